Context: an optimization exercise on an open-source flow, tuned for small area, a short achievable clock period and few clock cycles per item. The choices shown serve that exercise and are no tape-out recipe. In this exercise RTL edits were held to simulation tests only and were not proved equivalent to the original. Runs are listed by start time; runs that overlapped did not see each other's results, and the first one shown may already differ from the original design. The series may have gaps, and a smaller design here may also do less where the tests do not look. Power is estimated from default activity; no workload was simulated.

==> flow/design.v <==
module mips_multicycle_ctrl #(
    parameter int unsigned IMEM_AW     = 8,
    parameter int unsigned DMEM_AW     = 8,
    parameter logic [31:0] RESET_PC    = 32'h0,
    parameter logic [5:0]  HALT_OPCODE = 6'h3F
) (
    input  logic               clk,
    input  logic               reset,
    input  logic               run,
    output logic               imem_req,
    output logic [IMEM_AW-1:0] imem_addr,
    input  logic [31:0]        imem_rdata,
    input  logic               imem_valid,
    output logic               dmem_req,
    output logic               dmem_we,
    output logic [DMEM_AW-1:0] dmem_addr,
    output logic [31:0]        dmem_wdata,
    input  logic [31:0]        dmem_rdata,
    input  logic               dmem_valid,
    output logic [31:0]        pc,
    output logic [31:0]        result,
    output logic               result_valid,
    output logic               halted,
    output logic               err
);
    localparam logic [5:0] OP_RTYPE = 6'h00;
    localparam logic [5:0] OP_J     = 6'h02;
    localparam logic [5:0] OP_BEQ   = 6'h04;
    localparam logic [5:0] OP_BNE   = 6'h05;
    localparam logic [5:0] OP_ADDI  = 6'h08;
    localparam logic [5:0] OP_LW    = 6'h23;
    localparam logic [5:0] OP_SW    = 6'h2B;
    localparam logic [5:0] FN_SLL   = 6'h00;
    localparam logic [5:0] FN_ADD   = 6'h20;
    localparam logic [5:0] FN_SUB   = 6'h22;
    localparam logic [5:0] FN_AND   = 6'h24;
    localparam logic [5:0] FN_OR    = 6'h25;
    localparam logic [5:0] FN_SLT   = 6'h2A;
    typedef enum logic [2:0] {
        S_IDLE, S_FETCH, S_DECODE, S_EXEC, S_MEM, S_WB, S_HALT
    } state_t;
    state_t      state_q, state_d;
    logic [31:0] pc_q, pc_d;
    logic [31:0] ir_q, ir_d;
    logic [31:0] a_q, a_d;
    logic [31:0] b_q, b_d;
    logic [31:0] aluout_q, aluout_d;
    logic [31:0] mdr_q, mdr_d;
    logic [31:0] result_q, result_d;
    logic        err_q, err_d;
    logic [31:0] regs_q [32];
    logic [5:0]  op, funct;
    logic [4:0]  rs, rt, rd, shamt;
    logic [31:0] imm_sext;
    logic        legal;
    logic [31:0] alu_res;
    logic [31:0] br_target;
    logic [31:0] wb_value;
    logic [4:0]  wb_dst;
    logic        rf_we;
    always_comb begin
        op        = ir_q[31:26];
        rs        = ir_q[25:21];
        rt        = ir_q[20:16];
        rd        = ir_q[15:11];
        shamt     = ir_q[10:6];
        funct     = ir_q[5:0];
        imm_sext  = {{16{ir_q[15]}}, ir_q[15:0]};
        legal     = ((op == OP_RTYPE) &&
                     ((funct == FN_SLL) || (funct == FN_ADD) || (funct == FN_SUB) ||
                      (funct == FN_AND) || (funct == FN_OR) || (funct == FN_SLT))) ||
                    (op == OP_J) || (op == OP_BEQ) || (op == OP_BNE) ||
                    (op == OP_ADDI) || (op == OP_LW) || (op == OP_SW);
        br_target = pc_q + {imm_sext[29:0], 2'b00};
        wb_value  = (op == OP_LW) ? mdr_q : aluout_q;
        wb_dst    = (op == OP_RTYPE) ? rd : rt;
        alu_res = a_q + imm_sext;
        if (op == OP_RTYPE) begin
            case (funct)
                FN_ADD:  alu_res = a_q + b_q;
                FN_SUB:  alu_res = a_q - b_q;
                FN_AND:  alu_res = a_q & b_q;
                FN_OR:   alu_res = a_q | b_q;
                FN_SLT:  alu_res = {31'd0, $signed(a_q) < $signed(b_q)};
                FN_SLL:  alu_res = b_q << shamt;
                default: alu_res = 32'd0;
            endcase
        end
    end
    always_comb begin
        state_d      = state_q;
        pc_d         = pc_q;
        ir_d         = ir_q;
        a_d          = a_q;
        b_d          = b_q;
        aluout_d     = aluout_q;
        mdr_d        = mdr_q;
        result_d     = result_q;
        err_d        = err_q;
        rf_we        = 1'b0;
        imem_req     = 1'b0;
        dmem_req     = 1'b0;
        dmem_we      = 1'b0;
        result_valid = 1'b0;
        case (state_q)
            S_IDLE: begin
                if (run) state_d = S_FETCH;
            end
            S_FETCH: begin
                imem_req = 1'b1;
                if (imem_valid) begin
                    ir_d    = imem_rdata;
                    pc_d    = pc_q + 32'd4;
                    state_d = S_DECODE;
                end
            end
            S_DECODE: begin
                a_d = regs_q[rs];
                b_d = regs_q[rt];
                if (op == HALT_OPCODE) begin
                    err_d   = 1'b0;
                    state_d = S_HALT;
                end else if (!legal) begin
                    err_d   = 1'b1;
                    state_d = S_HALT;
                end else begin
                    state_d = S_EXEC;
                end
            end
            S_EXEC: begin
                aluout_d = alu_res;
                case (op)
                    OP_BEQ: begin
                        if (a_q == b_q) pc_d = br_target;
                        state_d = S_FETCH;
                    end
                    OP_BNE: begin
                        if (a_q != b_q) pc_d = br_target;
                        state_d = S_FETCH;
                    end
                    OP_J: begin
                        pc_d    = {pc_q[31:28], ir_q[25:0], 2'b00};
                        state_d = S_FETCH;
                    end
                    OP_LW, OP_SW: state_d = S_MEM;
                    default:      state_d = S_WB;
                endcase
            end
            S_MEM: begin
                dmem_req = 1'b1;
                dmem_we  = (op == OP_SW);
                if (dmem_valid) begin
                    if (op == OP_SW) begin
                        state_d = S_FETCH;
                    end else begin
                        mdr_d   = dmem_rdata;
                        state_d = S_WB;
                    end
                end
            end
            S_WB: begin
                rf_we        = (wb_dst != 5'd0);
                result_d     = wb_value;
                result_valid = 1'b1;
                state_d      = S_FETCH;
            end
            S_HALT: begin
                state_d = S_HALT;
            end
            default: state_d = S_IDLE;
        endcase
    end
    always_ff @(posedge clk) begin
        if (reset) begin
            state_q  <= S_IDLE;
            pc_q     <= RESET_PC;
            ir_q     <= 32'd0;
            a_q      <= 32'd0;
            b_q      <= 32'd0;
            aluout_q <= 32'd0;
            mdr_q    <= 32'd0;
            result_q <= 32'd0;
            err_q    <= 1'b0;
            for (int i = 0; i < 32; i++) regs_q[i] <= 32'd0;
        end else begin
            state_q  <= state_d;
            pc_q     <= pc_d;
            ir_q     <= ir_d;
            a_q      <= a_d;
            b_q      <= b_d;
            aluout_q <= aluout_d;
            mdr_q    <= mdr_d;
            result_q <= result_d;
            err_q    <= err_d;
            if (rf_we) regs_q[wb_dst] <= wb_value;
        end
    end
    assign imem_addr  = pc_q[IMEM_AW+1:2];
    assign dmem_addr  = aluout_q[DMEM_AW+1:2];
    assign dmem_wdata = b_q;
    assign pc         = pc_q;
    assign result     = (state_q == S_WB) ? wb_value : result_q;
    assign halted     = (state_q == S_HALT);
    assign err        = err_q;
endmodule
==> flow/run.sh <==
#!/bin/bash
# synth_recipe.tcl (not shown) runs the flow's synth.tcl, then flattens the netlist and writes it again
# the make line also repeats each setting of config.mk as NAME=value (left out here)
make -C /OpenROAD-flow-scripts/flow DESIGN_CONFIG=/design/flow/config.mk WORK_HOME=/design/flow/orfs CLKGATE_MAP_FILE= SYNTH_SCRIPT=/design/flow/synth_recipe.tcl finish
==> flow/config.mk <==
export PLATFORM = sky130hd
export DESIGN_NAME = mips_multicycle_ctrl
export DESIGN_NICKNAME = mips_multicycle_ctrl
export VERILOG_FILES = /design/flow/design.v
export SDC_FILE = /design/flow/constraint.sdc
export NUM_CORES = 4
export LEC_CHECK = 0
export CAP_MARGIN = 20
export CORE_MARGIN = 2
export CORE_UTILIZATION = 40
export SLEW_MARGIN = 20
==> flow/constraint.sdc <==
create_clock -name core_clock -period 8.0 [get_ports {clk}]
set_input_delay 1.6000 -clock core_clock [delete_from_list [all_inputs] [get_ports {clk}]]
set_output_delay 1.6000 -clock core_clock [all_outputs]
set_load 0.01 [all_outputs]
==> impl_results.md, run 1 <==
- Status: no timing/DRC/antenna violations
- Sum Neg Setup Slack: 0 ps
- Initial antenna violation count: 3
- I/O Buffers: 184
- Grt ovf: 0
- Worst-skew pair later-pin latency: 790 ps
- Crit-path cells: nand3_1 -> or3_1 -> nor2_4 -> buf_4 -> buf_4 -> mux2i_4 -> o21ai_0 -> clkdlybuf4s50_1
- Int Power: 12.6 mW
- CORE AREA: 0.176 mm²
- Setup Viol. Count Final: 0
- Main flop type after synthesis: edfxtp_1
- Final ANT Viol Nets: 0
- Worst slew pin tran: 1130 ps
- Worst slack, placed: 1960 ps
- Post-layout nets: 5966
- Worst R2R Path Depth: 10
- Chip width: 424 µm
- Worst hold endpoint: ir_q[10]
- Starting density of the core: 40.1%
- # rows: 154
- Max VDD drop: 0.000236 V
- Sequential area share after synthesis: 50.0%
- Reg-to-reg setup timing slack: 2800 ps
- R2R Path Start: ir_q[29]
- Maximum buffer depth of the clock tree: 3
- Rel. slew slack: 23.4%
- Crit. End Element: primary output
- Avg WL per Cell: 30.0 µm
- Worst R2R End: regs_q[24][15]
- Die H: 424 µm
- Quantity of gates resized following cts: 0
- Routability cong.: 0.978
- DR iter-0 viols: 6346
- CP arrival: 4970 ps
- Vias/cell: 6.23
- Vias in the first global route: 50800
- Yosys cell types: 96
- Largest net degree at the start of global routing: 132
- Setup crit start kind: register
- Most frequent CP cell: buf_4
- Critical Path Slowest Stage Cell: mux2i_4
- Hold Path Class: register to register
- Max H-tree Level: 4
- Net Switching: 5.88 mW
- Clock transition at the registers of the reported paths: 60 ps
- Syn Area/Cell: 12.2 µm²
- First-pass detailed-route iteration total: 6
- CTS sink count: 1250
- Post-Syn Area: 0.0705 mm²
- Final worst path period need: 6570 ps
- Max Cap Viol: 0
- Pwr/cell area: 232 mW/mm²
- Hold Path Origin: ir_q[10]
- Synth Warn #: 1
- Setup slack after layout: 1430 ps
- Post-synth EDFFs: 1024
- Postcts setup bufs: 0
- Clock root cell: clkbuf_16
- Worst Path Required: 6400 ps
- Dominant cells by area after synthesis: edfxtp_1, mux4_2, nor2_1, dfxtp_1, ha_1
- Critical path type: register to primary output
- DP Wirelength: 158 mm
- Final Hold Vio Count: 0
- Ys async rst share: 0%
- # IOs: 187
- Static Leak: 25.4 nW
- Gr usage total: 27.0%
- Drt total wl: 246 mm
- Final Skew: 31.6 ps
- F_max: 0.152 GHz
- Clock power frac: 33.4%
- First-pass GRT wire length: 352 mm
- Layout Cells excl Fill: 8184
- Area growth, synth to finish: 13.0%
- Post-Syn Instances: 5769
- Combinational Power Share: 25.1%
- Dpl cells: 7925
- Sw Ratio: 31.7%
- Slew Viols, Final: 0
- Die area: 0.180 mm²
- CP max stage delay: 980 ps
- Hold path depth: 2
- Commonest cells after routing, fill and taps aside: nor2_1, edfxtp_1, mux4_2, nand2_1, a21oi_1
- Commonest non-fill, non-tap cell in the layout: nor2_1
- TritonCTS clock tree: built
- RSZ-0062 raised after global routing: false
- Final period utilization: 82.1%
- Number of buffers created by CTS: 133
- DRC viols: 0
- Hold Buf Count CTS: 0
- Worst Path Max Fanout: 32
- Yosys reg bits: 1250
- Synth area leader: edfxtp_1
- Seq pwr share: 41.5%
- Top-area cell type share of the netlist area: 43.6%
- Fraction of layout cells with a size suffix above 1: 19.9%
- Via count: 51000
==> cell families after synthesis <==
| family | share of synthesized area [%] |
|---|---|
| adder cells (fa/ha/maj) | 2.92 |
| XOR/XNOR | 0.956 |
| other | 0.00532 |
| multiplexers | 22.9 |
| AO/OA/AOI/OAI | 8.01 |
| AND/OR/NAND/NOR | 11.5 |
| flip-flops | 50.0 |
| buffers and inverters | 3.64 |
==> state kept, by name, summed over array words and instances, names as in the netlist <==
name,count
regs_q,1024
a_q,32
aluout_q,32
b_q,32
ir_q,32
mdr_q,32
result_q,32
pc_q,30
state_q,3
err_q,1
==> layout make-up <==
type,count,area [µm²]
diodes,5,12.5
clock buffers,181,3760
clock inverters,58,522
fillers,15800,96000
inverters,106,400
multi-input cells,3903,33400
flip-flops and latches,1250,35300
well taps,2340,2930
repair buffers,341,3380
==> critical path: cells and delay by family (launching register included) <==
kind	cells	cell delay [ps]
AOI/OAI and AO/OA	1	240
and+or+nand+nor	3	1040
muxes	1	980
buffers and inverters	3	1430
DFF	1	480
==> Yosys cell counts (all sizes together) (61+ instances only) <==
master and n:
a21oi 277, nor2 1258, dfxtp 226, inv 106, nand3 61, nand2 375
o21ai 192, ha 158, edfxtp 1024, a211oi 113, buf 127, mux4 658
clkbuf 416, mux2i 127
==> per-stage QoR <==
stage | utilization (%) | instance area [µm²] | hold WS (ps) | power, mW
2_1_floorplan | - | 70600 | 436 | 10.6
3_3_place_gp | 42.7 | 75000 | 442 | 12.3
3_5_place_dp | 42.7 | 75000 | 449 | 12.3
4_1_cts | 45.1 | 79300 | 457 | 18.5
5_1_grt | 45.4 | 79700 | 496 | 19.1
6_report | 45.4 | 79700 | 456 | 18.5
==> worst max path at each step <==
stage / from / end / slack (ps) / cells after the start
after global placement: reset / regs_q[22][7] / 1990 / 6
after CTS: ir_q[27] / result[3] / 1320 / 8
after detailed placement: reset / regs_q[22][7] / 1960 / 6
after floorplan: reset / regs_q[11][0] / 4120 / 5
final: ir_q[27] / result[6] / 1430 / 8
after global routing: ir_q[27] / result[6] / 1190 / 8
==> routing by layer <==
metal  GRT usage, %  up-vias  wire (µm)
met4           14.2        0      14000
li1               -    21700          -
met3           5.86      605      23500
met2           44.3     2799     119000
met5              0        -          0
met1           33.5    26000      89200
==> power by group through the flow <==
stage	clock, mW	combinational (mW)	sequential [mW]
finish	6.19	4.66	7.68
global route	6.48	4.90	7.70
CTS	6.25	4.56	7.67
detailed placement	0	4.54	7.80
global placement	0	4.52	7.79
floorplan	0	3.03	7.59
Testbench counts, summed over its fixed seeds: cycles 211,615, instrs 54,487.
==> inputs of run 2 (changes only) <==
==> flow/design.v (replaced) <==
module mips_multicycle_ctrl #(
    parameter int unsigned IMEM_AW     = 8,
    parameter int unsigned DMEM_AW     = 8,
    parameter logic [31:0] RESET_PC    = 32'h0,
    parameter logic [5:0]  HALT_OPCODE = 6'h3F
) (
    input  logic               clk,
    input  logic               reset,
    input  logic               run,
    output logic               imem_req,
    output logic [IMEM_AW-1:0] imem_addr,
    input  logic [31:0]        imem_rdata,
    input  logic               imem_valid,
    output logic               dmem_req,
    output logic               dmem_we,
    output logic [DMEM_AW-1:0] dmem_addr,
    output logic [31:0]        dmem_wdata,
    input  logic [31:0]        dmem_rdata,
    input  logic               dmem_valid,
    output logic [31:0]        pc,
    output logic [31:0]        result,
    output logic               result_valid,
    output logic               halted,
    output logic               err
);
    localparam logic [5:0] OP_RTYPE = 6'h00;
    localparam logic [5:0] OP_J     = 6'h02;
    localparam logic [5:0] OP_BEQ   = 6'h04;
    localparam logic [5:0] OP_BNE   = 6'h05;
    localparam logic [5:0] OP_ADDI  = 6'h08;
    localparam logic [5:0] OP_LW    = 6'h23;
    localparam logic [5:0] OP_SW    = 6'h2B;
    localparam logic [5:0] FN_SLL   = 6'h00;
    localparam logic [5:0] FN_ADD   = 6'h20;
    localparam logic [5:0] FN_SUB   = 6'h22;
    localparam logic [5:0] FN_AND   = 6'h24;
    localparam logic [5:0] FN_OR    = 6'h25;
    localparam logic [5:0] FN_SLT   = 6'h2A;
    logic        running_q, halted_q, err_q;
    logic        pend_q;                 
    logic [31:2] fpc_q;                  
    logic [31:2] alt_q;                  
    logic        d_valid_q;
    logic        d_halt_q, d_err_q;
    logic        d_wr_q, d_ld_q, d_st_q, d_beq_q, d_bne_q, d_pt_q, d_rfw_q;
    logic        d_imm_op_q, d_sub_q, d_slt_q, d_and_q, d_or_q, d_sll_q;
    logic [4:0]  d_dst_q, d_shamt_q;
    logic [15:0] d_imm_q;
    logic [31:0] a_q, b_q;
    logic        fwa_q, fwb_q;           
    logic        b_alu_q, b_ld_q, b_st_q, b_rfw_q;
    logic [4:0]  b_dst_q;
    logic [31:0] b_val_q;                
    logic [7:0]  b_addr_q;
    logic [31:0] b_sdata_q;
    logic [31:0] regs_q [1:31];
    logic        b_stall, wb_en;
    logic [31:0] wb_val;
    assign b_stall = (b_ld_q | b_st_q) & ~dmem_valid;
    assign wb_en   = b_alu_q | (b_ld_q & dmem_valid);
    assign wb_val  = b_ld_q ? dmem_rdata : b_val_q;
    logic        lu_stall, halt_wait, e_hold, e_go, redirect, e_halt;
    logic [31:0] a, b, imm_sext, add_b, sum, alu_res;
    logic        slt_bit, eq, take;
    assign lu_stall = d_valid_q & b_ld_q & (fwa_q | fwb_q);
    assign halt_wait = d_valid_q & d_halt_q & ~imem_valid;
    assign e_hold   = b_stall | lu_stall | halt_wait;
    assign e_go     = d_valid_q & ~e_hold;
    assign e_halt   = e_go & d_halt_q;
    always_comb begin
        a        = (fwa_q && b_alu_q) ? b_val_q : a_q;
        b        = (fwb_q && b_alu_q) ? b_val_q : b_q;
        imm_sext = {{16{d_imm_q[15]}}, d_imm_q};
        add_b    = d_imm_op_q ? imm_sext : (d_sub_q ? ~b : b);
        sum      = a + add_b + {31'd0, d_sub_q};
        slt_bit  = (a[31] != b[31]) ? a[31] : sum[31];
        if (d_and_q)      alu_res = a & b;
        else if (d_or_q)  alu_res = a | b;
        else if (d_slt_q) alu_res = {31'd0, slt_bit};
        else if (d_sll_q) alu_res = b << d_shamt_q;
        else              alu_res = sum;
        eq   = (a == b);
        take = (d_beq_q && eq) || (d_bne_q && !eq);
    end
    assign redirect = e_go & (d_beq_q | d_bne_q) & (take != d_pt_q);
    logic [31:0] ins;
    logic [5:0]  op, funct;
    logic [4:0]  rs, rt, rd;
    logic        is_r, is_j, is_br, is_addi, is_lw, is_sw, is_halt;
    logic        f_add, f_sub, f_and, f_or, f_slt, f_sll, r_ok, legal, wr, uses_rt;
    logic [4:0]  dst;
    logic [31:0] rs_rf, rt_rf, a_f, b_f;
    logic [31:2] fpc_inc, f_target, f_next, f_alt;
    logic        f_pt, f_accept;
    always_comb begin
        ins     = imem_rdata;
        op      = ins[31:26];
        rs      = ins[25:21];
        rt      = ins[20:16];
        rd      = ins[15:11];
        funct   = ins[5:0];
        is_r    = (op == OP_RTYPE);
        is_j    = (op == OP_J);
        is_br   = (op == OP_BEQ) || (op == OP_BNE);
        is_addi = (op == OP_ADDI);
        is_lw   = (op == OP_LW);
        is_sw   = (op == OP_SW);
        is_halt = (op == HALT_OPCODE);
        f_add   = (funct == FN_ADD);
        f_sub   = (funct == FN_SUB);
        f_and   = (funct == FN_AND);
        f_or    = (funct == FN_OR);
        f_slt   = (funct == FN_SLT);
        f_sll   = (funct == FN_SLL);
        r_ok    = is_r && (f_add || f_sub || f_and || f_or || f_slt || f_sll);
        legal   = r_ok || is_j || is_br || is_addi || is_lw || is_sw;
        wr      = r_ok || is_addi;
        uses_rt = is_r || is_br || is_sw;
        dst     = is_r ? rd : rt;
        rs_rf = (rs == 5'd0) ? 32'd0 : regs_q[rs];
        rt_rf = (rt == 5'd0) ? 32'd0 : regs_q[rt];
        a_f   = (b_rfw_q && b_dst_q == rs) ? wb_val : rs_rf;
        b_f   = (b_rfw_q && b_dst_q == rt) ? wb_val : rt_rf;
        fpc_inc  = fpc_q + 30'd1;
        f_target = fpc_inc + {{14{ins[15]}}, ins[15:0]};
        f_pt     = (is_br && ins[15] && !(rs == rt)) || ((op == OP_BEQ) && (rs == rt));
        if (is_j)      f_next = {fpc_inc[31:28], ins[25:0]};
        else if (f_pt) f_next = f_target;
        else           f_next = fpc_inc;
        f_alt = (is_br && !f_pt) ? f_target : fpc_inc;
    end
    assign f_accept = running_q & imem_valid & ~e_hold & ~(d_valid_q & d_halt_q) & ~pend_q;
    always_ff @(posedge clk) begin
        if (reset) begin
            running_q <= 1'b0;
            halted_q  <= 1'b0;
            err_q     <= 1'b0;
            fpc_q     <= RESET_PC[31:2];
            pend_q    <= 1'b0;
            d_valid_q <= 1'b0;
            b_alu_q   <= 1'b0;
            b_ld_q    <= 1'b0;
            b_st_q    <= 1'b0;
            b_rfw_q   <= 1'b0;
            b_val_q   <= 32'd0;
        end else begin
            if (!running_q && !halted_q && run) running_q <= 1'b1;
            if (e_halt) begin
                running_q <= 1'b0;
                halted_q  <= 1'b1;
                err_q     <= d_err_q;
            end
            if ((redirect || pend_q) && imem_valid) fpc_q <= alt_q;
            else if (f_accept)                      fpc_q <= f_next;
            if (imem_valid)    pend_q <= 1'b0;
            else if (redirect) pend_q <= 1'b1;
            if (!e_hold) d_valid_q <= f_accept & ~redirect;
            if (!b_stall) begin
                b_alu_q <= e_go & ~d_halt_q & d_wr_q;
                b_ld_q  <= e_go & ~d_halt_q & d_ld_q;
                b_st_q  <= e_go & ~d_halt_q & d_st_q;
                b_rfw_q <= e_go & ~d_halt_q & d_rfw_q;
            end
            if (e_go && d_wr_q)           b_val_q <= alu_res;
            else if (b_ld_q && dmem_valid) b_val_q <= dmem_rdata;
        end
    end
    always_ff @(posedge clk) begin
        if (f_accept) alt_q <= f_alt;
        if (!e_hold) begin
            d_halt_q   <= is_halt || !legal;
            d_err_q    <= !is_halt;
            d_wr_q     <= wr;
            d_ld_q     <= is_lw;
            d_st_q     <= is_sw;
            d_beq_q    <= (op == OP_BEQ);
            d_bne_q    <= (op == OP_BNE);
            d_pt_q     <= f_pt;
            d_rfw_q    <= (wr || is_lw) && (dst != 5'd0);
            d_imm_op_q <= !is_r;
            d_sub_q    <= is_r && (f_sub || f_slt);
            d_slt_q    <= is_r && f_slt;
            d_and_q    <= is_r && f_and;
            d_or_q     <= is_r && f_or;
            d_sll_q    <= is_r && f_sll;
            d_dst_q    <= dst;
            d_shamt_q  <= ins[10:6];
            d_imm_q    <= ins[15:0];
            a_q        <= a_f;
            b_q        <= b_f;
            fwa_q      <= d_valid_q && d_rfw_q && (d_dst_q == rs);
            fwb_q      <= d_valid_q && d_rfw_q && (d_dst_q == rt) && uses_rt;
        end else if (lu_stall && dmem_valid) begin
            if (fwa_q) a_q <= dmem_rdata;
            if (fwb_q) b_q <= dmem_rdata;
            fwa_q <= 1'b0;
            fwb_q <= 1'b0;
        end
        if (!b_stall) begin
            b_dst_q   <= d_dst_q;
            b_addr_q  <= sum[9:2];
            b_sdata_q <= b;
        end
    end
    logic [31:0] rf_wd;
    logic        rf_we;
    assign rf_we = b_rfw_q & wb_en;
    assign rf_wd = wb_val & {32{~reset}};
    always_ff @(posedge clk) begin
        for (int i = 1; i < 32; i++)
            if (reset || (rf_we && b_dst_q == 5'(i))) regs_q[i] <= rf_wd;
    end
    assign imem_req     = running_q;
    assign imem_addr    = fpc_q[IMEM_AW+1:2];
    assign dmem_req     = b_ld_q | b_st_q;
    assign dmem_we      = b_st_q;
    assign dmem_addr    = b_addr_q;
    assign dmem_wdata   = b_sdata_q;
    assign pc           = {alt_q, 2'b00};
    assign result       = wb_val;
    assign result_valid = wb_en;
    assign halted       = halted_q;
    assign err          = err_q;
endmodule
--- a/flow/config.mk
+++ b/flow/config.mk
@@ -10,2 +10,3 @@
 export CORE_UTILIZATION = 40
+export SETUP_SLACK_MARGIN = 4.0
 export SLEW_MARGIN = 20
==> impl_results.md, run 2 <==
- Worst Path Max Fanout: 27 (was 32)
- DRC viols: 0 (unchanged)
- Overall power: 16.4 mW (was 18.5 mW)
- Setup slack after layout: 3880 ps (was 1430 ps)
- Gr usage total: 35.5% (was 27.0%)
- RSZ-0062 raised after global routing: true (was false)
- Post-synthesis mux area share: 3.66% (was 22.9%)
- Yosys cell types: 95 (was 96)
- Number of buffers created by CTS: 131 (was 133)
- Critical path startpoint: imem_rdata[25] (was ir_q[27])
- R2R Path Start: fwb_q (was ir_q[29])
- Most flops, register: regs_q (unchanged)
- Syn Area/Cell: 12.6 µm² (was 12.2 µm²)
- Max Cap Viol: 0 (unchanged)
- Drt total wl: 288 mm (was 246 mm)
- Sequential area share after synthesis: 59.7% (was 50.0%)
- # rows: 143 (was 154)
- Post-layout nets: 5364 (was 5966)
- Setup Viol. Count Final: 0 (unchanged)
- Most frequent cell after synthesis: edfxtp_1 (was nor2_1)
- I/O Buffers: 184 (unchanged)
- Multi-input gate area: 0.0253 mm² (was 0.0334 mm²)
- Avg WL per Cell: 39.3 µm (was 30.0 µm)
- CP arrival: 4680 ps (was 4970 ps)
- Max reg flops: 992 (was 1024)
- Dominant cells by area after synthesis: edfxtp_1, a22oi_1, a221oi_1, a22o_1, ha_1 (was edfxtp_1, mux4_2, nor2_1, dfxtp_1, ha_1)
- First-pass detailed-route iteration total: 15 (was 6)
- Clock transition at the registers of the reported paths: 60 ps (about the same)
- TritonCTS clock tree: built (unchanged)
- Pwr/cell area: 221 mW/mm² (was 232 mW/mm²)
- F_max: 0.243 GHz (was 0.152 GHz)
- Static Leak: 26.8 nW (was 25.4 nW)
- Dpl cells: 6883 (was 7925)
- Final Skew: 32.1 ps (was 31.6 ps)
- Ys async rst share: 0% (unchanged)
- Worst R2R End: b_val_q[30] (was regs_q[24][15])
- Worst R2R Path Depth: 17 (was 10)
- Critical path type: input pin to register (was register to primary output)
- Simple logic cell fraction of the synthesized area: 7.76% (was 11.5%)
- Die H: 395 µm (was 424 µm)
- Fin Hold WS: 473 ps (was 456 ps)
- Maximum buffer depth of the clock tree: 3 (unchanged)
- Initial antenna violation count: 17 (was 3)
- Final worst path period need: 4120 ps (was 6570 ps)
- Post-Syn Area: 0.0612 mm² (was 0.0705 mm²)
- Grt ovf: 0 (unchanged)
- Critical Path End: a_q[24] (was result[6])
- Clock root cell: clkbuf_16 (unchanged)
- CTS sink count: 1240 (was 1250)
- Crit. End Element: register (was primary output)
- Vias in the first global route: 50000 (was 50800)
- Setup crit start kind: input pin (was register)
- Post-synthesis compound-gate area fraction: 20.9% (was 8.01%)
- Slew Viols, Final: 0 (unchanged)
- Chip width: 395 µm (was 424 µm)
- Largest net degree at the start of global routing: 93 (was 132)
- Xor-xnor portion of the synthesized cell area: 1.99% (was 0.956%)
- Final ANT Viol Nets: 0 (unchanged)
- Post-synthesis adder-cell area fraction: 2.63% (was 2.92%)
- Main combinational cell family by area after synthesis: compound AO/OA/AOI/OAI gates (was multiplexers)
- Routability cong.: 0.993 (was 0.978)
- Max H-tree Level: 4 (unchanged)
- Post-Syn Instances: 4857 (was 5769)
- Worst slew pin tran: 1240 ps (was 1130 ps)
- Worst-skew pair later-pin latency: 810 ps (was 790 ps)
- Top-area cell type share of the netlist area: 57.4% (was 43.6%)
- Sum Neg Setup Slack: 0 ps (unchanged)
- Post-synth EDFFs: 1169 (was 1024)
- Hold Buf Count CTS: 0 (unchanged)
- Fraction of layout cells with a size suffix above 1: 19.9% (about the same)
- Layout Cells excl Fill: 7318 (was 8184)
- # IOs: 187 (unchanged)
- Yosys reg bits: 1240 (was 1250)
- Commonest cells after routing, fill and taps aside: edfxtp_1, a22oi_1, buf_4, a221oi_1, a22o_1 (was nor2_1, edfxtp_1, mux4_2, nand2_1, a21oi_1)
- Final period utilization: 51.5% (was 82.1%)
- Rel. slew slack: 16.8% (was 23.4%)
- Reg-to-reg setup timing slack: 3910 ps (was 2800 ps)
- Synth cell count leaders: edfxtp_1, a22oi_1, a221oi_1 (was nor2_1, edfxtp_1, mux4_2)
- Starting density of the core: 40.3% (was 40.1%)
- DP Wirelength: 166 mm (was 158 mm)
- CORE AREA: 0.152 mm² (was 0.176 mm²)
- Commonest non-fill, non-tap cell in the layout: edfxtp_1 (was nor2_1)
- Main flop type after synthesis: edfxtp_1 (unchanged)
- DR iter-0 viols: 12800 (was 6346)
- First-pass GRT wire length: 393 mm (was 352 mm)
- Hold Path Class: register to register (unchanged)
- Via count: 53400 (was 51000)
- Worst slack, placed: 1960 ps (about the same)
- # fillers: 13200 (was 15800)
- Status: no timing/DRC/antenna violations (unchanged)
- Worst Path Required: 8560 ps (was 6400 ps)
- Synth Warn #: 34 (was 1)
- Die area: 0.156 mm² (was 0.180 mm²)
- Synth area leader: edfxtp_1 (unchanged)
- Max VDD drop: 0.000145 V (was 0.000236 V)
- Vias/cell: 7.30 (was 6.23)
- Sequential Area: 0.0366 mm² (was 0.0353 mm²)
- Area growth, synth to finish: 20.9% (was 13.0%)
- Final Hold Vio Count: 0 (unchanged)
## run 2: cell type report
class	count	area share, %
Sequential cell	1240	49.4
Multi-Input combinational cell	3110	34.1
Timing Repair Buffer	538	6.48
Clock buffer	154	4.72
Tap cell	2030	3.43
Clock inverter	85	1.03
Inverter	147	0.767
Antenna cell	14	0.0473
## run 2: through the flow
step / area [µm²] / utilization [%]
after floorplan: 61200 / -
after global placement: 66100 / 43.5
after detailed placement: 66200 / 43.6
after CTS: 72900 / 48.0
after global routing: 74000 / 48.7
final: 74000 / 48.7
## run 2: worst min path at each step
stage | depth (start not counted) | start | to
after floorplan | 2 | d_st_q | b_st_q
after global placement | 2 | d_err_q | err_q
after detailed placement | 2 | d_ld_q | b_ld_q
after CTS | 2 | d_ld_q | b_ld_q
after global routing | 2 | d_ld_q | b_ld_q
final | 2 | d_ld_q | b_ld_q
## run 2: what timing repair did
item | CTS | global route
gates cloned | 5 | 0
setup buffers | 125 | 52
endpoints found under the setup margin | 691 | 213
gates resized for setup | 523 | 167
pin swaps | 47 | 49
## run 2: power by group
group	internal, mW	switching, mW
combinational	0.908	1.63
sequential	7.45	0.232
clock	3.44	2.72
## run 2: logic make-up after synthesis
logic type	count (synthesis)
AOI/OAI and AO/OA	1690
DFF	1240
and+or+nand+nor	959
buffers and inverters	510
muxes	192
xor gates and xnor gates	138
adders and majority gates	127
other	1
## run 2: routing by layer
metal  wire length (µm)  track usage (%)
met1              98100             43.6
met2             116000             50.6
met3              47200             15.8
met4              25700             22.7
met5                334             1.20
## run 2: critical path: stages
cell             delay (ps)
clkdlybuf4s15_2         400
nand3b_1                220
buf_12                  160
nor2_4                   60
buf_4                   380
a22o_1                  330
a221oi_1                250
nand4_1                 160
nor3_2                  680
o221ai_1                240
o21a_1                  160
Testbench counts for the RTL of run 2, summed over its fixed seeds: cycles 58,545, instrs 54,487.
==> inputs of run 3 (changes only) <==
--- a/flow/design.v
+++ b/flow/design.v
@@ -1 +1,37 @@
+module rf_ao3 (
+    input  logic s0, s1, s2,
+    input  logic d0, d1, d2,
+    output logic y
+);
+    assign y = ~((s0 & d0) | (s1 & d1) | (s2 & d2));
+endmodule
+module rf_or12n (
+    input  logic [11:0] n,
+    output logic        y
+);
+    assign y = ~(&n[3:0]) | ~(&n[7:4]) | ~(&n[11:8]);
+endmodule
+module rf_read (
+    input  logic [31:1]   sel,
+    input  logic [31:1][31:0] words,
+    output logic [31:0]   q
+);
+    logic [32:0] s;
+    assign s = {1'b0, sel, 1'b0};
+    for (genvar k = 0; k < 32; k++) begin : col
+        logic [32:0] d;
+        logic [11:0] n;
+        assign d[0]  = 1'b0;
+        assign d[32] = 1'b0;
+        for (genvar i = 1; i < 32; i++) begin : w
+            assign d[i] = words[i][k];
+        end
+        for (genvar g = 0; g < 11; g++) begin : grp
+            rf_ao3 u_ao (.s0(s[3*g]), .s1(s[3*g+1]), .s2(s[3*g+2]),
+                         .d0(d[3*g]), .d1(d[3*g+1]), .d2(d[3*g+2]), .y(n[g]));
+        end
+        assign n[11] = 1'b1;
+        rf_or12n u_or (.n(n), .y(q[k]));
+    end
+endmodule
 module mips_multicycle_ctrl #(
@@ -38,3 +74,3 @@
     localparam logic [5:0] FN_SLT   = 6'h2A;
-    logic        running_q, halted_q, err_q;
+    logic        running_q, halting_q, halted_q, errp_q, err_q;
     logic        pend_q;                 
@@ -50,3 +86,3 @@
     logic        fwa_q, fwb_q;           
-    logic        b_alu_q, b_ld_q, b_st_q, b_rfw_q;
+    logic        b_alu_q, b_ld_q, b_st_q, b_mem_q, b_rfw_q;
     logic [4:0]  b_dst_q;
@@ -54,3 +90,4 @@
     logic [7:0]  b_addr_q;
-    logic [31:0] b_sdata_q;
+    logic        w_valid_q;
+    logic [31:0] w_val_q;                
     logic [31:0] regs_q [1:31];
@@ -58,3 +95,3 @@
     logic [31:0] wb_val;
-    assign b_stall = (b_ld_q | b_st_q) & ~dmem_valid;
+    assign b_stall = b_mem_q & ~dmem_valid;
     assign wb_en   = b_alu_q | (b_ld_q & dmem_valid);
@@ -70,4 +107,4 @@
     always_comb begin
-        a        = (fwa_q && b_alu_q) ? b_val_q : a_q;
-        b        = (fwb_q && b_alu_q) ? b_val_q : b_q;
+        a        = a_q;
+        b        = b_q;
         imm_sext = {{16{d_imm_q[15]}}, d_imm_q};
@@ -80,2 +117,3 @@
         else if (d_sll_q) alu_res = b << d_shamt_q;
+        else if (d_st_q)  alu_res = b;
         else              alu_res = sum;
@@ -91,2 +129,3 @@
     logic [4:0]  dst;
+    logic [31:1] sel_rs, sel_rt;
     logic [31:0] rs_rf, rt_rf, a_f, b_f;
@@ -119,4 +158,12 @@
         dst     = is_r ? rd : rt;
-        rs_rf = (rs == 5'd0) ? 32'd0 : regs_q[rs];
-        rt_rf = (rt == 5'd0) ? 32'd0 : regs_q[rt];
+        for (int i = 1; i < 32; i++) begin
+            sel_rs[i] = (rs == 5'(i));
+            sel_rt[i] = (rt == 5'(i));
+        end
+    end
+    logic [31:1][31:0] rf_words;
+    always_comb for (int i = 1; i < 32; i++) rf_words[i] = regs_q[i];
+    rf_read u_rd_rs (.sel(sel_rs), .words(rf_words), .q(rs_rf));
+    rf_read u_rd_rt (.sel(sel_rt), .words(rf_words), .q(rt_rf));
+    always_comb begin
         a_f   = (b_rfw_q && b_dst_q == rs) ? wb_val : rs_rf;
@@ -135,2 +182,3 @@
             running_q <= 1'b0;
+            halting_q <= 1'b0;
             halted_q  <= 1'b0;
@@ -143,10 +191,15 @@
             b_st_q    <= 1'b0;
+            b_mem_q   <= 1'b0;
             b_rfw_q   <= 1'b0;
-            b_val_q   <= 32'd0;
+            w_valid_q <= 1'b0;
+            w_val_q   <= 32'd0;
         end else begin
-            if (!running_q && !halted_q && run) running_q <= 1'b1;
+            if (!running_q && !halting_q && !halted_q && run) running_q <= 1'b1;
             if (e_halt) begin
                 running_q <= 1'b0;
-                halted_q  <= 1'b1;
-                err_q     <= d_err_q;
+                halting_q <= 1'b1;
+            end
+            if (halting_q) begin
+                halted_q <= 1'b1;
+                err_q    <= errp_q;
             end
@@ -161,6 +214,7 @@
                 b_st_q  <= e_go & ~d_halt_q & d_st_q;
+                b_mem_q <= e_go & ~d_halt_q & (d_ld_q | d_st_q);
                 b_rfw_q <= e_go & ~d_halt_q & d_rfw_q;
             end
-            if (e_go && d_wr_q)           b_val_q <= alu_res;
-            else if (b_ld_q && dmem_valid) b_val_q <= dmem_rdata;
+            w_valid_q <= wb_en;
+            if (wb_en) w_val_q <= wb_val;
         end
@@ -168,2 +222,3 @@
     always_ff @(posedge clk) begin
+        if (e_halt) errp_q <= d_err_q;
         if (f_accept) alt_q <= f_alt;
@@ -188,6 +243,6 @@
             d_imm_q    <= ins[15:0];
-            a_q        <= a_f;
-            b_q        <= b_f;
-            fwa_q      <= d_valid_q && d_rfw_q && (d_dst_q == rs);
-            fwb_q      <= d_valid_q && d_rfw_q && (d_dst_q == rt) && uses_rt;
+            a_q        <= (d_valid_q && d_wr_q && d_rfw_q && (d_dst_q == rs)) ? alu_res : a_f;
+            b_q        <= (d_valid_q && d_wr_q && d_rfw_q && (d_dst_q == rt)) ? alu_res : b_f;
+            fwa_q      <= d_valid_q && d_ld_q && d_rfw_q && (d_dst_q == rs);
+            fwb_q      <= d_valid_q && d_ld_q && d_rfw_q && (d_dst_q == rt) && uses_rt;
         end else if (lu_stall && dmem_valid) begin
@@ -199,5 +254,5 @@
         if (!b_stall) begin
-            b_dst_q   <= d_dst_q;
-            b_addr_q  <= sum[9:2];
-            b_sdata_q <= b;
+            b_dst_q  <= d_dst_q;
+            b_addr_q <= sum[9:2];
+            b_val_q  <= alu_res;
         end
@@ -214,9 +269,9 @@
     assign imem_addr    = fpc_q[IMEM_AW+1:2];
-    assign dmem_req     = b_ld_q | b_st_q;
+    assign dmem_req     = b_mem_q;
     assign dmem_we      = b_st_q;
     assign dmem_addr    = b_addr_q;
-    assign dmem_wdata   = b_sdata_q;
+    assign dmem_wdata   = b_val_q;
     assign pc           = {alt_q, 2'b00};
-    assign result       = wb_val;
-    assign result_valid = wb_en;
+    assign result       = w_val_q;
+    assign result_valid = w_valid_q;
     assign halted       = halted_q;
--- a/flow/config.mk
+++ b/flow/config.mk
@@ -9,4 +9,8 @@
 export CORE_MARGIN = 2
-export CORE_UTILIZATION = 40
+export CORE_UTILIZATION = 55
+export CTS_BUF_LIST = sky130_fd_sc_hd__clkbuf_16
+export CTS_CLUSTER_DIAMETER = 70
+export CTS_CLUSTER_SIZE = 20
 export SETUP_SLACK_MARGIN = 4.0
 export SLEW_MARGIN = 20
+export SYNTH_HIERARCHICAL = 1
==> impl_results.md, run 3 <==
- Synth Warn #: 8 (was 34)
- Main combinational cell family by area after synthesis: compound AO/OA/AOI/OAI gates (unchanged)
- Commonest cells after routing, fill and taps aside: edfxtp_1, a222oi_1, conb_1, buf_4, nor2_1 (was edfxtp_1, a22oi_1, buf_4, a221oi_1, a22o_1)
- Max Cap Viol: 0 (unchanged)
- Final Hold Vio Count: 0 (unchanged)
- Worst Path Max Fanout: 11 (was 27)
- Vias in the first global route: 47000 (was 50000)
- Final period utilization: 51.5% (about the same)
- Max H-tree Level: 3 (was 4)
- I/O Buffers: 184 (unchanged)
- Rel. slew slack: 20.1% (was 16.8%)
- Clock root cell: clkbuf_16 (unchanged)
- Yosys reg bits: 1244 (was 1240)
- Slew Viols, Final: 0 (unchanged)
- Xor-xnor portion of the synthesized cell area: 1.99% (about the same)
- # rows: 120 (was 143)
- Commonest non-fill, non-tap cell in the layout: edfxtp_1 (unchanged)
- Post-synthesis adder-cell area fraction: 2.72% (was 2.63%)
- Pwr/cell area: 232 mW/mm² (was 221 mW/mm²)
- Fraction of layout cells with a size suffix above 1: 17.0% (was 19.9%)
- Drt total wl: 249 mm (was 288 mm)
- Max reg flops: 992 (unchanged)
- Ys async rst share: 0% (unchanged)
- Top-area cell type share of the netlist area: 59.3% (was 57.4%)
- # IOs: 187 (unchanged)
- Setup crit start kind: input pin (unchanged)
- Avg WL per Cell: 37.0 µm (was 39.3 µm)
- Syn Area/Cell: 13.3 µm² (was 12.6 µm²)
- Post-Syn Instances: 4461 (was 4857)
- Worst-skew pair later-pin latency: 720 ps (was 810 ps)
- Simple logic cell fraction of the synthesized area: 9.09% (was 7.76%)
- Gr usage total: 43.2% (was 35.5%)
- Critical path type: input pin to register (unchanged)
- Area growth, synth to finish: 21.6% (was 20.9%)
- DP Wirelength: 154 mm (was 166 mm)
- Most flops, register: regs_q (unchanged)
- Dominant cells by area after synthesis: edfxtp_1, a222oi_1, ha_1, dfxtp_1, nand4_1 (was edfxtp_1, a22oi_1, a221oi_1, a22o_1, ha_1)
- Post-layout nets: 5458 (was 5364)
- Grt ovf: 0 (unchanged)
- Status: no timing/DRC/antenna violations (unchanged)
- Chip width: 332 µm (was 395 µm)
- CP arrival: 4560 ps (was 4680 ps)
- Initial antenna violation count: 23 (was 17)
- Starting density of the core: 55.4% (was 40.3%)
- Multi-input gate area: 0.0249 mm² (was 0.0253 mm²)
- DRC viols: 0 (unchanged)
- Final ANT Viol Nets: 0 (unchanged)
- Final core utilization: 67.3% (was 48.7%)
- Static Leak: 25.7 nW (was 26.8 nW)
- Die area: 0.110 mm² (was 0.156 mm²)
- Vias/cell: 7.62 (was 7.30)
- Sum Neg Setup Slack: 0 ps (unchanged)
- CTS sink count: 1244 (was 1240)
- Maximum buffer depth of the clock tree: 3 (unchanged)
- Sequential Area: 0.0366 mm² (about the same)
- Routability cong.: 0.988 (was 0.993)
- First-pass detailed-route iteration total: 14 (was 15)
- Setup Viol. Count Final: 0 (unchanged)
- Crit. End Element: register (unchanged)
- Most frequent cell after synthesis: edfxtp_1 (unchanged)
- Worst Path Required: 8430 ps (was 8560 ps)
- Post-synthesis compound-gate area fraction: 19.6% (was 20.9%)
- Fin Hold WS: 428 ps (was 473 ps)
- Post-synthesis mux area share: 2.66% (was 3.66%)
- Clock transition at the registers of the reported paths: 80 ps (was 60 ps)
- DR iter-0 viols: 12200 (was 12800)
- Overall power: 16.7 mW (was 16.4 mW)
- Main flop type after synthesis: edfxtp_1 (unchanged)
- Synth area leader: edfxtp_1 (unchanged)
- Post-synth EDFFs: 1170 (was 1169)
- RSZ-0062 raised after global routing: true (unchanged)
- Final Skew: 47.2 ps (was 32.1 ps)
- TritonCTS clock tree: built (unchanged)
- # fillers: 7683 (was 13200)
- F_max: 0.243 GHz (about the same)
- First-pass GRT wire length: 342 mm (was 393 mm)
- Sequential area share after synthesis: 61.8% (was 59.7%)
- Post-Syn Area: 0.0593 mm² (was 0.0612 mm²)
- Via count: 51200 (was 53400)
- CORE AREA: 0.107 mm² (was 0.152 mm²)
- Worst slew pin tran: 1170 ps (was 1240 ps)
- Yosys cell types: 82 (was 95)
- Hold Path Class: register to register (unchanged)
- Final worst path period need: 4120 ps (about the same)
- Number of buffers created by CTS: 87 (was 131)
- Synth cell count leaders: edfxtp_1, a222oi_1, nor2_1 (was edfxtp_1, a22oi_1, a221oi_1)
- Die H: 332 µm (was 395 µm)
- Max VDD drop: 0.000254 V (was 0.000145 V)
- Largest net degree at the start of global routing: 65 (was 93)
-- run 3: logic make-up (layout without fill, tap and decap cells) --
| family | after synthesis | count (layout) |
|---|---|---|
| multiplexers | 120 | 120 |
| AND/OR/NAND/NOR | 1108 | 1118 |
| other | 5 | 334 |
| XOR/XNOR | 135 | 135 |
| flip-flops | 1244 | 1244 |
| adder cells (fa/ha/maj) | 127 | 127 |
| buffers and inverters | 311 | 834 |
| AO/OA/AOI/OAI | 1411 | 1411 |
-- run 3: power by group --
group          switching, mW  total, mW  internal [mW]
clock                   2.43       4.59           2.16
sequential             0.579       8.98           8.40
combinational           2.10       3.14           1.04
-- run 3: area by class of cell --
cell class	count	area share [%]
sequential	1244	50.8
multi-input combinational	3233	34.5
timing repair buffer	558	7.61
clock buffer	89	3.09
tap	1403	2.44
inverter	137	0.733
clock inverter	49	0.714
antenna	12	0.0417
timing repair inverter	1	0.0104
-- run 3: critical path, cell delays in order --
cell and delay (ps):
clkbuf_4 250, nand2b_4 250, buf_4 250, nor2_4 80, buf_4 200, a222oi_1 560
nand4_1 360, or3_1 450, nor2_2 160, a211oi_1 80, a221o_1 290
-- run 3: Yosys stat by module, one instance, submodules excluded --
| module | cells | flip-flops and latches | times used |
|---|---|---|---|
| mips_multicycle_ctrl | 3497 | 1244 | 1 |
| rf_or12n | 4 | 0 | 64 |
| rf_ao3 | 1 | 0 | 704 |
| rf_read | 2 | 0 | 2 |
-- run 3: what timing repair did --
item,in CTS,in global routing
setup endpoints to repair,275,381
gates resized for setup,267,180
pin swaps,132,118
gates cloned,16,3
hold buffers,0,0
endpoints found under the hold margin,0,0
setup buffers,99,95
-- run 3: path summary, 6_finish.rpt --
check | to | cells past startpoint | slack (ps) | from
worst min register to register | errp_q | 0 | 430 | d_err_q
worst min-delay path | errp_q | 0 | 430 | d_err_q
worst max register to register | b_val_q[28] | 16 | 4020 | d_sub_q
worst max-delay path | a_q[23] | 11 | 3880 | imem_rdata[24]
-- run 3: per-layer routing --
metal  GRT usage, %  up-vias  routed length, µm
met3           13.9      995              38600
met1           56.5    24900              85900
li1               -    20600                  -
met4           23.5       24              17100
met5          0.608        -                273
met2           64.0     4661             107000
-- run 3: metrics by stage --
step | setup WS (ps) | cell area, µm² | cells
after floorplan | 3120 | 61000 | 4778
after global placement | 2030 | 65600 | 6363
after detailed placement | 2050 | 65700 | 6363
after CTS | 3970 | 70400 | 6616
after global routing | 3870 | 72000 | 6718
final | 3880 | 72100 | 6726
Testbench counts for the RTL of run 3, summed over its fixed seeds: cycles 58,673, instrs 54,487.
==> inputs of run 4 (changes only) <==
--- a/flow/design.v
+++ b/flow/design.v
@@ -86,2 +86,4 @@
     logic        fwa_q, fwb_q;           
+    logic [3:0]  d_idx_q;                
+    logic [15:0] bht_q;
     logic        b_alu_q, b_ld_q, b_st_q, b_mem_q, b_rfw_q;
@@ -172,3 +174,4 @@
         f_target = fpc_inc + {{14{ins[15]}}, ins[15:0]};
-        f_pt     = (is_br && ins[15] && !(rs == rt)) || ((op == OP_BEQ) && (rs == rt));
+        f_pt     = (is_br && !(rs == rt) && (ins[15] || bht_q[fpc_q[5:2]])) ||
+                   ((op == OP_BEQ) && (rs == rt));
         if (is_j)      f_next = {fpc_inc[31:28], ins[25:0]};
@@ -195,2 +198,3 @@
             w_val_q   <= 32'd0;
+            bht_q     <= 16'd0;
         end else begin
@@ -219,2 +223,3 @@
             if (wb_en) w_val_q <= wb_val;
+            if (e_go && (d_beq_q || d_bne_q) && !d_imm_q[15]) bht_q[d_idx_q] <= take;
         end
@@ -243,2 +248,3 @@
             d_imm_q    <= ins[15:0];
+            d_idx_q    <= fpc_q[5:2];
             a_q        <= (d_valid_q && d_wr_q && d_rfw_q && (d_dst_q == rs)) ? alu_res : a_f;
--- a/flow/config.mk
+++ b/flow/config.mk
@@ -9,3 +9,3 @@
 export CORE_MARGIN = 2
-export CORE_UTILIZATION = 55
+export CORE_UTILIZATION = 60
 export CTS_BUF_LIST = sky130_fd_sc_hd__clkbuf_16
==> impl_results.md, run 4 <==
- Area growth, synth to finish: 19.4% (was 21.6%)
- Chip width: 321 µm (was 332 µm)
- DRC viols: 0 (unchanged)
- CTS sink count: 1264 (was 1244)
- Rel. slew slack: 24.4% (was 20.1%)
- Routability cong.: 0.993 (was 0.988)
- Final Hold Vio Count: 0 (unchanged)
- Sw Ratio: 30.0% (was 30.6%)
- Die H: 321 µm (was 332 µm)
- Yosys cell types: 85 (was 82)
- Vias/cell: 7.76 (was 7.62)
- Max VDD drop: 0.000191 V (was 0.000254 V)
- Seq pwr share: 54.7% (was 53.7%)
- Synth cell count leaders: edfxtp_1, a222oi_1, nor2_1 (unchanged)
- # fillers: 6708 (was 7683)
- Finished Cell Area: 0.0719 mm² (was 0.0721 mm²)
- Worst Path Required: 8450 ps (was 8430 ps)
- Final core utilization: 72.0% (was 67.3%)
- TritonCTS clock tree: built (unchanged)
- Die area: 0.103 mm² (was 0.110 mm²)
- Clock root cell: clkbuf_16 (unchanged)
- Dominant cells by area after synthesis: edfxtp_1, a222oi_1, dfxtp_1, ha_1, nor2_1 (was edfxtp_1, a222oi_1, ha_1, dfxtp_1, nand4_1)
- Static Leak: 25.4 nW (was 25.7 nW)
- Post-synth EDFFs: 1174 (was 1170)
- Largest net degree at the start of global routing: 67 (was 65)
- Crit. End Element: register (unchanged)
- Pwr/cell area: 232 mW/mm² (about the same)
- CP max stage delay: 530 ps (was 560 ps)
- Clock power frac: 26.6% (was 27.5%)
- F_max: 0.246 GHz (was 0.243 GHz)
- Worst-skew pair later-pin latency: 710 ps (was 720 ps)
- Main flop type after synthesis: edfxtp_1 (unchanged)
- Crit-path cells: buf_2 -> bufbuf_16 -> nor2_1 -> nand2_2 -> nor2_4 -> buf_6 -> a222oi_1 -> nand4_1 -> or3_4 -> o21ai_0 -> mux2_2 -> a21oi_1 (was clkbuf_4 -> nand2b_4 -> buf_4 -> nor2_4 -> buf_4 -> a222oi_1 -> nand4_1 -> or3_1 -> nor2_2 -> a211oi_1 -> a221o_1)
- Critical path type: input pin to register (unchanged)
- CP arrival: 4510 ps (was 4560 ps)
- Worst slew pin tran: 1130 ps (was 1170 ps)
- # rows: 116 (was 120)
- Hold Buf Count CTS: 0 (unchanged)
- Via count: 51300 (was 51200)
- Final period utilization: 50.8% (was 51.5%)
- Int Power: 11.7 mW (was 11.6 mW)
- R2R Path Start: fpc_q[9] (was d_sub_q)
- Commonest cells after routing, fill and taps aside: edfxtp_1, a222oi_1, conb_1, nor2_1, nand2_1 (was edfxtp_1, a222oi_1, conb_1, buf_4, nor2_1)
- Post-layout nets: 5459 (was 5458)
- Gr usage total: 44.2% (was 43.2%)
- Clock transition at the registers of the reported paths: 90 ps (was 80 ps)
- Hold Path Class: register to register (unchanged)
- Yosys reg bits: 1264 (was 1244)
- Setup crit start kind: input pin (unchanged)
- Grt ovf: 0 (unchanged)
- Commonest non-fill, non-tap cell in the layout: edfxtp_1 (unchanged)
- Drt total wl: 234 mm (was 249 mm)
- Starting density of the core: 60.3% (was 55.4%)
- Slew Viols, Final: 0 (unchanged)
- Critical Path Slowest Stage Cell: or3_4 (was a222oi_1)
- Sum Neg Setup Slack: 0 ps (unchanged)
- Multi-input gate area: 0.0252 mm² (was 0.0249 mm²)
- Syn Area/Cell: 13.3 µm² (about the same)
- First-pass detailed-route iteration total: 14 (unchanged)
- Worst hold endpoint: errp_q (unchanged)
- Post-Syn Instances: 4542 (was 4461)
- Final Skew: 34.3 ps (was 47.2 ps)
- Number of buffers created by CTS: 83 (was 87)
- # IOs: 187 (unchanged)
- Worst R2R End: alt_q[31] (was b_val_q[28])
- Fraction of layout cells with a size suffix above 1: 16.3% (was 17.0%)
- Worst R2R Path Depth: 16 (unchanged)
- Dpl cell area: 0.0663 mm² (was 0.0657 mm²)
- Final worst path period need: 4060 ps (was 4120 ps)
- Ys async rst share: 0% (unchanged)
- Cell family contributing the most delay on the critical path: simple AND/OR/NAND/NOR gates (unchanged)
- Hold path depth: 0 (unchanged)
- I/O Buffers: 184 (unchanged)
- Vias in the first global route: 47300 (was 47000)
- Top-area cell type share of the netlist area: 58.5% (was 59.3%)
- Sequential area share after synthesis: 61.5% (was 61.8%)
- Max Cap Viol: 0 (unchanged)
- Hold Path Origin: d_err_q (unchanged)
- Post-Syn Area: 0.0602 mm² (was 0.0593 mm²)
- Most flops, register: regs_q (unchanged)
- Synth Warn #: 8 (unchanged)
- Maximum buffer depth of the clock tree: 3 (unchanged)
- Combinational Power Share: 18.7% (was 18.8%)
- Net Switching: 5.00 mW (was 5.11 mW)
- Initial antenna violation count: 24 (was 23)
- Status: no timing/DRC/antenna violations (unchanged)
- Setup Viol. Count Final: 0 (unchanged)
- RSZ-0062 raised after global routing: true (unchanged)
- Most frequent cell after synthesis: edfxtp_1 (unchanged)
- Reg-to-reg setup timing slack: 3980 ps (was 4020 ps)
- Final ANT Viol Nets: 0 (unchanged)
- CP bufs+invs: 3 (unchanged)
- First-pass GRT wire length: 329 mm (was 342 mm)
- Sequential Area: 0.0371 mm² (was 0.0366 mm²)
- CORE AREA: 0.0999 mm² (was 0.107 mm²)
- Fin Hold WS: 433 ps (was 428 ps)
- Worst Path Max Fanout: 32 (was 11)
- DP Wirelength: 149 mm (was 154 mm)
- DR iter-0 viols: 12600 (was 12200)
- Max reg flops: 992 (unchanged)
- Avg WL per Cell: 35.4 µm (was 37.0 µm)
- Max H-tree Level: 3 (unchanged)
- Synth area leader: edfxtp_1 (unchanged)
run 4: worst reg2reg max path: cells and delay by family (launching register included):
family / cells / cell delay (ps)
AO/OA/AOI/OAI: 5 / 1390
AND/OR/NAND/NOR: 5 / 960
XOR/XNOR: 3 / 480
flip-flops: 1 / 390
buffers and inverters: 2 / 280
adder cells (fa/ha/maj): 1 / 240
run 4: power groups by stage:
| stage | logic (mW) | registers [mW] | clock network, mW |
|---|---|---|---|
| CTS | 2.89 | 9.07 | 4.42 |
| detailed placement | 2.74 | 9.22 | 0 |
| floorplan | 1.45 | 9.06 | 0 |
| global route | 3.23 | 9.18 | 4.65 |
| global placement | 2.70 | 9.16 | 0 |
| finish | 3.12 | 9.11 | 4.43 |
run 4: stage by stage:
step / power [mW] / cells / setup WS [ps]
final: 16.7 / 6611 / 3940
after floorplan: 10.5 / 4859 / 3120
after detailed placement: 12.0 / 6323 / 2130
after CTS: 16.4 / 6554 / 3940
after global routing: 17.1 / 6599 / 3840
after global placement: 11.9 / 6322 / 2200
run 4: area by class of cell:
| cell class | count | share of cell area [%] |
|---|---|---|
| inverters | 123 | 0.692 |
| clock inverters | 40 | 0.625 |
| well taps | 1298 | 2.26 |
| flip-flops and latches | 1264 | 51.6 |
| multi-input cells | 3297 | 35.1 |
| repair buffers | 490 | 6.79 |
| diodes | 14 | 0.0487 |
| clock buffers | 85 | 2.96 |
run 4: kinds of logic after synthesis:
group | synth area share (%)
XOR/XNOR | 1.97
buffers and inverters | 2.07
multiplexers | 3.11
other | 0.0312
adder cells (fa/ha/maj) | 2.76
AND/OR/NAND/NOR | 9.43
AO/OA/AOI/OAI | 19.1
flip-flops | 61.5
run 4: Yosys stat by module, one instance, submodules excluded:
module / flip-flops and latches / cell area [µm²] / cells inside / times used
rf_ao3: 0 / 10.0 / 1 / 704
rf_read: 0 / 7.51 / 2 / 2
rf_or12n: 0 / 25.0 / 4 / 64
mips_multicycle_ctrl: 1264 / 51600 / 3578 / 1
run 4: what timing repair did:
| item | in CTS | in global routing |
|---|---|---|
| resized for setup | 298 | 168 |
| setup endpoints to repair | 711 | 714 |
| pin swaps | 151 | 96 |
| gates cloned | 14 | 5 |
| setup buffers | 92 | 38 |
run 4: worst max path at each step:
stage | slack [ps] | to | depth (start not counted) | start
2_1_floorplan | 3120 | regs_q[13][0] | 3 | dmem_valid
3_3_place_gp | 2200 | a_q[30] | 12 | imem_rdata[24]
3_5_place_dp | 2130 | a_q[30] | 12 | imem_rdata[24]
4_1_cts | 3940 | b_q[8] | 12 | imem_rdata[16]
5_1_grt | 3840 | b_q[17] | 14 | d_sub_q
6_report | 3940 | a_q[14] | 12 | imem_rdata[22]
run 4: metal layers:
layer  up-vias  share of wire, %  track usage [%]
met5         -             0.059            0.284
met4        22               6.6             24.2
met3       988                16             14.6
met2      4915                43             64.5
met1     24600                34             58.8
li1      20800                 -                -
Testbench counts for the RTL of run 4, summed over its fixed seeds: cycles 57,186, instrs 54,487.
==> inputs of run 5 (changes only) <==
--- a/flow/config.mk
+++ b/flow/config.mk
@@ -9,6 +9,6 @@
 export CORE_MARGIN = 2
-export CORE_UTILIZATION = 60
+export CORE_UTILIZATION = 68
 export CTS_BUF_LIST = sky130_fd_sc_hd__clkbuf_16
-export CTS_CLUSTER_DIAMETER = 70
-export CTS_CLUSTER_SIZE = 20
+export CTS_CLUSTER_DIAMETER = 80
+export CTS_CLUSTER_SIZE = 25
 export SETUP_SLACK_MARGIN = 4.0
==> impl_results.md, run 5 <==
- Status: no timing/DRC/antenna violations (unchanged)
- Commonest cells after routing, fill and taps aside: edfxtp_1, a222oi_1, conb_1, nor2_1, nand2_1 (unchanged)
- CP arrival: 4680 ps (was 4510 ps)
- Overall power: 15.8 mW (was 16.7 mW)
- Clock root cell: clkbuf_16 (unchanged)
- Syn Area/Cell: 13.3 µm² (unchanged)
- DRC viols: 0 (unchanged)
- CP max stage delay: 530 ps (about the same)
- Post-Syn Instances: 4542 (unchanged)
- Max VDD drop: 0.000218 V (was 0.000191 V)
- Vias in the first global route: 48500 (was 47300)
- Worst slew pin tran: 1180 ps (was 1130 ps)
- Starting density of the core: 68.4% (was 60.3%)
- Vias/cell: 8.16 (was 7.76)
- Most flops, register: regs_q (unchanged)
- Most frequent cell after synthesis: edfxtp_1 (unchanged)
- Yosys reg bits: 1264 (unchanged)
- Initial antenna violation count: 16 (was 24)
- Fraction of layout cells with a size suffix above 1: 14.4% (was 16.3%)
- Largest net degree at the start of global routing: 63 (was 67)
- Crit-path cells: buf_6 -> buf_16 -> xnor2_2 -> o21ai_1 -> ha_1 -> nand2_2 -> a2111oi_4 -> o21ai_2 -> a211o_1 -> and3_1 -> o21a_1 -> o41a_1 -> mux2_4 -> a21oi_2 (was buf_2 -> bufbuf_16 -> nor2_1 -> nand2_2 -> nor2_4 -> buf_6 -> a222oi_1 -> nand4_1 -> or3_4 -> o21ai_0 -> mux2_2 -> a21oi_1)
- Setup crit start kind: register (was input pin)
- TritonCTS clock tree: built (unchanged)
- Critical Path Slowest Stage Cell: edfxtp_1 (was or3_4)
- Max reg flops: 992 (unchanged)
- Final ANT Viol Nets: 0 (unchanged)
- Post-layout nets: 5385 (was 5459)
- Yosys cell types: 85 (unchanged)
- Max H-tree Level: 2 (was 3)
- Dominant cells by area after synthesis: edfxtp_1, a222oi_1, dfxtp_1, ha_1, nor2_1 (unchanged)
- Die H: 302 µm (was 321 µm)
- Pwr/cell area: 225 mW/mm² (was 232 mW/mm²)
- Hold Path Class: register to register (unchanged)
- First-pass GRT wire length: 320 mm (was 329 mm)
- Maximum buffer depth of the clock tree: 3 (unchanged)
- Final worst path period need: 4110 ps (was 4060 ps)
- Worst Path Max Fanout: 16 (was 32)
- Commonest non-fill, non-tap cell in the layout: edfxtp_1 (unchanged)
- # IOs: 187 (unchanged)
- Gr usage total: 48.4% (was 44.2%)
- Final Skew: 78.1 ps (was 34.3 ps)
- Clock transition at the registers of the reported paths: 100 ps (was 90 ps)
- Area growth, synth to finish: 16.4% (was 19.4%)
- Synth area leader: edfxtp_1 (unchanged)
- Sequential area share after synthesis: 61.5% (unchanged)
- # rows: 109 (was 116)
- DR iter-0 viols: 14300 (was 12600)
- Static Leak: 24.6 nW (was 25.4 nW)
- Final period utilization: 51.4% (was 50.8%)
- Post-synth EDFFs: 1174 (unchanged)
- Max Cap Viol: 0 (unchanged)
- Drt total wl: 227 mm (was 234 mm)
- Worst Path Required: 8570 ps (was 8450 ps)
- Rel. slew slack: 19.2% (was 24.4%)
- Avg WL per Cell: 35.6 µm (was 35.4 µm)
- Via count: 52000 (was 51300)
- Die area: 0.0910 mm² (was 0.103 mm²)
- Synth cell count leaders: edfxtp_1, a222oi_1, nor2_1 (unchanged)
- Final Hold Vio Count: 0 (unchanged)
- Hold path depth: 0 (unchanged)
- Grt ovf: 0 (unchanged)
- Reg-to-reg setup timing slack: 3890 ps (was 3980 ps)
- Main flop type after synthesis: edfxtp_1 (unchanged)
- CTS sink count: 1264 (unchanged)
- Post-Syn Area: 0.0602 mm² (unchanged)
- Setup Viol. Count Final: 0 (unchanged)
- Top-area cell type share of the netlist area: 58.5% (unchanged)
- Crit. End Element: register (unchanged)
- First-pass detailed-route iteration total: 15 (was 14)
- Slew Viols, Final: 0 (unchanged)
- CORE AREA: 0.0881 mm² (was 0.0999 mm²)
- I/O Buffers: 184 (unchanged)
- Critical path type: register to register (was input pin to register)
- Chip width: 302 µm (was 321 µm)
- Hold Buf Count CTS: 0 (unchanged)
- Sum Neg Setup Slack: 0 ps (unchanged)
- Synth Warn #: 8 (unchanged)
- DP Wirelength: 142 mm (was 149 mm)
- Worst R2R Path Depth: 14 (was 16)
- Number of buffers created by CTS: 60 (was 83)
- F_max: 0.243 GHz (was 0.246 GHz)
- Worst-skew pair later-pin latency: 760 ps (was 710 ps)
- Routability cong.: 1.06 (was 0.993)
- RSZ-0062 raised after global routing: true (unchanged)
- Final core utilization: 79.6% (was 72.0%)
- Ys async rst share: 0% (unchanged)
run 5: cell counts after synthesis:
Identical to the previous run, type by type.
run 5: layout make-up:
type / instances / area [µm²]
repair buffers: 441 / 4190
clock buffers: 62 / 1550
multi-input cells: 3295 / 25100
fillers: 5189 / 18000
well taps: 1165 / 1460
inverters: 123 / 482
clock inverters: 23 / 228
flip-flops and latches: 1264 / 37100
diodes: 4 / 10.0
run 5: metrics by stage:
stage / hold slack, ps / instances / instance area, µm² / worst slack [ps]
after global routing: 459 / 6375 / 70100 / 3840
after CTS: 440 / 6326 / 69000 / 3930
after floorplan: 400 / 4859 / 62000 / 3120
after detailed placement: 411 / 6183 / 66000 / 2210
after global placement: 406 / 6181 / 66000 / 2280
final: 441 / 6377 / 70100 / 3890
run 5: worst max-delay path, delay by kind of cell (launching register included):
kind / cells / cell delay [ps]
flops: 1 / 530
mux: 1 / 330
xor+xnor: 1 / 150
fa+ha+maj: 1 / 390
compound gates: 7 / 1790
buf+inv: 2 / 370
simple gates: 2 / 350
run 5: routing by layer:
| metal | GRT usage [%] | wire length (µm) | vias to the layer above |
|---|---|---|---|
| li1 | - | - | 20600 |
| met1 | 61.9 | 70900 | 24400 |
| met2 | 71.8 | 97600 | 5798 |
| met3 | 16.8 | 40900 | 1265 |
| met4 | 29.1 | 17600 | 16 |
| met5 | 0 | 104 | - |
run 5: where the power goes:
| group | internal (mW) | total (mW) | switching [mW] | leakage (nW) |
|---|---|---|---|---|
| clock network | 1.43 | 3.54 | 2.11 | 0.892 |
| logic | 1.02 | 3.07 | 2.05 | 11.1 |
| registers | 8.51 | 9.14 | 0.631 | 12.6 |
| total | 11.0 | 15.8 | 4.79 | 24.6 |
run 5: final timing paths:
check                           startpoint  endpoint
worst max-delay path               d_sub_q   b_q[17]
worst min register to register     d_err_q    errp_q
worst max register to register     d_sub_q   b_q[17]
worst min-delay path               d_err_q    errp_q
run 5: logic make-up after synthesis:
group | Yosys count | synth area share (%)
other cells | 5 | 0.0312
xor+xnor | 134 | 1.97
buf+inv | 306 | 2.07
compound gates | 1396 | 19.1
mux | 139 | 3.11
simple gates | 1167 | 9.43
fa+ha+maj | 131 | 2.76
flops | 1264 | 61.5
run 5: modules after synthesis (local to each module, per instance):
module	copies in the design	area (µm²)	cells
mips_multicycle_ctrl	1	51600	3578
rf_ao3	704	10.0	1
rf_or12n	64	25.0	4
rf_read	2	7.51	2
run 5: repair_timing:
action	4_1_cts	5_1_grt
gates cloned	10	2
endpoints found under the setup margin	161	194
resized for setup	234	170
pin swaps	93	80
setup buffers	48	45
==> inputs of run 6 (changes only) <==
--- a/flow/config.mk
+++ b/flow/config.mk
@@ -9,3 +9,3 @@
 export CORE_MARGIN = 2
-export CORE_UTILIZATION = 68
+export CORE_UTILIZATION = 60
 export CTS_BUF_LIST = sky130_fd_sc_hd__clkbuf_16
==> impl_results.md, run 6 <==
- Post-layout nets: 5439 (was 5385)
- # fillers: 6833 (was 5189)
- Grt ovf: 0 (unchanged)
- Worst Path Required: 8460 ps (was 8570 ps)
- Int Power: 11.0 mW (about the same)
- Dominant cells by area after synthesis: edfxtp_1, a222oi_1, dfxtp_1, ha_1, nor2_1 (unchanged)
- Seq pwr share: 57.5% (was 58.0%)
- Sw Ratio: 30.5% (was 30.4%)
- Combinational Power Share: 19.6% (was 19.5%)
- Clock root cell: clkbuf_16 (unchanged)
- Synth area leader: edfxtp_1 (unchanged)
- Maximum buffer depth of the clock tree: 3 (unchanged)
- Layout Cells excl Fill: 6588 (was 6377)
- Critical Path Slowest Stage Cell: or3_4 (was edfxtp_1)
- Max VDD drop: 0.000260 V (was 0.000218 V)
- Synth cell count leaders: edfxtp_1, a222oi_1, nor2_1 (unchanged)
- Status: no timing/DRC/antenna violations (unchanged)
- Synth Warn #: 8 (unchanged)
- Gr usage total: 43.9% (was 48.4%)
- Fin Hold WS: 437 ps (was 441 ps)
- Commonest non-fill, non-tap cell in the layout: edfxtp_1 (unchanged)
- Post-synth EDFFs: 1174 (unchanged)
- First-pass detailed-route iteration total: 15 (unchanged)
- # rows: 116 (was 109)
- Syn Area/Cell: 13.3 µm² (unchanged)
- Worst slack, placed: 2130 ps (was 2210 ps)
- Pwr/cell area: 223 mW/mm² (was 225 mW/mm²)
- TritonCTS clock tree: built (unchanged)
- CP arrival: 4550 ps (was 4680 ps)
- Number of buffers created by CTS: 61 (was 60)
- Clock transition at the registers of the reported paths: 100 ps (about the same)
- Dpl cell area: 0.0663 mm² (was 0.0660 mm²)
- Crit. End Element: register (unchanged)
- Via count: 50800 (was 52000)
- Top-area cell type share of the netlist area: 58.5% (unchanged)
- Final core utilization: 71.2% (was 79.6%)
- Setup crit start kind: input pin (was register)
- Yosys reg bits: 1264 (unchanged)
- Area growth, synth to finish: 18.1% (was 16.4%)
- First-pass GRT wire length: 327 mm (was 320 mm)
- Fraction of layout cells with a size suffix above 1: 15.3% (was 14.4%)
- Final ANT Viol Nets: 0 (unchanged)
- Post-Syn Area: 0.0602 mm² (unchanged)
- Drt total wl: 234 mm (was 227 mm)
- Slew Viols, Final: 0 (unchanged)
- Main flop type after synthesis: edfxtp_1 (unchanged)
- Avg WL per Cell: 35.5 µm (was 35.6 µm)
- Critical path type: input pin to register (was register to register)
- Rel. slew slack: 26.1% (was 19.2%)
- Worst R2R Path Depth: 16 (was 14)
- Initial antenna violation count: 19 (was 16)
- Hold Path Origin: d_err_q (unchanged)
- F_max: 0.244 GHz (was 0.243 GHz)
- Vias/cell: 7.71 (was 8.16)
- RSZ-0062 raised after global routing: true (unchanged)
- Crit-path cells: clkbuf_4 -> nand2b_4 -> buf_4 -> nor3_4 -> buf_4 -> a222oi_1 -> nand4_1 -> or3_4 -> o21ai_0 -> o221ai_1 (was buf_6 -> buf_16 -> xnor2_2 -> o21ai_1 -> ha_1 -> nand2_2 -> a2111oi_4 -> o21ai_2 -> a211o_1 -> and3_1 -> o21a_1 -> o41a_1 -> mux2_4 -> a21oi_2)
- Static Leak: 25.1 nW (was 24.6 nW)
- DP Wirelength: 149 mm (was 142 mm)
- Dpl cells: 6323 (was 6183)
- Starting density of the core: 60.3% (was 68.4%)
- Hold path depth: 0 (unchanged)
- Die area: 0.103 mm² (was 0.0910 mm²)
- Largest net degree at the start of global routing: 67 (was 63)
- I/O Buffers: 184 (unchanged)
- Final worst path period need: 4100 ps (was 4110 ps)
- Worst-skew pair later-pin latency: 750 ps (was 760 ps)
- Most frequent cell after synthesis: edfxtp_1 (unchanged)
- Worst Path Max Fanout: 32 (was 16)
- Clock power frac: 22.9% (was 22.5%)
- Sum Neg Setup Slack: 0 ps (unchanged)
- Sequential area share after synthesis: 61.5% (unchanged)
- Chip width: 321 µm (was 302 µm)
- Routability cong.: 0.993 (was 1.06)
- Setup slack after layout: 3900 ps (was 3890 ps)
- Commonest cells after routing, fill and taps aside: edfxtp_1, a222oi_1, conb_1, nor2_1, nand2_1 (unchanged)
- Die H: 321 µm (was 302 µm)
- Hold Path Class: register to register (unchanged)
- Setup Viol. Count Final: 0 (unchanged)
- Most frequent CP cell: buf_4
- Final Hold Vio Count: 0 (unchanged)
- Net Switching: 4.83 mW (was 4.79 mW)
- Most flops, register: regs_q (unchanged)
- # IOs: 187 (unchanged)
- CP max stage delay: 580 ps (was 530 ps)
- CORE AREA: 0.0999 mm² (was 0.0881 mm²)
- Overall power: 15.9 mW (was 15.8 mW)
- DR iter-0 viols: 12600 (was 14300)
- Max reg flops: 992 (unchanged)
- DRC viols: 0 (unchanged)
- Final Skew: 58.5 ps (was 78.1 ps)
- Post-Syn Instances: 4542 (unchanged)
- Yosys cell types: 85 (unchanged)
- Vias in the first global route: 47000 (was 48500)
- Max H-tree Level: 2 (unchanged)
- R2R Path Start: fpc_q[3] (was d_sub_q)
- Worst slew pin tran: 1110 ps (was 1180 ps)
- Critical path startpoint: imem_rdata[24] (was d_sub_q)
- Finished Cell Area: 0.0711 mm² (was 0.0701 mm²)
- Max Cap Viol: 0 (unchanged)
- Ys async rst share: 0% (unchanged)
- CTS sink count: 1264 (unchanged)
- Final period utilization: 51.2% (was 51.4%)
[run 6: cell types whose count changed in the layout (fill, tap and decap cells not counted), moves of 5 or more]
cell	delta
nor2_1	-10
buf_4	+14
buf_6	+16
nor2_4	+5
or3_4	+12
a21oi_1	+7
or3_1	-12
a21oi_2	-7
buf_12	+10
inv_1	+13
clkbuf_16	+5
diode_2	+8
nor2_2	+5
[run 6: cell type report]
cell class | count | area, µm² | area share, %
clock inverters | 40 | 322 | 0.452
clock buffers | 62 | 1550 | 2.18
diodes | 12 | 30.0 | 0.0422
inverters | 123 | 495 | 0.697
repair buffers | 494 | 4920 | 6.92
flip-flops and latches | 1264 | 37100 | 52.1
well taps | 1298 | 1620 | 2.28
multi-input cells | 3295 | 25100 | 35.3
[run 6: final timing paths]
| kind | to | slack, ps |
|---|---|---|
| worst max-delay path | a_q[31] | 3900 |
| worst min-delay path | errp_q | 440 |
| worst max register to register | alt_q[31] | 4050 |
| worst min register to register | errp_q | 440 |
[run 6: metal layers]
metal	part of all wire, %	global-route usage (%)	vias up
met4	6.8	23.3	18
met1	34	58.5	24300
met3	16	13.9	1027
li1	-	-	20700
met5	0.072	0	-
met2	43	64.8	4728
[run 6: kinds of logic after synthesis]
family	after synthesis	synth area share (%)
xor gates and xnor gates	134	1.97
and+or+nand+nor	1167	9.43
DFF	1264	61.5
muxes	139	3.11
AOI/OAI and AO/OA	1396	19.1
buffers and inverters	306	2.07
other	5	0.0312
adders and majority gates	131	2.76
[run 6: per-module statistics from Yosys (local to each module, per instance)]
| module | cells inside | copies in the design | flops+latches |
|---|---|---|---|
| rf_or12n | 4 | 64 | 0 |
| mips_multicycle_ctrl | 3578 | 1 | 1264 |
| rf_read | 2 | 2 | 0 |
| rf_ao3 | 1 | 704 | 0 |
[run 6: power by group through the flow]
| stage | combinational (mW) | sequential [mW] | clock, mW |
|---|---|---|---|
| after global placement | 2.70 | 9.16 | 0 |
| after detailed placement | 2.74 | 9.22 | 0 |
| final | 3.11 | 9.11 | 3.64 |
| after global routing | 3.22 | 9.18 | 3.85 |
| after CTS | 2.89 | 9.07 | 3.62 |
| after floorplan | 1.45 | 9.06 | 0 |
[run 6: critical path, delay by kind of cell]
family | cells | cell delay, ps
AND/OR/NAND/NOR | 4 | 1440
buffers and inverters | 3 | 740
AO/OA/AOI/OAI | 3 | 740
[run 6: timing repair]
action	in CTS	in global routing
gates resized for setup	274	142
endpoints found under the hold margin	0	0
pin swaps	139	64
cloned	12	7
endpoints found under the setup margin	712	654
hold buffers	0	0
setup buffers	99	33

port drivers added, routing unchanged:
The results above use ideal ports. As a check the final layouts listed here were re-extracted and re-timed, cells and wires unchanged.
Step 1 sets driving cells, clkbuf_16 on the clock port and buf_2 on the other inputs (assumed; they add their load-dependent delay and slew).
Step 2 adds t to the input delays and takes it off the output delays; t is the mean of the earliest and latest rising clock arrival at the registers after step 1. Input paths then give back, and output paths get back, about the clock's delay inside the block.
Three values: ideal, step 1, step 2; two values: the first two.
run	t (ns)	setup slack, ns	worst register clock-pin slew, ns	worst data-port slew with drivers (ns)	pins driven straight from the clock port
run 1	0.849	1.431 / 1.353 / 1.765	0.07 / 0.07	0.06	1
run 2	0.874	3.879 / 3.913 / 3.063	0.07 / 0.07	0.15	1
run 3	0.770	3.878 / 3.915 / 3.145	0.09 / 0.09	0.10	1
run 4	0.770	3.939 / 3.984 / 3.215	0.09 / 0.09	0.10	1
run 5	0.793	3.889 / 3.889 / 3.155	0.11 / 0.11	0.10	1
run 6	0.797	3.904 / 3.954 / 3.156	0.11 / 0.11	0.10	1
After both steps every run listed still meets setup and hold. The setup slack of run 2, which loses most, moves by +0.034 ns with the drivers and by -0.816 ns with both steps.
